This design comes from an exercise in tuning for small area on the open sky130 flow, not from production work.
At most, simulation tests tie the RTL to the original design; equivalence was not proved.
Order is by start time. A run may have started before the one above it ended, and the first run may already hold edits.
Not every run is shown, and edits may drop behaviour that the tests do not exercise.
No functional check of the RTL was part of run 2.
Power figures rest on the tool's default switching activity, not on a simulated workload.

==> design/flow/design.v <==
package mtmt_pkg;
    typedef logic [31:0] addr_t;
    typedef logic [9:0]  cost_t;
    typedef struct packed {
        cost_t cost;
        addr_t addr;
    } entry_t;
    typedef struct packed {
        logic shift;
        logic wr_en;
    } ring_ctl_t;
    localparam logic [2:0] ACT_LOAD   = 3'd0;
    localparam logic [2:0] ACT_TJOIN  = 3'd1;
    localparam logic [2:0] ACT_RJOIN  = 3'd2;
    localparam logic [2:0] ACT_CJOIN  = 3'd3;
    localparam logic [2:0] ACT_SEG    = 3'd4;
    localparam logic [2:0] ACT_TPRUNE = 3'd5;
    localparam logic [2:0] ACT_CPRUNE = 3'd6;
    localparam logic [2:0] ACT_DATA   = 3'd7;
    localparam logic [2:0] KIND_DONE         = 3'd0;
    localparam logic [2:0] KIND_JOIN_ROOT    = 3'd1;
    localparam logic [2:0] KIND_SEGMENT      = 3'd2;
    localparam logic [2:0] KIND_SEND_VECTOR  = 3'd3;
    localparam logic [2:0] KIND_JOIN_PARENT  = 3'd4;
    localparam logic [2:0] KIND_PRUNE_ROOT   = 3'd5;
    localparam logic [2:0] KIND_PRUNE_PARENT = 3'd6;
    localparam logic [2:0] KIND_FORWARD      = 3'd7;
    localparam logic [1:0] ST_OK      = 2'd0;
    localparam logic [1:0] ST_PRESENT = 2'd1;
    localparam logic [1:0] ST_FULL    = 2'd2;
    localparam logic [1:0] ST_IGNORED = 2'd3;
    localparam logic CFG_OWN_ADDR  = 1'b0;
    localparam logic CFG_ROOT_ADDR = 1'b1;
    localparam cost_t UNKNOWN_COST = 10'd999;
    localparam cost_t COST_MAX     = 10'd1023;
endpackage
module mtmt_cell #(
    parameter int W = 32
) (
    input  logic         clk,
    input  logic         shift,
    input  logic [W-1:0] din,
    output logic [W-1:0] q
);
    logic [W-1:0] q_reg;
    always_ff @(posedge clk)
    begin
        if (shift)
        begin
            q_reg <= din;
        end
    end
    assign q = q_reg;
endmodule
module mtmt_ring
#(
    parameter int W = 32,
    parameter int N = 16
) (
    input  logic         clk,
    input  mtmt_pkg::ring_ctl_t ctl,
    input  logic [W-1:0] wr_data,
    output logic [W-1:0] head
);
    logic [W-1:0] q [N];
    logic [W-1:0] feed;
    assign feed = ctl.wr_en ? wr_data : q[0];
    assign head = q[0];
    for (genvar i = 0; i < N; i++)
    begin : g_cell
        mtmt_cell #(.W(W)) u_cell (
            .clk   (clk),
            .shift (ctl.shift),
            .din   ((i == N - 1) ? feed : q[(i + 1) % N]),
            .q     (q[i])
        );
    end
endmodule
module multicast_tree_member_table_unit
#(
    parameter int MAX_MEMBERS = 16
) (
    input  logic         clk,
    input  logic         rst_n,
    input  logic         s_tvalid,
    output logic         s_tready,
    input  logic [47:0]  s_tdata,    
    input  logic [2:0]   s_tuser,    
    output logic         m_tvalid,
    input  logic         m_tready,
    output logic [111:0] m_tdata,    
    output logic [2:0]   m_tuser,    
    output logic         m_tlast,
    input  logic         cfg_valid,
    output logic         cfg_ready,
    input  logic         cfg_index,
    input  logic [31:0]  cfg_data
);
    localparam int NR = 3 * (MAX_MEMBERS + 1);    
    localparam int NC = MAX_MEMBERS + 1;          
    localparam logic [2:0] ACT_LOAD   = 3'd0;
    localparam logic [2:0] ACT_TJOIN  = 3'd1;
    localparam logic [2:0] ACT_RJOIN  = 3'd2;
    localparam logic [2:0] ACT_CJOIN  = 3'd3;
    localparam logic [2:0] ACT_SEG    = 3'd4;
    localparam logic [2:0] ACT_TPRUNE = 3'd5;
    localparam logic [2:0] ACT_CPRUNE = 3'd6;
    localparam logic [2:0] ACT_DATA   = 3'd7;
    localparam logic [2:0] K_DONE = 3'd0, K_JROOT = 3'd1, K_SEGMENT = 3'd2, K_VEC = 3'd3;
    localparam logic [2:0] K_JPAR = 3'd4, K_PROOT = 3'd5, K_PPAR = 3'd6, K_FWD = 3'd7;
    localparam logic [1:0] ST_OK = 2'd0, ST_PRESENT = 2'd1, ST_FULL = 2'd2, ST_IGNORED = 2'd3;
    localparam logic [3:0] S_INIT  = 4'd0;
    localparam logic [3:0] S_IDLE  = 4'd1;
    localparam logic [3:0] S_PRE   = 4'd2;
    localparam logic [3:0] S_SCAN  = 4'd3;
    localparam logic [3:0] S_UPD   = 4'd4;
    localparam logic [3:0] E_DONE  = 4'd5;
    localparam logic [3:0] E_JROOT = 4'd6;
    localparam logic [3:0] E_PRUNE = 4'd7;
    localparam logic [3:0] E_OWN   = 4'd8;
    localparam logic [3:0] E_TERM  = 4'd9;
    localparam logic [3:0] E_CHILD = 4'd10;
    localparam logic [3:0] E_VEC   = 4'd11;
    localparam logic [3:0] E_SEGJ  = 4'd12;
    localparam logic [3:0] E_SEGW  = 4'd13;
    logic [NR*32-1:0] ar;
    logic [NC*10-1:0] cr, lr;
    logic [31:0] q0;
    logic [9:0]  cq, lq;
    logic        rwe, cwe, lwe;
    logic [31:0] rdata;
    assign q0 = ar[31:0];
    assign cq = cr[9:0];
    assign lq = lr[9:0];
    logic [3:0]  state, state_n;
    logic [4:0]  sub, sub_n;
    logic [1:0]  rg, rg_n;
    logic [4:0]  lcnt, lcnt_n, tcnt, tcnt_n, ccnt, ccnt_n;
    logic [9:0]  path, path_n;
    logic        seen, seen_n;
    logic [31:0] seq, seq_n;
    logic        out_valid, out_valid_n;
    logic [31:0] out_addr, out_addr_n;
    logic [9:0]  out_cost, out_cost_n;
    logic [2:0]  out_kind, out_kind_n;
    logic        out_last, out_last_n;
    logic [2:0]  act, act_n;
    logic [1:0]  st, st_n;
    logic        hit, hit_n, lk_hit, lk_hit_n, any, any_n;
    logic [3:0]  idx, idx_n, cur, cur_n;
    logic [4:0]  lastpos, lastpos_n;
    logic        a_own, a_own_n, a_root, a_root_n, a_par, a_par_n;
    logic        is_root, is_root_n, par0, par0_n, parroot, parroot_n;
    always_ff @(posedge clk)
    begin
        ar <= {(rwe ? rdata : q0), ar[NR*32-1:32]};
        cr <= {(cwe ? out_cost : cq), cr[NC*10-1:10]};
        lr <= {(lwe ? out_cost : lq), lr[NC*10-1:10]};
    end
    logic        p16, at_term, at_own, at_child, at_root, at_link, at_par;
    logic [3:0]  s4;
    logic        eq, free;
    assign p16      = sub[4];
    assign s4       = sub[3:0];
    assign at_term  = (rg == 2'd0) && !p16;
    assign at_own   = (rg == 2'd0) && p16;
    assign at_child = (rg == 2'd1) && !p16;
    assign at_root  = (rg == 2'd1) && p16;
    assign at_link  = (rg == 2'd2) && !p16;
    assign at_par   = (rg == 2'd2) && p16;
    assign eq       = (q0 == out_addr);
    assign free     = !out_valid || m_tready;
    assign s_tready  = (state == S_PRE) && at_par;
    assign cfg_ready = (state == S_IDLE) && (cfg_index ? at_root : at_own);
    logic show_dest, show_seg;
    assign show_dest = (out_kind != K_DONE) && (out_kind != K_SEGMENT);
    assign show_seg  = (out_kind == K_SEGMENT);
    assign m_tvalid  = out_valid;
    assign m_tlast   = out_last;
    assign m_tuser   = out_kind;
    assign m_tdata   = {4'd0,
                        seq & {32{act == ACT_DATA}},
                        st,
                        out_cost & {10{show_seg}},
                        out_addr & {32{show_seg}},
                        out_addr & {32{show_dest}}};
    always_comb
    begin
        logic        full_l, full_t, full_c, tsel, csel, is_seg, a_cur, seg_ok, lst;
        logic [9:0]  add_a, add_b, sat, cur_cost;
        logic [10:0] sum;
        logic [4:0]  nt, nc;
        state_n = state;  lcnt_n = lcnt;  tcnt_n = tcnt;  ccnt_n = ccnt;
        path_n = path;  seen_n = seen;  seq_n = seq;
        out_valid_n = out_valid && !m_tready;
        out_addr_n = out_addr;  out_cost_n = out_cost;  out_kind_n = out_kind;
        out_last_n = out_last;  act_n = act;  st_n = st;
        hit_n = hit;  lk_hit_n = lk_hit;  any_n = any;  idx_n = idx;  cur_n = cur;
        lastpos_n = lastpos;  a_own_n = a_own;  a_root_n = a_root;  a_par_n = a_par;
        is_root_n = is_root;  par0_n = par0;  parroot_n = parroot;
        rwe = 1'b0;  cwe = 1'b0;  lwe = 1'b0;  rdata = out_addr;
        sub_n = p16 ? 5'd0 : sub + 5'd1;
        rg_n  = p16 ? ((rg == 2'd2) ? 2'd0 : rg + 2'd1) : rg;
        full_l = lcnt[4];
        full_t = tcnt[4];
        full_c = ccnt[4];
        tsel   = (act == ACT_TJOIN) || (act == ACT_TPRUNE);
        csel   = (act == ACT_RJOIN) || (act == ACT_CJOIN) || (act == ACT_CPRUNE) ||
                 (act == ACT_DATA);
        is_seg = (act == ACT_SEG);
        a_cur  = par0 ? a_root : a_par;
        cur_cost = is_root ? 10'd0 : path;
        seg_ok = !a_own && ((out_cost < cur_cost) || ((out_cost == cur_cost) && a_cur));
        add_a = is_seg ? out_cost : 10'd0;
        add_b = at_link ? lq : (is_seg ? 10'd999 : 10'd1);
        sum   = {1'b0, add_a} + {1'b0, add_b};
        sat   = sum[10] ? 10'd1023 : sum[9:0];
        nt = tcnt;
        nc = ccnt;
        lst = 1'b0;
        case (state)
            S_INIT:
            begin
                rwe = p16;
                if (at_par)
                    state_n = S_IDLE;
            end
            S_IDLE:
            begin
                if (cfg_valid && cfg_ready)
                begin
                    rwe   = 1'b1;
                    rdata = cfg_data;
                end
                else if (s_tvalid && !out_valid && at_own)
                begin
                    out_addr_n = q0;
                    state_n    = S_PRE;
                end
            end
            S_PRE:
            begin
                if (at_root)
                begin
                    is_root_n  = eq;
                    out_addr_n = q0;
                end
                if (at_par)
                begin
                    parroot_n  = eq;
                    par0_n     = (q0 == 32'd0);
                    out_addr_n = s_tdata[31:0];
                    out_cost_n = s_tdata[41:32];
                    act_n      = s_tuser;
                    hit_n      = 1'b0;
                    lk_hit_n   = 1'b0;
                    any_n      = 1'b0;
                    if (s_tuser == ACT_DATA)
                        seq_n = seq + 32'd1;
                    state_n    = S_SCAN;
                end
            end
            S_SCAN:
            begin
                if (at_term)
                begin
                    if (({1'b0, s4} < tcnt) && eq && tsel)
                    begin
                        hit_n = 1'b1;
                        idx_n = s4;
                    end
                    if ((act == ACT_TPRUNE) && ({1'b0, s4} + 5'd1 == tcnt))
                        out_addr_n = q0;
                    if ((act == ACT_DATA) && ({1'b0, s4} < tcnt))
                    begin
                        lastpos_n = {1'b0, s4};
                        any_n     = 1'b1;
                    end
                end
                if (at_own)
                    a_own_n = eq;
                if (at_child)
                begin
                    if (({1'b0, s4} < ccnt) && eq && csel)
                    begin
                        hit_n = 1'b1;
                        idx_n = s4;
                    end
                    if ((act == ACT_CPRUNE) && ({1'b0, s4} + 5'd1 == ccnt))
                    begin
                        out_addr_n = q0;
                        out_cost_n = cq;
                    end
                    if ((act == ACT_DATA) && ({1'b0, s4} < ccnt) && !eq)
                    begin
                        lastpos_n = {1'b1, s4};
                        any_n     = 1'b1;
                    end
                end
                if (at_root)
                    a_root_n = eq;
                if (at_link && ({1'b0, s4} < lcnt) && eq && !lk_hit &&
                    (is_seg || (act == ACT_RJOIN)))
                begin
                    lk_hit_n   = 1'b1;
                    out_cost_n = sat;
                end
                if (at_par)
                begin
                    a_par_n = eq;
                    if ((is_seg && !lk_hit) || (act == ACT_CJOIN) ||
                        ((act == ACT_RJOIN) && !lk_hit))
                        out_cost_n = sat;
                    state_n = S_UPD;
                end
            end
            S_UPD:
            begin
                case (act)
                    ACT_LOAD:
                        if (at_link && (s4 == lcnt[3:0]) && !full_l)
                        begin
                            rwe = 1'b1;
                            lwe = 1'b1;
                        end
                    ACT_TJOIN:
                        if (at_term && (s4 == tcnt[3:0]) && !hit && !full_t)
                            rwe = 1'b1;
                    ACT_TPRUNE:
                        if (at_term && (s4 == idx) && hit)
                            rwe = 1'b1;
                    ACT_RJOIN, ACT_CJOIN:
                        if (at_child && (s4 == ccnt[3:0]) && !hit && !full_c &&
                            ((act == ACT_CJOIN) || is_root))
                        begin
                            rwe = 1'b1;
                            cwe = 1'b1;
                        end
                    ACT_CPRUNE:
                        if (at_child && (s4 == idx) && hit)
                        begin
                            rwe = 1'b1;
                            cwe = 1'b1;
                        end
                    default:
                    begin
                    end
                endcase
                if (at_par)
                begin
                    cur_n = 4'd0;
                    case (act)
                        ACT_LOAD:
                        begin
                            st_n = full_l ? ST_FULL : ST_OK;
                            if (!full_l)
                            begin
                                lcnt_n = lcnt + 5'd1;
                                if (a_root && !seen)
                                begin
                                    path_n = out_cost;
                                    seen_n = 1'b1;
                                end
                            end
                            state_n = E_DONE;
                        end
                        ACT_TJOIN:
                        begin
                            st_n = hit ? ST_PRESENT : (full_t ? ST_FULL : ST_OK);
                            if (!hit && !full_t)
                                tcnt_n = tcnt + 5'd1;
                            state_n = E_JROOT;
                        end
                        ACT_RJOIN, ACT_CJOIN:
                        begin
                            st_n = hit ? ST_PRESENT : (full_c ? ST_FULL : ST_OK);
                            if ((act == ACT_RJOIN) && !is_root)
                            begin
                                st_n    = ST_IGNORED;
                                state_n = E_DONE;
                            end
                            else
                            begin
                                if (!hit && !full_c)
                                    ccnt_n = ccnt + 5'd1;
                                state_n = (act == ACT_RJOIN) ? E_OWN : E_DONE;
                            end
                        end
                        ACT_SEG:
                        begin
                            st_n = seg_ok ? ST_OK : ST_IGNORED;
                            if (seg_ok)
                                path_n = out_cost;
                            state_n = !seg_ok ? E_DONE : (a_cur ? E_SEGW : E_SEGJ);
                        end
                        ACT_TPRUNE, ACT_CPRUNE:
                        begin
                            st_n = hit ? ST_OK : ST_IGNORED;
                            if (hit)
                            begin
                                if (act == ACT_TPRUNE)
                                    nt = tcnt - 5'd1;
                                else
                                    nc = ccnt - 5'd1;
                            end
                            tcnt_n  = nt;
                            ccnt_n  = nc;
                            state_n = ((nt == 5'd0) && (nc == 5'd0) && !is_root) ? E_PRUNE
                                                                                 : E_DONE;
                        end
                        default:
                        begin
                            st_n    = ST_OK;
                            state_n = !any ? E_DONE : ((tcnt != 5'd0) ? E_TERM : E_CHILD);
                        end
                    endcase
                end
            end
            E_DONE:
            begin
                if (free)
                begin
                    out_valid_n = 1'b1;
                    out_kind_n  = K_DONE;
                    out_last_n  = 1'b1;
                    state_n     = S_IDLE;
                end
            end
            E_JROOT:
            begin
                if (free && at_root)
                begin
                    out_addr_n  = q0;
                    out_valid_n = 1'b1;
                    out_kind_n  = K_JROOT;
                    out_last_n  = 1'b1;
                    state_n     = S_IDLE;
                end
            end
            E_PRUNE:
            begin
                if (free && (par0 ? at_root : at_par))
                begin
                    out_addr_n  = q0;
                    out_valid_n = 1'b1;
                    out_kind_n  = (par0 || parroot) ? K_PROOT : K_PPAR;
                    out_last_n  = 1'b1;
                    state_n     = S_IDLE;
                end
            end
            E_OWN:
            begin
                if (free && at_own)
                begin
                    out_addr_n  = q0;
                    out_cost_n  = 10'd0;
                    out_valid_n = 1'b1;
                    out_kind_n  = K_SEGMENT;
                    out_last_n  = 1'b0;
                    state_n     = E_CHILD;
                end
            end
            E_TERM:
            begin
                if (free && at_term && (s4 == cur))
                begin
                    lst         = (lastpos == {1'b0, cur});
                    out_addr_n  = q0;
                    out_valid_n = 1'b1;
                    out_kind_n  = K_FWD;
                    out_last_n  = lst;
                    cur_n       = cur + 4'd1;
                    if (lst)
                        state_n = S_IDLE;
                    else if ({1'b0, cur} + 5'd1 == tcnt)
                    begin
                        cur_n   = 4'd0;
                        state_n = E_CHILD;
                    end
                end
            end
            E_CHILD:
            begin
                if (at_child && (s4 == cur))
                begin
                    if ((act == ACT_DATA) && hit && (idx == cur))
                        cur_n = cur + 4'd1;
                    else if (free)
                    begin
                        out_addr_n  = q0;
                        out_valid_n = 1'b1;
                        cur_n       = cur + 4'd1;
                        if (act == ACT_DATA)
                        begin
                            lst         = (lastpos == {1'b1, cur});
                            out_kind_n  = K_FWD;
                            out_last_n  = lst;
                            if (lst)
                                state_n = S_IDLE;
                        end
                        else
                        begin
                            out_cost_n  = cq;
                            out_kind_n  = K_SEGMENT;
                            out_last_n  = 1'b0;
                            if ({1'b0, cur} + 5'd1 == ccnt)
                            begin
                                cur_n   = 4'd0;
                                state_n = E_VEC;
                            end
                        end
                    end
                end
            end
            E_VEC:
            begin
                if (free && at_child && (s4 == cur))
                begin
                    lst         = ({1'b0, cur} + 5'd1 == ccnt);
                    out_addr_n  = q0;
                    out_valid_n = 1'b1;
                    out_kind_n  = K_VEC;
                    out_last_n  = lst;
                    cur_n       = cur + 4'd1;
                    if (lst)
                        state_n = S_IDLE;
                end
            end
            E_SEGJ:
            begin
                if (free)
                begin
                    out_valid_n = 1'b1;
                    out_kind_n  = K_JPAR;
                    out_last_n  = 1'b0;
                    state_n     = E_SEGW;
                end
            end
            E_SEGW:
            begin
                if (free && at_par)
                begin
                    rwe        = 1'b1;
                    out_addr_n = q0;
                    if (a_cur)
                    begin
                        out_valid_n = 1'b1;
                        out_kind_n  = K_DONE;
                        out_last_n  = 1'b1;
                        state_n     = S_IDLE;
                    end
                    else if (!par0)
                    begin
                        out_valid_n = 1'b1;
                        out_kind_n  = parroot ? K_PROOT : K_PPAR;
                        out_last_n  = 1'b1;
                        state_n     = S_IDLE;
                    end
                    else
                        state_n = E_PRUNE;
                end
            end
            default:
                state_n = S_IDLE;
        endcase
    end
    always_ff @(posedge clk or negedge rst_n)
    begin
        if (!rst_n)
        begin
            state     <= S_INIT;
            sub       <= 5'd0;
            rg        <= 2'd0;
            lcnt      <= 5'd0;
            tcnt      <= 5'd0;
            ccnt      <= 5'd0;
            path      <= 10'd999;
            seen      <= 1'b0;
            seq       <= 32'd0;
            out_valid <= 1'b0;
            out_addr  <= 32'd0;
        end
        else
        begin
            state     <= state_n;
            sub       <= sub_n;
            rg        <= rg_n;
            lcnt      <= lcnt_n;
            tcnt      <= tcnt_n;
            ccnt      <= ccnt_n;
            path      <= path_n;
            seen      <= seen_n;
            seq       <= seq_n;
            out_valid <= out_valid_n;
            out_addr  <= out_addr_n;
        end
    end
    always_ff @(posedge clk)
    begin
        out_cost <= out_cost_n;
        out_kind <= out_kind_n;
        out_last <= out_last_n;
        act      <= act_n;
        st       <= st_n;
        hit      <= hit_n;
        lk_hit   <= lk_hit_n;
        any      <= any_n;
        idx      <= idx_n;
        cur      <= cur_n;
        lastpos  <= lastpos_n;
        a_own    <= a_own_n;
        a_root   <= a_root_n;
        a_par    <= a_par_n;
        is_root  <= is_root_n;
        par0     <= par0_n;
        parroot  <= parroot_n;
    end
endmodule
==> design/flow/run.sh <==
#!/bin/bash
# synth_recipe.tcl (not shown) runs the flow's synth.tcl, then flattens the netlist and writes it again
# the make line also repeats each setting of config.mk as NAME=value (left out here)
make -C /OpenROAD-flow-scripts/flow DESIGN_CONFIG=/design/flow/config.mk WORK_HOME=/design/flow/orfs CLKGATE_MAP_FILE= SYNTH_SCRIPT=/design/flow/synth_recipe.tcl finish
==> design/flow/config.mk <==
export PLATFORM = sky130hd
export DESIGN_NAME = multicast_tree_member_table_unit
export DESIGN_NICKNAME = multicast_tree_member_table_unit
export VERILOG_FILES = /design/flow/design.v
export SDC_FILE = /design/flow/constraint.sdc
export NUM_CORES = 4
export LEC_CHECK = 0
export CAP_MARGIN = 20
export CORE_MARGIN = 2
export CORE_UTILIZATION = 40
export SLEW_MARGIN = 20
==> design/flow/constraint.sdc <==
create_clock -name core_clock -period 10.0 [get_ports {clk}]
set_input_delay 2.0000 -clock core_clock [delete_from_list [all_inputs] [get_ports {clk}]]
set_output_delay 2.0000 -clock core_clock [all_outputs]
set_load 0.01 [all_outputs]
==> results of run 1 <==
## through the flow
stage          instances  utilization (%)  setup WS (ns)
6_report            5437             48.3           4.68
5_1_grt             5434             48.3           4.56
4_1_cts             5434             48.3           4.65
3_5_place_dp        5095             43.2           4.69
3_3_place_gp        5095             43.2           4.66
2_1_floorplan       3304                -           5.61
## routing by layer
metal  up-vias  routed length (um)  global-route usage [%]  part of all wire [%]
met3       137                5040                    3.68                   5.9
met2       538               34100                    18.1                    40
met5         -                  34                       0                 0.040
met1     11200               44200                    19.6                    52
met4         6                1630                    4.25                   1.9
li1      11500                   -                       -                     -
## worst max path at each step
stage / endpoint / depth (start not counted) / slack, ns / from
CTS: m_tdata[36] / 4 / 4.65 / out_kind[0]
detailed placement: cfg_ready / 5 / 4.69 / cfg_index
global route: m_tdata[36] / 4 / 4.56 / out_kind[0]
global placement: cfg_ready / 5 / 4.66 / cfg_index
floorplan: cfg_ready / 3 / 5.61 / cfg_index
finish: cfg_ready / 5 / 4.68 / cfg_index
## report_power, final
| part | total, mW | internal, mW | switching [mW] |
|---|---|---|---|
| clock network | 7.20 | 4.16 | 3.04 |
| logic | 0.670 | 0.254 | 0.416 |
| registers | 8.62 | 8.53 | 0.0804 |
## flip-flops by register name (all words and copies together) (netlist names), 3 cells and up
signal	cells
lastpos	5
ar	1632
idx	4
out_addr	32
out_cost	10
lr	170
sub	5
seq	32
lcnt	5
cur	4
cr	170
out_kind	3
act	3
path	10
state	4
ccnt	5
tcnt	5
## cells by family after synthesis
logic type / after synthesis
simple gates: 531
compound gates: 223
mux: 150
fa+ha+maj: 41
flops: 2115
buf+inv: 122
other cells: 1
xor+xnor: 118
## layout make-up
| cell class | count | area (um^2) | share of cell area (%) |
|---|---|---|---|
| Antenna cell | 3 | 7.51 | 0.0122 |
| Clock buffer | 255 | 5280 | 8.58 |
| Multi-Input combinational cell | 1067 | 7470 | 12.1 |
| Inverter | 33 | 124 | 0.201 |
| Clock inverter | 84 | 1130 | 1.84 |
| Sequential cell | 2115 | 43300 | 70.4 |
| Timing Repair Buffer | 218 | 2130 | 3.46 |
| Tap cell | 1662 | 2080 | 3.38 |
## cells in the final DEF, fill, tap and decap left out, drive strengths merged, types with 45 or more instances in the layout
| cell | n |
|---|---|
| clkinv | 45 |
| mux2 | 142 |
| xnor2 | 89 |
| dfxtp | 1972 |
| dfrtp | 94 |
| nor2b | 52 |
| nand2 | 161 |
| and3 | 64 |
| inv | 50 |
| clkbuf | 255 |
| clkdlybuf4s50 | 196 |
| o21ai | 78 |
| nor2 | 54 |
## worst max-delay path, cell delays in order
cell	delay (ns)
sky130_fd_sc_hd__clkdlybuf4s50_1	0.48
sky130_fd_sc_hd__xnor2_1	0.14
sky130_fd_sc_hd__nand2_1	0.07
sky130_fd_sc_hd__nor2_1	0.09
sky130_fd_sc_hd__clkdlybuf4s50_1	0.54
==> metrics.json, run 1 <==
{
  "power.ir.vdd_worst": {"value": 0.198, "unit": "mV"},
  "worstHoldEndpoint": {"value": "ar[20]"},
  "min_from": {"value": "ar[52]"},
  "clk_transition_reported_paths": {"value": 0.06, "unit": "ns"},
  "num_io_pins": {"value": 208},
  "yosys.cell_count.top_type": {"value": "sky130_fd_sc_hd__dfxtp_1"},
  "synth_comb_area_leader": {"value": "simple AND/OR/NAND/NOR gates"},
  "synth-simple-area-share": {"value": 5.46, "unit": "%"},
  "fp.dieArea": {"value": 0.131, "unit": "mm^2"},
  "fp.dieH": {"value": 362, "unit": "um"},
  "worstSetupEndpointType": {"value": "output pin"},
  "post_synthesis_compound_gate_area_fraction": {"value": 2.73, "unit": "%"},
  "whs": {"value": 0.274, "unit": "ns"},
  "first_global_vias": {"value": 22800},
  "netlist_instances": {"value": 3301},
  "finalSetupTns": {"value": 0, "unit": "ns"},
  "synth-main-ff-cell": {"value": "sky130_fd_sc_hd__dfxtp_1"},
  "drive_gt1_share": {"value": 12.9, "unit": "%"},
  "initialDrtViolationCount": {"value": 1391},
  "synth_top_cells_by_area": {"value": "sky130_fd_sc_hd__dfxtp_1 77%, sky130_fd_sc_hd__dfrtp_1 4.6%, sky130_fd_sc_hd__mux2_2 3.1%"},
  "clk_root_buffer_cell": {"value": "sky130_fd_sc_hd__clkbuf_16"},
  "setup.worst_path.start_class": {"value": "input pin"},
  "holdBufCountCts": {"value": 0},
  "nets": {"value": 3750},
  "grt_first_pass_wirelength": {"value": 132000, "unit": "um"},
  "power_density": {"value": 268, "unit": "mW/mm^2"},
  "core": {"value": 0.127, "unit": "mm^2"},
  "timing.reg2reg.worst_path_depth": {"value": 12},
  "clk_latency": {"value": 0.80, "unit": "ns"},
  "synth_async_sr_flop_share": {"value": 4.82, "unit": "%"},
  "ys.warnings.count": {"value": 1},
  "synth_largest_type_area_fraction": {"value": 77.0, "unit": "%"},
  "worst_path_class_setup": {"value": "input pin to output pin"},
  "cts_tree": {"value": "built"},
  "finalInstanceArea": {"value": 0.0615, "unit": "mm^2"},
  "setup-violations-final": {"value": 0},
  "synth_cell_type_count": {"value": 75},
  "yosysTopAreaCell": {"value": "sky130_fd_sc_hd__dfxtp_1"},
  "crit_reg_reg_endpoint": {"value": "out_cost[3]"},
  "p_leak": {"value": 24.9, "unit": "nW"},
  "routed_wire_length_per_instance": {"value": 15.6, "unit": "um"},
  "max-clock-path-buffers": {"value": 3},
  "post-cts-setup-buffers": {"value": 0},
  "placed_area": {"value": 0.0551, "unit": "mm^2"},
  "synth_edf_count": {"value": 41},
  "routabilityCongestion": {"value": 0.838},
  "synthTopCellsByCount": {"value": "1972 x sky130_fd_sc_hd__dfxtp_1, 161 x sky130_fd_sc_hd__nand2_1, 141 x sky130_fd_sc_hd__mux2_2, 94 x sky130_fd_sc_hd__dfrtp_1, 89 x sky130_fd_sc_hd__xnor2_1"},
  "grt_start_max_net_pins": {"value": 65},
  "r2r_start": {"value": "act[0]"},
  "synth.yosys.seq_area_share": {"value": 84.4, "unit": "%"},
  "antenna_violations_before_repair": {"value": 13},
  "drc": {"value": 0},
  "grt_setup_unrepaired": {"value": "false"},
  "postCtsResizedCells": {"value": 0},
  "worstMarginPinSlew": {"value": 1.13, "unit": "ns"},
  "timing.critical_path.required": {"value": 8.00, "unit": "ns"},
  "antenna_viol_nets_final": {"value": 0},
  "dp_hpwl": {"value": 53600, "unit": "um"},
  "hold_path_depth": {"value": 0},
  "grt_overflow_total": {"value": 0},
  "critical_path_arrival": {"value": 3.32, "unit": "ns"},
  "cts_made_buffers": {"value": 185},
  "syn_area_cell": {"value": 15.5, "unit": "um^2"},
  "globalRouteTotalUtil": {"value": 13.1, "unit": "%"},
  "die-width": {"value": 362, "unit": "um"},
  "status": {"value": "timing/DRC/antenna clean"},
  "syn-cell-area": {"value": 0.0513, "unit": "mm^2"},
  "max_cap_violations": {"value": 0},
  "number_of_vias_in_the_routed_layout": {"value": 23400},
  "numClockSinks": {"value": 2115},
  "timing_hold_violations_final": {"value": 0},
  "drt-pass1-iter-count": {"value": 5},
  "xor_xnor_fraction_of_synth_area": {"value": 2.02, "unit": "%"},
  "max-slew-margin-rel": {"value": 24.2, "unit": "%"},
  "finalPower": {"value": 16.5, "unit": "mW"},
  "maxClockFrequency": {"value": 188, "unit": "MHz"},
  "regToRegSetupSlack": {"value": 5.88, "unit": "ns"},
  "area_delta_synth_final": {"value": 19.9, "unit": "%"},
  "yosys_register_bits": {"value": 2115},
  "place.port_buffers": {"value": 197},
  "final_max_slew_viol_count": {"value": 0},
  "core.rowCount": {"value": 131},
  "cts_max_level": {"value": 4},
  "final.fill_count": {"value": 10700},
  "route.final.wire_length": {"value": 85000, "unit": "um"},
  "synth.mux.area_fraction": {"value": 3.27, "unit": "%"},
  "synthAdderAreaFrac": {"value": 1.02, "unit": "%"},
  "timing.final.crit_period": {"value": 5.32, "unit": "ns"},
  "timing.final.crit_share": {"value": 53.2, "unit": "%"},
  "vias_per_cell": {"value": 4.31},
  "hold_class": {"value": "register to register"},
  "critical_path_maximum_fanout": {"value": 2},
  "floorplan.initialDensity": {"value": 40.3, "unit": "%"},
  "setup_skew_after_layout": {"value": 0.0645, "unit": "ns"}
}
==> run 2, diff against run 1 <==
--- a/design/flow/design.v
+++ b/design/flow/design.v
@@ -123,20 +123,22 @@
     localparam logic [3:0] E_VEC   = 4'd11;
     localparam logic [3:0] E_SEGJ  = 4'd12;
     localparam logic [3:0] E_SEGW  = 4'd13;
+    localparam logic [3:0] E_CCOST = 4'd14;
     logic [NR*32-1:0] ar;
-    logic [NC*10-1:0] cr, lr;
+    logic [NC*5-1:0]  cr;
+    logic [NC*10-1:0] lr;
     logic [31:0] q0;
-    logic [9:0]  cq, lq;
+    logic [4:0]  cq;
+    logic [9:0]  lq;
     logic        rwe, cwe, lwe;
     logic [31:0] rdata;
     assign q0 = ar[31:0];
-    assign cq = cr[9:0];
+    assign cq = cr[4:0];
     assign lq = lr[9:0];
     logic [3:0]  state, state_n;
     logic [4:0]  sub, sub_n;
     logic [1:0]  rg, rg_n;
     logic [4:0]  lcnt, lcnt_n, tcnt, tcnt_n, ccnt, ccnt_n;
-    logic [9:0]  path, path_n;
     logic        seen, seen_n;
     logic [31:0] seq, seq_n;
     logic        out_valid, out_valid_n;
@@ -154,12 +156,14 @@
     always_ff @(posedge clk)
     begin
         ar <= {(rwe ? rdata : q0), ar[NR*32-1:32]};
-        cr <= {(cwe ? out_cost : cq), cr[NC*10-1:10]};
+        cr <= {(cwe ? out_cost[4:0] : cq), cr[NC*5-1:5]};
         lr <= {(lwe ? out_cost : lq), lr[NC*10-1:10]};
     end
     logic        p16, at_term, at_own, at_child, at_root, at_link, at_par;
     logic [3:0]  s4;
     logic        eq, free;
+    logic [4:0]  cnt_here;
+    logic        lt_here, last_here, at_cnt;
     assign p16      = sub[4];
     assign s4       = sub[3:0];
     assign at_term  = (rg == 2'd0) && !p16;
@@ -170,6 +174,10 @@
     assign at_par   = (rg == 2'd2) && p16;
     assign eq       = (q0 == out_addr);
     assign free     = !out_valid || m_tready;
+    assign cnt_here  = (rg == 2'd0) ? tcnt : ((rg == 2'd1) ? ccnt : lcnt);
+    assign lt_here   = ({1'b0, s4} < cnt_here);
+    assign last_here = ({1'b0, s4} + 5'd1 == cnt_here);
+    assign at_cnt    = ({1'b0, s4} == cnt_here);
     assign s_tready  = (state == S_PRE) && at_par;
     assign cfg_ready = (state == S_IDLE) && (cfg_index ? at_root : at_own);
     logic show_dest, show_seg;
@@ -191,7 +199,7 @@
         logic [10:0] sum;
         logic [4:0]  nt, nc;
         state_n = state;  lcnt_n = lcnt;  tcnt_n = tcnt;  ccnt_n = ccnt;
-        path_n = path;  seen_n = seen;  seq_n = seq;
+        seen_n = seen;  seq_n = seq;
         out_valid_n = out_valid && !m_tready;
         out_addr_n = out_addr;  out_cost_n = out_cost;  out_kind_n = out_kind;
         out_last_n = out_last;  act_n = act;  st_n = st;
@@ -209,10 +217,10 @@
                  (act == ACT_DATA);
         is_seg = (act == ACT_SEG);
         a_cur  = par0 ? a_root : a_par;
-        cur_cost = is_root ? 10'd0 : path;
+        cur_cost = is_root ? 10'd0 : lq;    
         seg_ok = !a_own && ((out_cost < cur_cost) || ((out_cost == cur_cost) && a_cur));
-        add_a = is_seg ? out_cost : 10'd0;
-        add_b = at_link ? lq : (is_seg ? 10'd999 : 10'd1);
+        add_a = out_cost;
+        add_b = at_link ? lq : 10'd999;
         sum   = {1'b0, add_a} + {1'b0, add_b};
         sat   = sum[10] ? 10'd1023 : sum[9:0];
         nt = tcnt;
@@ -222,6 +230,7 @@
             S_INIT:
             begin
                 rwe = p16;
+                lwe = p16;
                 if (at_par)
                     state_n = S_IDLE;
             end
@@ -264,14 +273,14 @@
             begin
                 if (at_term)
                 begin
-                    if (({1'b0, s4} < tcnt) && eq && tsel)
+                    if (lt_here && eq && tsel)
                     begin
                         hit_n = 1'b1;
                         idx_n = s4;
                     end
-                    if ((act == ACT_TPRUNE) && ({1'b0, s4} + 5'd1 == tcnt))
+                    if ((act == ACT_TPRUNE) && last_here)
                         out_addr_n = q0;
-                    if ((act == ACT_DATA) && ({1'b0, s4} < tcnt))
+                    if ((act == ACT_DATA) && lt_here)
                     begin
                         lastpos_n = {1'b0, s4};
                         any_n     = 1'b1;
@@ -281,17 +290,17 @@
                     a_own_n = eq;
                 if (at_child)
                 begin
-                    if (({1'b0, s4} < ccnt) && eq && csel)
+                    if (lt_here && eq && csel)
                     begin
                         hit_n = 1'b1;
                         idx_n = s4;
                     end
-                    if ((act == ACT_CPRUNE) && ({1'b0, s4} + 5'd1 == ccnt))
+                    if ((act == ACT_CPRUNE) && last_here)
                     begin
-                        out_addr_n = q0;
-                        out_cost_n = cq;
+                        out_addr_n      = q0;
+                        out_cost_n[4:0] = cq;
                     end
-                    if ((act == ACT_DATA) && ({1'b0, s4} < ccnt) && !eq)
+                    if ((act == ACT_DATA) && lt_here && !eq)
                     begin
                         lastpos_n = {1'b1, s4};
                         any_n     = 1'b1;
@@ -299,18 +308,22 @@
                 end
                 if (at_root)
                     a_root_n = eq;
-                if (at_link && ({1'b0, s4} < lcnt) && eq && !lk_hit &&
+                if (at_link && lt_here && eq && !lk_hit &&
                     (is_seg || (act == ACT_RJOIN)))
                 begin
-                    lk_hit_n   = 1'b1;
-                    out_cost_n = sat;
+                    lk_hit_n = 1'b1;
+                    if (is_seg)
+                        out_cost_n = sat;
+                    else
+                        out_cost_n[4:0] = {1'b1, s4};
                 end
                 if (at_par)
                 begin
                     a_par_n = eq;
-                    if ((is_seg && !lk_hit) || (act == ACT_CJOIN) ||
-                        ((act == ACT_RJOIN) && !lk_hit))
+                    if (is_seg && !lk_hit)
                         out_cost_n = sat;
+                    if (((act == ACT_CJOIN) || (act == ACT_RJOIN)) && !lk_hit)
+                        out_cost_n[4] = 1'b0;
                     state_n = S_UPD;
                 end
             end
@@ -318,19 +331,19 @@
             begin
                 case (act)
                     ACT_LOAD:
-                        if (at_link && (s4 == lcnt[3:0]) && !full_l)
+                        if (at_link && at_cnt)
                         begin
                             rwe = 1'b1;
                             lwe = 1'b1;
                         end
                     ACT_TJOIN:
-                        if (at_term && (s4 == tcnt[3:0]) && !hit && !full_t)
+                        if (at_term && at_cnt && !hit)
                             rwe = 1'b1;
                     ACT_TPRUNE:
                         if (at_term && (s4 == idx) && hit)
                             rwe = 1'b1;
                     ACT_RJOIN, ACT_CJOIN:
-                        if (at_child && (s4 == ccnt[3:0]) && !hit && !full_c &&
+                        if (at_child && at_cnt && !hit &&
                             ((act == ACT_CJOIN) || is_root))
                         begin
                             rwe = 1'b1;
@@ -358,7 +371,7 @@
                                 lcnt_n = lcnt + 5'd1;
                                 if (a_root && !seen)
                                 begin
-                                    path_n = out_cost;
+                                    lwe    = 1'b1;    
                                     seen_n = 1'b1;
                                 end
                             end
@@ -390,7 +403,7 @@
                         begin
                             st_n = seg_ok ? ST_OK : ST_IGNORED;
                             if (seg_ok)
-                                path_n = out_cost;
+                                lwe = 1'b1;    
                             state_n = !seg_ok ? E_DONE : (a_cur ? E_SEGW : E_SEGJ);
                         end
                         ACT_TPRUNE, ACT_CPRUNE:
@@ -500,18 +513,31 @@
                         end
                         else
                         begin
-                            out_cost_n  = cq;
-                            out_kind_n  = K_SEGMENT;
-                            out_last_n  = 1'b0;
-                            if ({1'b0, cur} + 5'd1 == ccnt)
-                            begin
-                                cur_n   = 4'd0;
-                                state_n = E_VEC;
-                            end
+                            out_valid_n     = 1'b0;
+                            out_cost_n[4:0] = cq;
+                            cur_n           = cur;
+                            state_n         = E_CCOST;
                         end
                     end
                 end
             end
+            E_CCOST:
+            begin
+                if (!out_cost[4] || (!p16 && (s4 == out_cost[3:0])))
+                begin
+                    out_cost_n  = out_cost[4] ? lq : 10'd1;
+                    out_valid_n = 1'b1;
+                    out_kind_n  = K_SEGMENT;
+                    out_last_n  = 1'b0;
+                    cur_n       = cur + 4'd1;
+                    state_n     = E_CHILD;
+                    if ({1'b0, cur} + 5'd1 == ccnt)
+                    begin
+                        cur_n   = 4'd0;
+                        state_n = E_VEC;
+                    end
+                end
+            end
             E_VEC:
             begin
                 if (free && at_child && (s4 == cur))
@@ -574,11 +600,11 @@
             lcnt      <= 5'd0;
             tcnt      <= 5'd0;
             ccnt      <= 5'd0;
-            path      <= 10'd999;
             seen      <= 1'b0;
             seq       <= 32'd0;
             out_valid <= 1'b0;
             out_addr  <= 32'd0;
+            out_cost  <= 10'd999;
         end
         else
         begin
@@ -588,16 +614,15 @@
             lcnt      <= lcnt_n;
             tcnt      <= tcnt_n;
             ccnt      <= ccnt_n;
-            path      <= path_n;
             seen      <= seen_n;
             seq       <= seq_n;
             out_valid <= out_valid_n;
             out_addr  <= out_addr_n;
+            out_cost  <= out_cost_n;
         end
     end
     always_ff @(posedge clk)
     begin
-        out_cost <= out_cost_n;
         out_kind <= out_kind_n;
         out_last <= out_last_n;
         act      <= act_n;
==> design/flow/flow/run.sh (new file) <==
#!/bin/bash
set -euo pipefail
export BUFFER_PORTS_ARGS="-buffer_cell sky130_fd_sc_hd__buf_1"
export CTS_ARGS="-sink_clustering_enable -repair_clock_nets -dont_use_dummy_load -sink_clustering_size 30 -sink_clustering_max_diameter 50 -buf_list sky130_fd_sc_hd__clkbuf_16 "
bash standard.sh finish > flow_make.log 2>&1
==> design/flow/standard.sh (new file) <==
#!/bin/bash
# synth_recipe.tcl (not shown) runs the flow's synth.tcl, then flattens the netlist and writes it again
# the make line also repeats each setting of config.mk as NAME=value (left out here)
make -C /OpenROAD-flow-scripts/flow DESIGN_CONFIG=/design/flow/config.mk WORK_HOME=/design/flow/orfs CLKGATE_MAP_FILE= SYNTH_SCRIPT=/design/flow/synth_recipe.tcl "${@:-finish}"
--- a/design/flow/config.mk
+++ b/design/flow/config.mk
@@ -7,5 +7,5 @@
 export LEC_CHECK = 0
 export CAP_MARGIN = 20
 export CORE_MARGIN = 2
-export CORE_UTILIZATION = 40
+export CORE_UTILIZATION = 65
 export SLEW_MARGIN = 20
removed: design/flow/run.sh
==> run 2 against run 1 <==
  * Clock skew grew 0.071 ns
  * Routed wire length grew 27%
  * Critical path type is now register to output pin
  * Non-clock buffer count is the same
==> metrics.json, run 2 <==
{
  "synth-main-ff-cell": {"value": "sky130_fd_sc_hd__dfxtp_1"},
  "area_delta_synth_final": {"value": 9.21, "unit": "%"},
  "timing.final.crit_period": {"value": 5.15, "unit": "ns", "change": "-0.168 ns"},
  "vias_per_cell": {"value": 5.42, "change": "+26%"},
  "max-clock-path-buffers": {"value": 3, "change": "unchanged"},
  "netlist_instances": {"value": 3251, "change": "-1.5%"},
  "critical_path_maximum_fanout": {"value": 32, "change": "+30"},
  "setup.worst_path.start_class": {"value": "register"},
  "yosys_register_bits": {"value": 2020, "change": "-4.5%"},
  "cts_made_buffers": {"value": 114, "change": "-38%"},
  "clk_transition_reported_paths": {"value": 0.11, "unit": "ns", "change": "+0.05 ns"},
  "largest_register_ff_count": {"value": 1632, "change": "unchanged"},
  "routabilityCongestion": {"value": 0.858, "change": "+2.3%"},
  "maxClockFrequency": {"value": 194, "unit": "MHz", "change": "+3.3%"},
  "synth.yosys.seq_area_share": {"value": 83.1, "unit": "%", "change": "-1.3 points"},
  "syn_area_cell": {"value": 15.3, "unit": "um^2", "change": "-1.7%"},
  "cts_max_level": {"value": 3, "change": "-1"},
  "globalRouteTotalUtil": {"value": 27.7, "unit": "%", "change": "+15 points"},
  "place.port_buffers": {"value": 197, "change": "unchanged"},
  "clk_latency": {"value": 0.72, "unit": "ns", "change": "-0.08 ns"},
  "syn-cell-area": {"value": 0.0497, "unit": "mm^2", "change": "-3.2%"},
  "setup-violations-final": {"value": 0, "change": "unchanged"},
  "synth_top_cells_by_area": {"value": "sky130_fd_sc_hd__dfxtp_1 76%, sky130_fd_sc_hd__dfrtp_1 4.7%, sky130_fd_sc_hd__mux2_2 2.0%"},
  "fp.dieH": {"value": 280, "unit": "um", "change": "-23%"},
  "max_cap_violations": {"value": 0, "change": "unchanged"},
  "worstSetupEndpointType": {"value": "output pin"},
  "largest_register_by_flop_count": {"value": "ar"},
  "max-slew-margin-rel": {"value": 21.0, "unit": "%", "change": "-3.1 points"},
  "yosys.cell_count.top_type": {"value": "sky130_fd_sc_hd__dfxtp_1"},
  "grt_start_max_net_pins": {"value": 75, "change": "+15%"},
  "grt_overflow_total": {"value": 0, "change": "unchanged"},
  "antenna_viol_nets_final": {"value": 0, "change": "unchanged"},
  "grt_setup_unrepaired": {"value": "false"},
  "finalSetupTns": {"value": 0, "unit": "ns", "change": "unchanged"},
  "synthTopCellsByCount": {"value": "1887 x sky130_fd_sc_hd__dfxtp_1, 96 x sky130_fd_sc_hd__nor2_1, 94 x sky130_fd_sc_hd__dfrtp_1, 90 x sky130_fd_sc_hd__mux2_2, 70 x sky130_fd_sc_hd__xnor2_1"},
  "drt-pass1-iter-count": {"value": 7, "change": "+2"},
  "fp.dieArea": {"value": 0.0786, "unit": "mm^2", "change": "-40%"},
  "dp_hpwl": {"value": 63900, "unit": "um", "change": "+19%"},
  "worst_path_class_setup": {"value": "register to output pin"},
  "core": {"value": 0.0758, "unit": "mm^2", "change": "-40%"},
  "finalInstanceArea": {"value": 0.0542, "unit": "mm^2", "change": "-12%"},
  "cts_tree": {"value": "built"},
  "layout.cells.most_common": {"value": "sky130_fd_sc_hd__dfxtp_1"},
  "initialDrtViolationCount": {"value": 1725, "change": "+24%"},
  "synth_edf_count": {"value": 31, "change": "-24%"},
  "grt_first_pass_wirelength": {"value": 162000, "unit": "um", "change": "+23%"},
  "mostFrequentLayoutCells": {"value": "1887 x sky130_fd_sc_hd__dfxtp_1, 196 x sky130_fd_sc_hd__buf_1, 114 x sky130_fd_sc_hd__clkbuf_16"},
  "antenna_violations_before_repair": {"value": 12, "change": "-1"},
  "clk_root_buffer_cell": {"value": "sky130_fd_sc_hd__clkbuf_16"},
  "first_global_vias": {"value": 25600, "change": "+12%"},
  "timing.critical_path.cells": {"value": "or4b_1 -> nor2_4 -> buf_4 -> buf_1"},
  "largestRegisters": {"value": "ar x1632, lr x170, cr x85"},
  "post-cts-setup-buffers": {"value": 0, "change": "unchanged"},
  "routed_wire_length_per_instance": {"value": 24.2, "unit": "um", "change": "+55%"},
  "status": {"value": "timing/DRC/antenna clean"},
  "cpPeakStageDelay": {"value": 0.95, "unit": "ns", "change": "+0.41 ns"},
  "postCtsResizedCells": {"value": 0, "change": "unchanged"},
  "placed_area": {"value": 0.0514, "unit": "mm^2", "change": "-6.7%"},
  "timing.final.crit_share": {"value": 51.5, "unit": "%", "change": "-1.7 points"},
  "timing_hold_violations_final": {"value": 0, "change": "unchanged"},
  "yosysTopAreaCell": {"value": "sky130_fd_sc_hd__dfxtp_1"},
  "timing.critical_path.required": {"value": 8.00, "unit": "ns", "change": "about the same"},
  "area.sequential": {"value": 0.0413, "unit": "mm^2", "change": "-4.6%"},
  "numClockSinks": {"value": 2020, "change": "-4.5%"},
  "synth_cell_type_count": {"value": 96, "change": "+28%"},
  "route.final.wire_length": {"value": 108000, "unit": "um", "change": "+27%"},
  "num_io_pins": {"value": 208, "change": "unchanged"},
  "final.fill_count": {"value": 4435, "change": "-58%"},
  "floorplan.initialDensity": {"value": 65.5, "unit": "%", "change": "+25 points"},
  "die-width": {"value": 280, "unit": "um", "change": "-23%"},
  "worstMarginPinSlew": {"value": 1.18, "unit": "ns", "change": "+0.0525 ns"},
  "final_max_slew_viol_count": {"value": 0, "change": "unchanged"},
  "slowest_stage": {"value": "sky130_fd_sc_hd__or4b_1"},
  "drive_gt1_share": {"value": 8.18, "unit": "%", "change": "-4.7 points"},
  "number_of_vias_in_the_routed_layout": {"value": 24200, "change": "+3.4%"},
  "critical_path_arrival": {"value": 3.15, "unit": "ns", "change": "-0.17 ns"},
  "holdBufCountCts": {"value": 0, "change": "unchanged"},
  "core.rowCount": {"value": 101, "change": "-23%"},
  "nets": {"value": 3610, "change": "-3.7%"},
  "drc": {"value": 0, "change": "unchanged"},
  "synth_largest_type_area_fraction": {"value": 76.1, "unit": "%", "change": "-0.92 points"},
  "synth_async_sr_flop_share": {"value": 5.05, "unit": "%", "change": "+0.23 points"},
  "setup_skew_after_layout": {"value": 0.136, "unit": "ns", "change": "+0.0713 ns"},
  "ys.warnings.count": {"value": 1, "change": "unchanged"},
  "multi_input_area": {"value": 0.00781, "unit": "mm^2", "change": "+4.5%"},
  "hold_class": {"value": "register to register"}
}
-- run 2: layout make-up --
| type | instances | area share [%] |
|---|---|---|
| flip-flops and latches | 2020 | 76.1 |
| multi-input cells | 1090 | 14.4 |
| clock buffers | 114 | 5.26 |
| well taps | 978 | 2.26 |
| repair buffers | 218 | 1.66 |
| inverters | 44 | 0.305 |
| diodes | 6 | 0.0277 |
-- run 2: kinds of logic (layout without fill, tap and decap cells) --
family,Yosys count,after routing,share of synthesized area [%]
adder cells (fa/ha/maj),33,33,0.847
multiplexers,106,106,2.37
AO/OA/AOI/OAI,340,340,4.90
flip-flops,2020,2020,83.1
other,1,10,0.00755
buffers and inverters,144,376,1.27
XOR/XNOR,112,112,1.98
AND/OR/NAND/NOR,495,495,5.53
-- run 2: worst max-delay path, delay by kind of cell (launching register included) --
family,cells,cell delay [ns]
buffers and inverters,2,0.74
DFF,1,0.66
and+or+nand+nor,2,1.12
-- run 2: routing by layer --
metal	global-route usage, %	share of wire, %	wire (um)	vias up
met1	37.6	44	47500	12000
met4	9.67	3.6	3850	6
li1	-	-	-	11200
met2	45.2	47	50800	825
met3	4.91	5.5	5900	241
met5	0	0.038	41	-
-- run 2: worst paths after layout --
path | startpoint | to | slack [ns] | depth (start not counted)
max | state[3] | s_tready | 4.85 | 4
min | ar[889] | ar[857] | 0.26 | 0
max reg2reg | rg[1] | out_cost[1] | 5.70 | 12
min reg2reg | ar[889] | ar[857] | 0.26 | 0
max in group asynchronous | rst_n | ccnt[4] | 7.11 | 2
min in group asynchronous | rst_n | seq[3] | 1.49 | 1
-- run 2: through the flow --
| stage | util (%) | hold WS [ns] | setup WS [ns] | cells |
|---|---|---|---|---|
| finish | 71.5 | 0.262 | 4.85 | 4470 |
| floorplan | - | 0.310 | 5.60 | 3254 |
| CTS | 71.5 | 0.265 | 4.88 | 4464 |
| global placement | 67.7 | 0.310 | 5.21 | 4350 |
| global route | 71.5 | 0.257 | 4.76 | 4464 |
| detailed placement | 67.7 | 0.312 | 5.12 | 4350 |
Power of run 2 is not shown: the default activity estimate is doubtful for this run.
==> run 3, diff against run 2 <==
--- a/design/flow/design.v
+++ b/design/flow/design.v
@@ -254,7 +254,9 @@
                     is_root_n  = eq;
                     out_addr_n = q0;
                 end
-                if (at_par)
+                if (at_par && !s_tvalid)
+                    state_n = S_IDLE;
+                if (at_par && s_tvalid)
                 begin
                     parroot_n  = eq;
                     par0_n     = (q0 == 32'd0);
==> design/flow/flow/run.sh (replaced) <==
#!/bin/bash
# The standard layout (standard.sh, unchanged make targets and settings) with
# three changes:
#  - synthesis maps logic with an area-oriented ABC script (flow/abc_area.script);
#    everything else in synthesis is synth_recipe.tcl as given (same registers);
#  - port buffers use buf_1;
#  - CTS uses clkbuf_16 leaf clusters of at most 33 sinks within 60 um and no dummy loads.
# Each tool's output is in ORFS's own logs under orfs/logs; make's output is in
# flow_make.log.
set -euo pipefail
HERE=$(pwd)
{
  echo "proc abc {args} {"
  echo "  set i [lsearch \$args -script]"
  echo "  set args [lreplace \$args \$i [expr {\$i + 1}] -script $HERE/flow/abc_area.script]"
  echo "  yosys abc {*}\$args"
  echo "}"
  cat synth_recipe.tcl
} > my_synth.tcl
sed "s#SYNTH_SCRIPT=[^ ]*#SYNTH_SCRIPT=$HERE/my_synth.tcl#" standard.sh > my_standard.sh
grep -q "SYNTH_SCRIPT=$HERE/my_synth.tcl" my_standard.sh
export BUFFER_PORTS_ARGS="-buffer_cell sky130_fd_sc_hd__buf_1"
export CTS_ARGS="-sink_clustering_enable -repair_clock_nets -dont_use_dummy_load -sink_clustering_size 33 -sink_clustering_max_diameter 60 -buf_list sky130_fd_sc_hd__clkbuf_16 "
bash my_standard.sh finish > flow_make.log 2>&1
==> design/flow/flow/abc_area.script (new file) <==
strash; balance; rewrite; refactor; balance; rewrite; rewrite -z; balance; refactor -z; rewrite -z; balance; dch -f; amap
==> run 3 against run 2 <==
  * Clock skew is 0.0015 ns lower
  * Critical path type is now register to register
  * Critical endpoint is now seq[29]
  * Setup slack got worse by 1.6 ns
  * Routed wire length decreased by 4.5%
  * Sequential share of layout area up 3.2 points
  * Still clean on timing, DRC and antenna
  * Die area decreased by 3.9%
  * Worst hold slack got worse by 0.014 ns
  * Cell area decreased by 4.1%
==> metrics.json, run 3 <==
{
  "status": {"value": "timing/DRC/antenna clean"},
  "globalRouteTotalUtil": {"value": 27.6, "unit": "%", "change": "-0.10 points"},
  "clk_latency": {"value": 0.69, "unit": "ns", "change": "-0.03 ns"},
  "fp.dieArea": {"value": 0.0756, "unit": "mm^2", "change": "-3.9%"},
  "largest_register_by_flop_count": {"value": "ar"},
  "layout.cells.most_common": {"value": "sky130_fd_sc_hd__dfxtp_1"},
  "timing.final.crit_share": {"value": 67.5, "unit": "%", "change": "+16 points"},
  "finalPower": {"value": 14.3, "unit": "mW"},
  "layout_setup_ws": {"value": 3.25, "unit": "ns", "change": "-1.60 ns"},
  "maxClockFrequency": {"value": 148, "unit": "MHz", "change": "-24%"},
  "synth_edf_count": {"value": 31, "change": "unchanged"},
  "routed_wire_length_per_instance": {"value": 22.8, "unit": "um", "change": "-5.7%"},
  "regToRegSetupSlack": {"value": 3.25, "unit": "ns", "change": "-2.45 ns"},
  "mostFrequentLayoutCells": {"value": "1887 x sky130_fd_sc_hd__dfxtp_1, 315 x sky130_fd_sc_hd__nor2_1, 229 x sky130_fd_sc_hd__clkinv_1"},
  "setup.worst_path.start": {"value": "sub[4]"},
  "syn-cell-area": {"value": 0.0477, "unit": "mm^2", "change": "-3.9%"},
  "critical-path-top-cell-by-count": {"value": "sky130_fd_sc_hd__clkinv_1"},
  "pre_cts_ws": {"value": 3.06, "unit": "ns", "change": "-2.07 ns"},
  "critical_path_arrival": {"value": 7.32, "unit": "ns", "change": "+4.17 ns"},
  "timing_hold_violations_final": {"value": 0, "change": "unchanged"},
  "largestRegisters": {"value": "ar x1632, lr x170, cr x85"},
  "postCtsResizedCells": {"value": 0, "change": "unchanged"},
  "cts_made_buffers": {"value": 87, "change": "-24%"},
  "busiest_layer": {"value": "met2"},
  "timing.final.crit_period": {"value": 6.75, "unit": "ns", "change": "+1.60 ns"},
  "worstSetupEndpointType": {"value": "register"},
  "clk_transition_reported_paths": {"value": 0.10, "unit": "ns", "change": "about the same"},
  "clk_root_buffer_cell": {"value": "sky130_fd_sc_hd__clkbuf_16"},
  "synth_top_cells_by_area": {"value": "sky130_fd_sc_hd__dfxtp_1 79%, sky130_fd_sc_hd__dfrtp_1 4.9%, sky130_fd_sc_hd__nor2_1 2.5%"},
  "cts_tree": {"value": "built"},
  "netlist_instances": {"value": 3266, "change": "+0.46%"},
  "setup_skew_after_layout": {"value": 0.134, "unit": "ns", "change": "-0.00153 ns"},
  "instances_no_fill": {"value": 4530, "change": "+1.3%"},
  "gr-usage-met1": {"value": 35.4, "unit": "%", "change": "-2.2 points"},
  "dp_hpwl": {"value": 64900, "unit": "um", "change": "+1.7%"},
  "antenna_viol_nets_final": {"value": 0, "change": "unchanged"},
  "post-cts-setup-buffers": {"value": 0, "change": "unchanged"},
  "syn_area_cell": {"value": 14.6, "unit": "um^2", "change": "-4.4%"},
  "first_global_vias": {"value": 25500, "change": "-0.48%"},
  "use_met3": {"value": 5.32, "unit": "%", "change": "+0.41 points"},
  "largest_register_ff_count": {"value": 1632, "change": "unchanged"},
  "final_core_utilization": {"value": 71.4, "unit": "%", "change": "-0.094 points"},
  "yosysTopAreaCell": {"value": "sky130_fd_sc_hd__dfxtp_1"},
  "synthTopCellsByCount": {"value": "1887 x sky130_fd_sc_hd__dfxtp_1, 316 x sky130_fd_sc_hd__nor2_1, 230 x sky130_fd_sc_hd__clkinv_1, 183 x sky130_fd_sc_hd__o22ai_1, 94 x sky130_fd_sc_hd__dfrtp_1"},
  "die-width": {"value": 275, "unit": "um", "change": "-2.0%"},
  "finalSetupTns": {"value": 0, "unit": "ns", "change": "unchanged"},
  "synth-main-ff-cell": {"value": "sky130_fd_sc_hd__dfxtp_1"},
  "yosys_register_bits": {"value": 2020, "change": "unchanged"},
  "routabilityCongestion": {"value": 0.901, "change": "+5.0%"},
  "whs": {"value": 0.248, "unit": "ns", "change": "-0.0140 ns"},
  "hold_class": {"value": "register to register"},
  "timing.reg2reg.worst_path_depth": {"value": 28, "change": "+16"},
  "vias_per_cell": {"value": 5.37, "change": "-1.0%"},
  "slowest_stage": {"value": "sky130_fd_sc_hd__dfrtp_1"},
  "num_io_pins": {"value": 208, "change": "unchanged"},
  "numClockSinks": {"value": 2020, "change": "unchanged"},
  "grt_setup_unrepaired": {"value": "false"},
  "area_delta_synth_final": {"value": 9.07, "unit": "%"},
  "synth.yosys.seq_area_share": {"value": 86.5, "unit": "%", "change": "+3.4 points"},
  "cpPeakStageDelay": {"value": 0.57, "unit": "ns", "change": "-0.38 ns"},
  "timing.critical_path.required": {"value": 10.58, "unit": "ns", "change": "+2.58 ns"},
  "r2r_start": {"value": "sub[4]"},
  "grt_first_pass_wirelength": {"value": 155000, "unit": "um", "change": "-4.0%"},
  "setup-violations-final": {"value": 0, "change": "unchanged"},
  "crit_reg_reg_endpoint": {"value": "seq[29]"},
  "power.ir.vdd_worst": {"value": 0.262, "unit": "mV"},
  "worstMarginPinSlew": {"value": 1.19, "unit": "ns", "change": "+0.00962 ns"},
  "nets": {"value": 3691, "change": "+2.2%"},
  "grt_start_max_net_pins": {"value": 58, "change": "-23%"},
  "synth_largest_type_area_fraction": {"value": 79.2, "unit": "%", "change": "+3.1 points"},
  "cts_max_level": {"value": 3, "change": "unchanged"},
  "synth_async_sr_flop_share": {"value": 5.05, "unit": "%", "change": "unchanged"},
  "critical_path_maximum_fanout": {"value": 39, "change": "+22%"},
  "max-clock-path-buffers": {"value": 3, "change": "unchanged"},
  "holdBufCountCts": {"value": 0, "change": "unchanged"},
  "drc": {"value": 0, "change": "unchanged"},
  "ys.warnings.count": {"value": 1, "change": "unchanged"},
  "drt-pass1-iter-count": {"value": 6, "change": "-1"},
  "yosys.cell_count.top_type": {"value": "sky130_fd_sc_hd__dfxtp_1"},
  "globalRouteMet2Util": {"value": 46.4, "unit": "%", "change": "+1.2 points"},
  "initialDrtViolationCount": {"value": 1881, "change": "+9.0%"},
  "setup.worst_path.start_class": {"value": "register"},
  "max_cap_violations": {"value": 0, "change": "unchanged"},
  "grt_overflow_total": {"value": 0, "change": "unchanged"},
  "drive_gt1_share": {"value": 3.45, "unit": "%", "change": "-4.7 points"},
  "synth_cell_type_count": {"value": 55, "change": "-43%"},
  "floorplan.initialDensity": {"value": 65.5, "unit": "%", "change": "about the same"},
  "core.rowCount": {"value": 99, "change": "-2.0%"},
  "max-slew-margin-rel": {"value": 20.2, "unit": "%", "change": "-0.83 points"},
  "route.final.wire_length": {"value": 103000, "unit": "um", "change": "-4.5%"},
  "hold_path_depth": {"value": 0, "change": "unchanged"},
  "core": {"value": 0.0728, "unit": "mm^2", "change": "-3.9%"},
  "dp_cells": {"value": 4438, "change": "+2.0%"},
  "power_density": {"value": 274, "unit": "mW/mm^2"},
  "fp.dieH": {"value": 275, "unit": "um", "change": "-2.0%"},
  "finalInstanceArea": {"value": 0.0520, "unit": "mm^2", "change": "-4.1%"},
  "antenna_violations_before_repair": {"value": 5, "change": "-7"},
  "crit_end": {"value": "seq[29]"},
  "place.port_buffers": {"value": 197, "change": "unchanged"},
  "p_leak": {"value": 20.6, "unit": "nW"},
  "placed_area": {"value": 0.0498, "unit": "mm^2", "change": "-3.0%"},
  "final_max_slew_viol_count": {"value": 0, "change": "unchanged"},
  "worst_path_class_setup": {"value": "register to register"},
  "number_of_vias_in_the_routed_layout": {"value": 24300, "change": "+0.32%"}
}
-- run 3: changes by cell type in the layout (fill, tap and decap cells not counted), sizes merged, moves of 30 or more --
| cell | before | now |
|---|---|---|
| xor2 | 42 | 0 |
| a21oi | 62 | 92 |
| nor2b | 44 | 11 |
| and2 | 43 | 2 |
| inv | 43 | 0 |
| clkinv | 1 | 230 |
| o22ai | 11 | 183 |
| mux2 | 91 | 0 |
| and3 | 59 | 0 |
| a22o | 54 | 0 |
| nand3 | 41 | 11 |
| nor2 | 97 | 316 |
| xnor2 | 70 | 0 |
-- run 3: how the worst min path moves through the flow --
stage,startpoint,slack [ns],endpoint
floorplan,ar[32],0.31,ar[0]
global placement,ar[1508],0.31,ar[1476]
detailed placement,ar[1222],0.31,ar[1190]
CTS,ar[443],0.25,ar[411]
global route,ar[443],0.25,ar[411]
finish,cr[81],0.25,cr[76]
-- run 3: per-layer routing --
layer	up-vias	part of all wire, %
met4	2	4.2
met2	938	49
li1	11300	-
met5	-	0.013
met1	11700	41
met3	304	5.9
-- run 3: cell type report --
class / count / area, um^2
fillers: 4416 / 20800
diodes: 4 / 10.0
inverters: 230 / 865
clock buffers: 87 / 2180
repair buffers: 215 / 898
multi-input cells: 1015 / 5610
well taps: 959 / 1200
flip-flops and latches: 2020 / 41300
-- run 3: cell families (layout without fill, tap and decap cells) --
logic type,Yosys count,count (layout),synth area share (%)
AO/OA/AOI/OAI,440,440,5.92
adder cells (fa/ha/maj),33,33,0.881
buffers and inverters,234,532,1.87
other,1,8,0.00786
AND/OR/NAND/NOR,538,538,4.80
flip-flops,2020,2020,86.5
-- run 3: worst max-delay path, delay by kind of cell, from the launching register on --
family | cells | cell delay (ns)
buf+inv | 10 | 2.32
simple gates | 17 | 3.71
compound gates | 1 | 0.11
flops | 1 | 0.57
-- run 3: power by group --
group	internal (mW)	switching (mW)	leakage, nW
Combinational	0.412	0.923	2.63
Clock	1.56	2.27	1.07
Sequential	8.76	0.325	16.9
Total	10.7	3.52	20.6
==> run 4, diff against run 3 <==
==> design/flow/flow/run.sh (replaced) <==
#!/bin/bash
# The standard layout (standard.sh, unchanged make targets and settings) with
# three changes:
#  - synthesis maps logic with an area-oriented ABC script (flow/abc_area.script);
#    everything else in synthesis is synth_recipe.tcl as given (same registers);
#  - port buffers use buf_1;
#  - CTS uses clkbuf_8 leaf clusters of at most 16 sinks within 40 um and no dummy loads.
# Each tool's output is in ORFS's own logs under orfs/logs; make's output is in
# flow_make.log.
set -euo pipefail
HERE=$(pwd)
{
  echo "proc abc {args} {"
  echo "  set i [lsearch \$args -script]"
  echo "  set args [lreplace \$args \$i [expr {\$i + 1}] -script $HERE/flow/abc_area.script]"
  echo "  yosys abc {*}\$args"
  echo "}"
  cat synth_recipe.tcl
} > my_synth.tcl
sed "s#SYNTH_SCRIPT=[^ ]*#SYNTH_SCRIPT=$HERE/my_synth.tcl#" standard.sh > my_standard.sh
grep -q "SYNTH_SCRIPT=$HERE/my_synth.tcl" my_standard.sh
export BUFFER_PORTS_ARGS="-buffer_cell sky130_fd_sc_hd__buf_1"
export CTS_ARGS="-sink_clustering_enable -repair_clock_nets -dont_use_dummy_load -sink_clustering_size 16 -sink_clustering_max_diameter 40 -buf_list sky130_fd_sc_hd__clkbuf_8 "
bash my_standard.sh finish > flow_make.log 2>&1
==> run 4 against run 3 <==
  * Total power is 0.73% lower
  * Critical path depth stayed put
  * Sequential power hardly changed
  * Via count is 0.44% lower
  * Register-to-register slack better by 0.04 ns
  * Clock power is 1% lower
  * Sequential cell count stayed put
  * Setup slack better by 0.041 ns
  * Worst hold slack better by 0.018 ns
  * Largest cell class unchanged
  * Utilization is 0.16 points higher
  * Still clean
==> metrics.json, run 4 <==
{
  "finalSetupTns": {"value": 0, "unit": "ns", "change": "unchanged"},
  "timing_hold_violations_final": {"value": 0, "change": "unchanged"},
  "worstSetupEndpointType": {"value": "register"},
  "postCtsResizedCells": {"value": 0, "change": "unchanged"},
  "yosys_register_bits": {"value": 2020, "change": "unchanged"},
  "timing.critical_path.required": {"value": 10.76, "unit": "ns", "change": "+0.18 ns"},
  "hold_class": {"value": "register to register"},
  "xor_xnor_fraction_of_synth_area": {"value": 0, "unit": "%", "change": "unchanged"},
  "grt_start_max_net_pins": {"value": 58, "change": "unchanged"},
  "antenna_violations_before_repair": {"value": 4, "change": "-1"},
  "synth_async_sr_flop_share": {"value": 5.05, "unit": "%", "change": "unchanged"},
  "max-clock-path-buffers": {"value": 3, "change": "unchanged"},
  "ys.warnings.count": {"value": 1, "change": "unchanged"},
  "vias_per_cell": {"value": 5.25, "change": "-2.1%"},
  "die-width": {"value": 275, "unit": "um", "change": "unchanged"},
  "layout.cells.most_common": {"value": "sky130_fd_sc_hd__dfxtp_1"},
  "fp.dieArea": {"value": 0.0756, "unit": "mm^2", "change": "unchanged"},
  "nets": {"value": 3771, "change": "+2.2%"},
  "synth.mux.area_fraction": {"value": 0, "unit": "%", "change": "unchanged"},
  "synth_comb_area_leader": {"value": "compound AO/OA/AOI/OAI gates"},
  "largest_register_ff_count": {"value": 1632, "change": "unchanged"},
  "max-slew-margin-rel": {"value": 26.1, "unit": "%", "change": "+5.9 points"},
  "holdBufCountCts": {"value": 0, "change": "unchanged"},
  "worst_path_class_setup": {"value": "register to register"},
  "synth-simple-area-share": {"value": 4.80, "unit": "%", "change": "unchanged"},
  "routed_wire_length_per_instance": {"value": 21.3, "unit": "um", "change": "-6.7%"},
  "initialDrtViolationCount": {"value": 1753, "change": "-6.8%"},
  "hold_path_depth": {"value": 0, "change": "unchanged"},
  "num_io_pins": {"value": 208, "change": "unchanged"},
  "slowest_stage": {"value": "sky130_fd_sc_hd__dfrtp_1"},
  "synth_edf_count": {"value": 31, "change": "unchanged"},
  "floorplan.initialDensity": {"value": 65.5, "unit": "%", "change": "unchanged"},
  "largestRegisters": {"value": "ar x1632, lr x170, cr x85"},
  "dp_hpwl": {"value": 64900, "unit": "um", "change": "unchanged"},
  "cts_max_level": {"value": 4, "change": "+1"},
  "clk_root_buffer_cell": {"value": "sky130_fd_sc_hd__clkbuf_8"},
  "drc": {"value": 0, "change": "unchanged"},
  "whs": {"value": 0.266, "unit": "ns", "change": "+0.0184 ns"},
  "path_buf_inv": {"value": 10, "change": "unchanged"},
  "setup-violations-final": {"value": 0, "change": "unchanged"},
  "status": {"value": "timing/DRC/antenna clean"},
  "setup.worst_path.start_class": {"value": "register"},
  "final_max_slew_viol_count": {"value": 0, "change": "unchanged"},
  "first_global_vias": {"value": 25500, "change": "+0.086%"},
  "area_delta_synth_final": {"value": 9.31, "unit": "%"},
  "post-cts-setup-buffers": {"value": 0, "change": "unchanged"},
  "cp_top_family": {"value": "simple AND/OR/NAND/NOR gates"},
  "place.port_buffers": {"value": 197, "change": "unchanged"},
  "largest_register_by_flop_count": {"value": "ar"},
  "clk_latency": {"value": 0.83, "unit": "ns", "change": "+0.14 ns"},
  "min_from": {"value": "ar[957]"},
  "antenna_viol_nets_final": {"value": 0, "change": "unchanged"},
  "power.ir.vdd_worst": {"value": 0.231, "unit": "mV", "change": "-12%"},
  "crit_reg_reg_endpoint": {"value": "seq[29]"},
  "timing.final.crit_period": {"value": 6.71, "unit": "ns", "change": "-0.0414 ns"},
  "synth_cell_type_count": {"value": 55, "change": "unchanged"},
  "routabilityCongestion": {"value": 0.901, "change": "unchanged"},
  "synthAdderAreaFrac": {"value": 0.881, "unit": "%", "change": "unchanged"},
  "critical_path_arrival": {"value": 7.47, "unit": "ns", "change": "+0.15 ns"},
  "route.final.wire_length": {"value": 98000, "unit": "um", "change": "-5.1%"},
  "post_synthesis_compound_gate_area_fraction": {"value": 5.92, "unit": "%", "change": "unchanged"},
  "synthTopCellsByCount": {"value": "1887 x sky130_fd_sc_hd__dfxtp_1, 316 x sky130_fd_sc_hd__nor2_1, 230 x sky130_fd_sc_hd__clkinv_1, 183 x sky130_fd_sc_hd__o22ai_1, 94 x sky130_fd_sc_hd__dfrtp_1"},
  "max_cap_violations": {"value": 0, "change": "unchanged"},
  "grt_first_pass_wirelength": {"value": 148000, "unit": "um", "change": "-4.3%"},
  "numClockSinks": {"value": 2020, "change": "unchanged"},
  "grt_overflow_total": {"value": 0, "change": "unchanged"},
  "core.rowCount": {"value": 99, "change": "unchanged"},
  "regToRegSetupSlack": {"value": 3.29, "unit": "ns", "change": "+0.04 ns"},
  "power_density": {"value": 271, "unit": "mW/mm^2", "change": "-0.94%"},
  "worstHoldEndpoint": {"value": "ar[925]"},
  "synth.yosys.seq_area_share": {"value": 86.5, "unit": "%", "change": "unchanged"},
  "maxClockFrequency": {"value": 149, "unit": "MHz", "change": "+0.62%"},
  "drt-pass1-iter-count": {"value": 6, "change": "unchanged"},
  "mostFrequentLayoutCells": {"value": "1887 x sky130_fd_sc_hd__dfxtp_1, 315 x sky130_fd_sc_hd__nor2_1, 229 x sky130_fd_sc_hd__clkinv_1"},
  "finalPower": {"value": 14.2, "unit": "mW", "change": "-0.73%"},
  "clk_transition_reported_paths": {"value": 0.09, "unit": "ns", "change": "about the same"},
  "timing.final.crit_share": {"value": 67.1, "unit": "%", "change": "-0.41 points"},
  "p_leak": {"value": 20.7, "unit": "nW", "change": "+0.63%"},
  "netlist_instances": {"value": 3266, "change": "unchanged"},
  "timing.reg2reg.worst_path_depth": {"value": 28, "change": "unchanged"},
  "syn-cell-area": {"value": 0.0477, "unit": "mm^2", "change": "unchanged"},
  "final_core_utilization": {"value": 71.6, "unit": "%", "change": "+0.16 points"},
  "synth_top_cells_by_area": {"value": "sky130_fd_sc_hd__dfxtp_1 79%, sky130_fd_sc_hd__dfrtp_1 4.9%, sky130_fd_sc_hd__nor2_1 2.5%"},
  "syn_area_cell": {"value": 14.6, "unit": "um^2", "change": "unchanged"},
  "globalRouteTotalUtil": {"value": 26.4, "unit": "%", "change": "-1.2 points"},
  "cpPeakStageDelay": {"value": 0.57, "unit": "ns", "change": "about the same"},
  "synth_largest_type_area_fraction": {"value": 79.2, "unit": "%", "change": "unchanged"},
  "grt_setup_unrepaired": {"value": "false"},
  "synth-main-ff-cell": {"value": "sky130_fd_sc_hd__dfxtp_1"},
  "critical_path_maximum_fanout": {"value": 39, "change": "unchanged"},
  "cts_made_buffers": {"value": 167, "change": "+92%"},
  "critical-path-top-cell-by-count": {"value": "sky130_fd_sc_hd__clkinv_1"},
  "r2r_start": {"value": "sub[4]"},
  "yosysTopAreaCell": {"value": "sky130_fd_sc_hd__dfxtp_1"},
  "cts_tree": {"value": "built"},
  "drive_gt1_share": {"value": 5.57, "unit": "%", "change": "+2.1 points"},
  "fp.dieH": {"value": 275, "unit": "um", "change": "unchanged"},
  "core": {"value": 0.0728, "unit": "mm^2", "change": "unchanged"},
  "setup_skew_after_layout": {"value": 0.121, "unit": "ns", "change": "-0.0135 ns"},
  "yosys.cell_count.top_type": {"value": "sky130_fd_sc_hd__dfxtp_1"},
  "number_of_vias_in_the_routed_layout": {"value": 24200, "change": "-0.44%"},
  "worstMarginPinSlew": {"value": 1.11, "unit": "ns", "change": "-0.0886 ns"}
}
-- run 4: cell counts after synthesis --
No cell type changed its count.
-- run 4: kinds of logic (layout without fill, tap and decap cells) --
group / count (synthesis) / count (layout)
adders and majority gates: 33 / 33
and+or+nand+nor: 538 / 538
AOI/OAI and AO/OA: 440 / 440
other: 1 / 5
DFF: 2020 / 2020
buffers and inverters: 234 / 612
-- run 4: how the worst max path moves through the flow --
stage,cells past startpoint,to,startpoint,slack (ns)
finish,28,seq[29],sub[4],3.29
global route,32,seq[26],sub[4],2.39
CTS,28,seq[29],sub[4],3.32
detailed placement,24,seq[29],s_tvalid,3.06
global placement,24,seq[29],s_tvalid,3.11
floorplan,25,seq[26],s_tvalid,4.29
-- run 4: area by class of cell --
| class | count | area (um^2) |
|---|---|---|
| antenna | 1 | 2.50 |
| clock buffer | 167 | 2300 |
| fill | 4350 | 20700 |
| inverter | 230 | 865 |
| multi-input combinational | 1015 | 5610 |
| sequential | 2020 | 41300 |
| tap | 959 | 1200 |
| timing repair buffer | 215 | 898 |
-- run 4: per-stage QoR --
stage / worst slack (ns) / cells / cell area [um^2]
final: 3.29 / 4607 / 52100
after CTS: 3.32 / 4605 / 52100
after floorplan: 4.29 / 3269 / 47700
after global routing: 2.39 / 4607 / 52100
after global placement: 3.11 / 4438 / 49800
after detailed placement: 3.06 / 4438 / 49800
-- run 4: metal layers --
metal	track usage, %	routed length [um]	share of wire [%]
met4	11.7	3900	4.0
met5	0	27	0.028
met2	43.2	46200	47
met3	5.42	5740	5.9
met1	34.4	42000	43
-- run 4: worst reg2reg max path: cells and delay by family (launching register included) --
family,cells,cell delay [ns]
flip-flops,1,0.57
AND/OR/NAND/NOR,17,3.72
buffers and inverters,10,2.30
AO/OA/AOI/OAI,1,0.11
-- run 4: power breakdown --
part | total [mW] | switching (mW) | internal (mW)
clock | 3.79 | 2.30 | 1.49
sequential | 9.06 | 0.306 | 8.76
combinational | 1.30 | 0.889 | 0.411
==> run 5, diff against run 4 <==
--- a/design/flow/design.v
+++ b/design/flow/design.v
@@ -148,9 +148,8 @@
     logic        out_last, out_last_n;
     logic [2:0]  act, act_n;
     logic [1:0]  st, st_n;
-    logic        hit, hit_n, lk_hit, lk_hit_n, any, any_n;
+    logic        hit, hit_n, lk_hit, lk_hit_n;
     logic [3:0]  idx, idx_n, cur, cur_n;
-    logic [4:0]  lastpos, lastpos_n;
     logic        a_own, a_own_n, a_root, a_root_n, a_par, a_par_n;
     logic        is_root, is_root_n, par0, par0_n, parroot, parroot_n;
     always_ff @(posedge clk)
@@ -194,7 +193,7 @@
                         out_addr & {32{show_dest}}};
     always_comb
     begin
-        logic        full_l, full_t, full_c, tsel, csel, is_seg, a_cur, seg_ok, lst;
+        logic        full_l, full_t, full_c, tsel, csel, is_seg, a_cur, seg_ok, lst, ech;
         logic [9:0]  add_a, add_b, sat, cur_cost;
         logic [10:0] sum;
         logic [4:0]  nt, nc;
@@ -203,8 +202,8 @@
         out_valid_n = out_valid && !m_tready;
         out_addr_n = out_addr;  out_cost_n = out_cost;  out_kind_n = out_kind;
         out_last_n = out_last;  act_n = act;  st_n = st;
-        hit_n = hit;  lk_hit_n = lk_hit;  any_n = any;  idx_n = idx;  cur_n = cur;
-        lastpos_n = lastpos;  a_own_n = a_own;  a_root_n = a_root;  a_par_n = a_par;
+        hit_n = hit;  lk_hit_n = lk_hit;  idx_n = idx;  cur_n = cur;
+        a_own_n = a_own;  a_root_n = a_root;  a_par_n = a_par;
         is_root_n = is_root;  par0_n = par0;  parroot_n = parroot;
         rwe = 1'b0;  cwe = 1'b0;  lwe = 1'b0;  rdata = out_addr;
         sub_n = p16 ? 5'd0 : sub + 5'd1;
@@ -224,6 +223,7 @@
         sum   = {1'b0, add_a} + {1'b0, add_b};
         sat   = sum[10] ? 10'd1023 : sum[9:0];
         nt = tcnt;
+        ech = (ccnt != {4'd0, hit});    
         nc = ccnt;
         lst = 1'b0;
         case (state)
@@ -265,7 +265,6 @@
                     act_n      = s_tuser;
                     hit_n      = 1'b0;
                     lk_hit_n   = 1'b0;
-                    any_n      = 1'b0;
                     if (s_tuser == ACT_DATA)
                         seq_n = seq + 32'd1;
                     state_n    = S_SCAN;
@@ -282,11 +281,6 @@
                     end
                     if ((act == ACT_TPRUNE) && last_here)
                         out_addr_n = q0;
-                    if ((act == ACT_DATA) && lt_here)
-                    begin
-                        lastpos_n = {1'b0, s4};
-                        any_n     = 1'b1;
-                    end
                 end
                 if (at_own)
                     a_own_n = eq;
@@ -302,11 +296,6 @@
                         out_addr_n      = q0;
                         out_cost_n[4:0] = cq;
                     end
-                    if ((act == ACT_DATA) && lt_here && !eq)
-                    begin
-                        lastpos_n = {1'b1, s4};
-                        any_n     = 1'b1;
-                    end
                 end
                 if (at_root)
                     a_root_n = eq;
@@ -426,7 +415,7 @@
                         default:
                         begin
                             st_n    = ST_OK;
-                            state_n = !any ? E_DONE : ((tcnt != 5'd0) ? E_TERM : E_CHILD);
+                            state_n = ((tcnt == 5'd0) && !ech) ? E_DONE : ((tcnt != 5'd0) ? E_TERM : E_CHILD);
                         end
                     endcase
                 end
@@ -479,7 +468,7 @@
             begin
                 if (free && at_term && (s4 == cur))
                 begin
-                    lst         = (lastpos == {1'b0, cur});
+                    lst         = ({1'b0, cur} + 5'd1 == tcnt) && !ech;
                     out_addr_n  = q0;
                     out_valid_n = 1'b1;
                     out_kind_n  = K_FWD;
@@ -507,7 +496,8 @@
                         cur_n       = cur + 4'd1;
                         if (act == ACT_DATA)
                         begin
-                            lst         = (lastpos == {1'b1, cur});
+                            lst         = ({1'b0, cur} + 5'd1 == ccnt) ||
+                                          (({1'b0, cur} + 5'd2 == ccnt) && hit && (idx == cur + 4'd1));
                             out_kind_n  = K_FWD;
                             out_last_n  = lst;
                             if (lst)
@@ -631,10 +621,8 @@
         st       <= st_n;
         hit      <= hit_n;
         lk_hit   <= lk_hit_n;
-        any      <= any_n;
         idx      <= idx_n;
         cur      <= cur_n;
-        lastpos  <= lastpos_n;
         a_own    <= a_own_n;
         a_root   <= a_root_n;
         a_par    <= a_par_n;
==> design/flow/flow/run.sh (replaced) <==
#!/bin/bash
# The standard layout (standard.sh, unchanged make targets and settings) with
# three changes:
#  - synthesis maps logic with an area-oriented ABC script (flow/abc_area.script);
#    everything else in synthesis is synth_recipe.tcl as given (same registers);
#  - port buffers use buf_1;
#  - CTS uses clkbuf_16 leaf clusters of at most 30 sinks within 50 um and no dummy loads.
# Each tool's output is in ORFS's own logs under orfs/logs; make's output is in
# flow_make.log.
set -euo pipefail
HERE=$(pwd)
{
  echo "proc abc {args} {"
  echo "  set i [lsearch \$args -script]"
  echo "  set args [lreplace \$args \$i [expr {\$i + 1}] -script $HERE/flow/abc_area.script]"
  echo "  yosys abc {*}\$args"
  echo "}"
  cat synth_recipe.tcl
} > my_synth.tcl
sed "s#SYNTH_SCRIPT=[^ ]*#SYNTH_SCRIPT=$HERE/my_synth.tcl#" standard.sh > my_standard.sh
grep -q "SYNTH_SCRIPT=$HERE/my_synth.tcl" my_standard.sh
export BUFFER_PORTS_ARGS="-buffer_cell sky130_fd_sc_hd__buf_1"
export CTS_ARGS="-sink_clustering_enable -repair_clock_nets -dont_use_dummy_load -sink_clustering_size 30 -sink_clustering_max_diameter 50 -buf_list sky130_fd_sc_hd__clkbuf_16 "
bash my_standard.sh finish > flow_make.log 2>&1
==> run 5 against run 4 <==
  * Critical path depth decreased by 1
  * Non-clock buffer count rose by 4
  * Register-to-register slack got worse by 0.46 ns
  * Global-route usage rose by 1.4 points
  * Largest power group unchanged
==> metrics.json, run 5 <==
{
  "synth_largest_type_area_fraction": {"value": 79.4, "unit": "%", "change": "+0.25 points"},
  "finalPower": {"value": 15.3, "unit": "mW", "change": "+8.0%"},
  "yosys.cell_count.top_type": {"value": "sky130_fd_sc_hd__dfxtp_1"},
  "max-clock-path-buffers": {"value": 3, "change": "unchanged"},
  "num_io_pins": {"value": 208, "change": "unchanged"},
  "path_buf_inv": {"value": 9, "change": "-1"},
  "netlist_instances": {"value": 3255, "change": "-0.34%"},
  "yosys_register_bits": {"value": 2014, "change": "-0.30%"},
  "clk_latency": {"value": 0.70, "unit": "ns", "change": "-0.13 ns"},
  "area_delta_synth_final": {"value": 10.7, "unit": "%"},
  "fp.dieArea": {"value": 0.0753, "unit": "mm^2", "change": "-0.32%"},
  "core.rowCount": {"value": 99, "change": "unchanged"},
  "grt_start_max_net_pins": {"value": 61, "change": "+5.2%"},
  "die-width": {"value": 274, "unit": "um", "change": "-0.16%"},
  "synth.yosys.seq_area_share": {"value": 86.4, "unit": "%", "change": "-0.10 points"},
  "synth_async_sr_flop_share": {"value": 5.06, "unit": "%", "change": "+0.015 points"},
  "grt_overflow_total": {"value": 0, "change": "unchanged"},
  "yosysTopAreaCell": {"value": "sky130_fd_sc_hd__dfxtp_1"},
  "timing.final.crit_share": {"value": 71.7, "unit": "%", "change": "+4.6 points"},
  "core": {"value": 0.0727, "unit": "mm^2", "change": "-0.17%"},
  "antenna_violations_before_repair": {"value": 2, "change": "-2"},
  "routed_wire_length_per_instance": {"value": 22.9, "unit": "um", "change": "+7.6%"},
  "timing.critical_path.required": {"value": 10.58, "unit": "ns", "change": "-0.18 ns"},
  "synth_edf_count": {"value": 25, "change": "-19%"},
  "numClockSinks": {"value": 2014, "change": "-0.30%"},
  "drt-pass1-iter-count": {"value": 6, "change": "unchanged"},
  "final.fill_count": {"value": 4219, "change": "-3.0%"},
  "cts_max_level": {"value": 3, "change": "-1"},
  "worstSetupEndpointType": {"value": "register"},
  "layout.cells.most_common": {"value": "sky130_fd_sc_hd__dfxtp_1"},
  "slowest_stage": {"value": "sky130_fd_sc_hd__nor3_1"},
  "grt_setup_unrepaired": {"value": "false"},
  "syn-cell-area": {"value": 0.0475, "unit": "mm^2", "change": "-0.32%"},
  "max_cap_violations": {"value": 0, "change": "unchanged"},
  "setup_skew_after_layout": {"value": 0.119, "unit": "ns", "change": "-0.00181 ns"},
  "routabilityCongestion": {"value": 0.897, "change": "-0.44%"},
  "number_of_vias_in_the_routed_layout": {"value": 24500, "change": "+1.2%"},
  "largest_register_by_flop_count": {"value": "ar"},
  "globalRouteTotalUtil": {"value": 27.9, "unit": "%", "change": "+1.4 points"},
  "worstMarginPinSlew": {"value": 1.13, "unit": "ns", "change": "+0.0193 ns"},
  "max-slew-margin-rel": {"value": 24.8, "unit": "%", "change": "-1.3 points"},
  "placed_area": {"value": 0.0497, "unit": "mm^2", "change": "-0.27%"},
  "p_leak": {"value": 20.8, "unit": "nW", "change": "+0.35%"},
  "holdBufCountCts": {"value": 0, "change": "unchanged"},
  "postCtsResizedCells": {"value": 0, "change": "unchanged"},
  "mostFrequentLayoutCells": {"value": "1887 x sky130_fd_sc_hd__dfxtp_1, 295 x sky130_fd_sc_hd__nor2_1, 236 x sky130_fd_sc_hd__clkinv_1"},
  "clk_root_buffer_cell": {"value": "sky130_fd_sc_hd__clkbuf_16"},
  "vias_per_cell": {"value": 5.38, "change": "+2.5%"},
  "grt_first_pass_wirelength": {"value": 156000, "unit": "um", "change": "+5.4%"},
  "dp_hpwl": {"value": 62000, "unit": "um", "change": "-4.6%"},
  "maxClockFrequency": {"value": 140, "unit": "MHz", "change": "-6.4%"},
  "timing.final.crit_period": {"value": 7.17, "unit": "ns", "change": "+0.460 ns"},
  "clk_transition_reported_paths": {"value": 0.10, "unit": "ns", "change": "about the same"},
  "route.final.wire_length": {"value": 104000, "unit": "um", "change": "+6.2%"},
  "critical-path-top-cell-by-count": {"value": "sky130_fd_sc_hd__clkinv_1"},
  "setup-violations-final": {"value": 0, "change": "unchanged"},
  "final_core_utilization": {"value": 72.4, "unit": "%", "change": "+0.78 points"},
  "power.ir.vdd_worst": {"value": 0.250, "unit": "mV", "change": "+8.4%"},
  "drive_gt1_share": {"value": 4.29, "unit": "%", "change": "-1.3 points"},
  "timing_hold_violations_final": {"value": 0, "change": "unchanged"},
  "synth_cell_type_count": {"value": 55, "change": "unchanged"},
  "floorplan.initialDensity": {"value": 65.4, "unit": "%", "change": "-0.098 points"},
  "cp_top_family": {"value": "simple AND/OR/NAND/NOR gates"},
  "setup.worst_path.start_class": {"value": "register"},
  "synth-main-ff-cell": {"value": "sky130_fd_sc_hd__dfxtp_1"},
  "cpPeakStageDelay": {"value": 0.84, "unit": "ns", "change": "+0.27 ns"},
  "cts_made_buffers": {"value": 114, "change": "-32%"},
  "largestRegisters": {"value": "ar x1632, lr x170, cr x85"},
  "final_max_slew_viol_count": {"value": 0, "change": "unchanged"},
  "finalInstanceArea": {"value": 0.0526, "unit": "mm^2", "change": "+0.92%"},
  "worst_path_class_setup": {"value": "register to register"},
  "largest_register_ff_count": {"value": 1632, "change": "unchanged"},
  "finalSetupTns": {"value": 0, "unit": "ns", "change": "unchanged"},
  "cts_tree": {"value": "built"},
  "critical_path_maximum_fanout": {"value": 39, "change": "unchanged"},
  "synthTopCellsByCount": {"value": "1887 x sky130_fd_sc_hd__dfxtp_1, 297 x sky130_fd_sc_hd__nor2_1, 236 x sky130_fd_sc_hd__clkinv_1, 174 x sky130_fd_sc_hd__o22ai_1, 94 x sky130_fd_sc_hd__dfrtp_1"},
  "whs": {"value": 0.229, "unit": "ns", "change": "-0.0372 ns"},
  "synth_top_cells_by_area": {"value": "sky130_fd_sc_hd__dfxtp_1 79%, sky130_fd_sc_hd__dfrtp_1 4.9%, sky130_fd_sc_hd__nor2_1 2.3%"},
  "first_global_vias": {"value": 25600, "change": "+0.47%"},
  "area.sequential": {"value": 0.0411, "unit": "mm^2", "change": "-0.44%"},
  "antenna_viol_nets_final": {"value": 0, "change": "unchanged"},
  "post-cts-setup-buffers": {"value": 0, "change": "unchanged"},
  "status": {"value": "timing/DRC/antenna clean"},
  "syn_area_cell": {"value": 14.6, "unit": "um^2", "change": "about the same"},
  "initialDrtViolationCount": {"value": 1877, "change": "+7.1%"},
  "nets": {"value": 3712, "change": "-1.6%"},
  "fp.dieH": {"value": 274, "unit": "um", "change": "-0.16%"},
  "place.port_buffers": {"value": 197, "change": "unchanged"},
  "power_density": {"value": 291, "unit": "mW/mm^2", "change": "+7.0%"},
  "drc": {"value": 0, "change": "unchanged"},
  "critical_path_arrival": {"value": 7.75, "unit": "ns", "change": "+0.28 ns"},
  "ys.warnings.count": {"value": 1, "change": "unchanged"},
  "hold_class": {"value": "register to register"},
  "multi_input_area": {"value": 0.00562, "unit": "mm^2", "change": "+0.22%"}
}
run 5: layout make-up:
type | count | area share [%]
antenna | 1 | 0.00476
inverter | 236 | 1.68
sequential | 2014 | 78.1
timing repair buffer | 219 | 1.84
tap | 959 | 2.28
multi-input combinational | 1004 | 10.7
clock buffer | 114 | 5.42
run 5: logic make-up after synthesis:
kind of cell    after synthesis  share of synthesized area, %
buf+inv                     240                          1.93
other cells                   1                       0.00789
simple gates                523                          4.79
flops                      2014                          86.4
compound gates              443                          5.95
fa+ha+maj                    34                         0.910
run 5: final timing paths:
kind / startpoint / endpoint / slack, ns / cells past startpoint
worst min register to register: cr[34] / cr[29] / 0.23 / 0
max in group asynchronous: rst_n / sub[0] / 7.10 / 2
worst max-delay path: sub[4] / seq[29] / 2.83 / 27
worst max register to register: sub[4] / seq[29] / 2.83 / 27
worst min-delay path: cr[34] / cr[29] / 0.23 / 0
min in group asynchronous: rst_n / ccnt[3] / 1.36 / 1
run 5: metal layers:
| metal | up-vias | global-route usage, % | wire (um) |
|---|---|---|---|
| met5 | - | 0 | 0 |
| met4 | 0 | 8.94 | 3230 |
| met3 | 270 | 4.50 | 5420 |
| met2 | 927 | 47.3 | 51200 |
| met1 | 11900 | 36.8 | 44100 |
| li1 | 11400 | - | - |
run 5: stage by stage:
| step | setup WS, ns | std cells |
|---|---|---|
| 2_1_floorplan | 1.32 | 3258 |
| 3_3_place_gp | 3.12 | 4429 |
| 3_5_place_dp | 2.91 | 4429 |
| 4_1_cts | 2.86 | 4543 |
| 5_1_grt | 2.05 | 4546 |
| 6_report | 2.83 | 4547 |
run 5: power breakdown:
part           internal, mW  switching, mW  leakage, nW
Clock                  2.01           2.40         1.40
Combinational         0.466          0.981         2.52
Sequential             9.01          0.418         16.8
Total                  11.5           3.80         20.8
==> run 6, diff against run 5 <==
==> design/flow/flow/run.sh (replaced) <==
#!/bin/bash
# The standard layout (standard.sh, unchanged make targets and settings) with
# three changes:
#  - synthesis maps logic with an area-oriented ABC script (flow/abc_area.script);
#    everything else in synthesis is synth_recipe.tcl as given (same registers);
#  - port buffers use buf_1;
#  - CTS uses clkbuf_8 leaf clusters of at most 16 sinks within 40 um and no dummy loads.
# Each tool's output is in ORFS's own logs under orfs/logs; make's output is in
# flow_make.log.
set -euo pipefail
HERE=$(pwd)
{
  echo "proc abc {args} {"
  echo "  set i [lsearch \$args -script]"
  echo "  set args [lreplace \$args \$i [expr {\$i + 1}] -script $HERE/flow/abc_area.script]"
  echo "  yosys abc {*}\$args"
  echo "}"
  cat synth_recipe.tcl
} > my_synth.tcl
sed "s#SYNTH_SCRIPT=[^ ]*#SYNTH_SCRIPT=$HERE/my_synth.tcl#" standard.sh > my_standard.sh
grep -q "SYNTH_SCRIPT=$HERE/my_synth.tcl" my_standard.sh
export BUFFER_PORTS_ARGS="-buffer_cell sky130_fd_sc_hd__buf_1"
export CTS_ARGS="-sink_clustering_enable -repair_clock_nets -dont_use_dummy_load -sink_clustering_size 16 -sink_clustering_max_diameter 40 -buf_list sky130_fd_sc_hd__clkbuf_8 "
bash my_standard.sh finish > flow_make.log 2>&1
==> run 6 against run 5 <==
  * Still clean on timing, DRC and antenna
  * Non-clock buffer count down 1
  * Via count is 1.2% lower
  * First-iteration DRC count down 4.0%
  * Clock skew grew 0.0083 ns
  * Cell count is 1.1% higher
  * Synthesized cell count did not move
  * Critical path depth unchanged
  * Critical path type unchanged
  * Critical endpoint unchanged
  * Largest power group unchanged
==> metrics.json, run 6 <==
{
  "max_cap_violations": {"value": 0, "change": "unchanged"},
  "syn_area_cell": {"value": 14.6, "unit": "um^2", "change": "unchanged"},
  "hold_class": {"value": "register to register"},
  "floorplan.initialDensity": {"value": 65.4, "unit": "%", "change": "unchanged"},
  "clk_latency": {"value": 0.82, "unit": "ns", "change": "+0.12 ns"},
  "clk_root_buffer_cell": {"value": "sky130_fd_sc_hd__clkbuf_8"},
  "grt_first_pass_wirelength": {"value": 145000, "unit": "um", "change": "-7.3%"},
  "cts_made_buffers": {"value": 162, "change": "+42%"},
  "setup_skew_after_layout": {"value": 0.127, "unit": "ns", "change": "+0.00831 ns"},
  "finalPower": {"value": 14.5, "unit": "mW", "change": "-5.0%"},
  "drt-pass1-iter-count": {"value": 9, "change": "+3"},
  "power_density": {"value": 279, "unit": "mW/mm^2", "change": "-3.8%"},
  "synth.yosys.seq_area_share": {"value": 86.4, "unit": "%", "change": "unchanged"},
  "final.fill_count": {"value": 4370, "change": "+3.6%"},
  "worstMarginPinSlew": {"value": 1.14, "unit": "ns", "change": "+0.0143 ns"},
  "routed_wire_length_per_instance": {"value": 20.7, "unit": "um", "change": "-9.5%"},
  "final_core_utilization": {"value": 71.5, "unit": "%", "change": "-0.89 points"},
  "grt_overflow_total": {"value": 0, "change": "unchanged"},
  "synth_edf_count": {"value": 25, "change": "unchanged"},
  "dp_cells": {"value": 4429, "change": "unchanged"},
  "numClockSinks": {"value": 2014, "change": "unchanged"},
  "netlist_instances": {"value": 3255, "change": "unchanged"},
  "largestRegisters": {"value": "ar x1632, lr x170, cr x85"},
  "holdBufCountCts": {"value": 0, "change": "unchanged"},
  "p_leak": {"value": 20.5, "unit": "nW", "change": "-1.2%"},
  "globalRouteTotalUtil": {"value": 25.7, "unit": "%", "change": "-2.2 points"},
  "status": {"value": "timing/DRC/antenna clean"},
  "timing_hold_violations_final": {"value": 0, "change": "unchanged"},
  "mostFrequentLayoutCells": {"value": "1887 x sky130_fd_sc_hd__dfxtp_1, 295 x sky130_fd_sc_hd__nor2_1, 236 x sky130_fd_sc_hd__clkinv_1"},
  "antenna_violations_before_repair": {"value": 5, "change": "+3"},
  "clk_transition_reported_paths": {"value": 0.09, "unit": "ns", "change": "about the same"},
  "drc": {"value": 0, "change": "unchanged"},
  "largest_register_by_flop_count": {"value": "ar"},
  "synth_cell_type_count": {"value": 55, "change": "unchanged"},
  "worstSetupEndpointType": {"value": "register"},
  "max-slew-margin-rel": {"value": 23.9, "unit": "%", "change": "-0.96 points"},
  "grt_setup_unrepaired": {"value": "false"},
  "route.final.wire_length": {"value": 95100, "unit": "um", "change": "-8.5%"},
  "layout.cells.most_common": {"value": "sky130_fd_sc_hd__dfxtp_1"},
  "routabilityCongestion": {"value": 0.897, "change": "unchanged"},
  "setup-violations-final": {"value": 0, "change": "unchanged"},
  "yosysTopAreaCell": {"value": "sky130_fd_sc_hd__dfxtp_1"},
  "instances_no_fill": {"value": 4595, "change": "+1.1%"},
  "regToRegSetupSlack": {"value": 2.86, "unit": "ns", "change": "+0.03 ns"},
  "critical_path_maximum_fanout": {"value": 39, "change": "unchanged"},
  "layout_setup_ws": {"value": 2.86, "unit": "ns", "change": "+0.0260 ns"},
  "critical_path_arrival": {"value": 7.89, "unit": "ns", "change": "+0.14 ns"},
  "worst_path_class_setup": {"value": "register to register"},
  "fp.dieH": {"value": 274, "unit": "um", "change": "unchanged"},
  "synth_largest_type_area_fraction": {"value": 79.4, "unit": "%", "change": "unchanged"},
  "final_max_slew_viol_count": {"value": 0, "change": "unchanged"},
  "pre_cts_ws": {"value": 2.91, "unit": "ns", "change": "unchanged"},
  "num_io_pins": {"value": 208, "change": "unchanged"},
  "cts_max_level": {"value": 4, "change": "+1"},
  "fp.dieArea": {"value": 0.0753, "unit": "mm^2", "change": "unchanged"},
  "antenna_viol_nets_final": {"value": 0, "change": "unchanged"},
  "syn-cell-area": {"value": 0.0475, "unit": "mm^2", "change": "unchanged"},
  "die-width": {"value": 274, "unit": "um", "change": "unchanged"},
  "max-clock-path-buffers": {"value": 3, "change": "unchanged"},
  "area_delta_synth_final": {"value": 9.30, "unit": "%"},
  "core": {"value": 0.0727, "unit": "mm^2", "change": "unchanged"},
  "synth-main-ff-cell": {"value": "sky130_fd_sc_hd__dfxtp_1"},
  "timing.critical_path.required": {"value": 10.75, "unit": "ns", "change": "+0.17 ns"},
  "maxClockFrequency": {"value": 140, "unit": "MHz", "change": "+0.36%"},
  "synthTopCellsByCount": {"value": "1887 x sky130_fd_sc_hd__dfxtp_1, 297 x sky130_fd_sc_hd__nor2_1, 236 x sky130_fd_sc_hd__clkinv_1, 174 x sky130_fd_sc_hd__o22ai_1, 94 x sky130_fd_sc_hd__dfrtp_1"},
  "place.port_buffers": {"value": 197, "change": "unchanged"},
  "core.rowCount": {"value": 99, "change": "unchanged"},
  "finalSetupTns": {"value": 0, "unit": "ns", "change": "unchanged"},
  "first_global_vias": {"value": 25000, "change": "-2.2%"},
  "dp_hpwl": {"value": 62000, "unit": "um", "change": "unchanged"},
  "setup.worst_path.start_class": {"value": "register"},
  "drive_gt1_share": {"value": 5.53, "unit": "%", "change": "+1.2 points"},
  "nets": {"value": 3759, "change": "+1.3%"},
  "power.ir.vdd_worst": {"value": 0.217, "unit": "mV", "change": "-13%"},
  "ys.warnings.count": {"value": 1, "change": "unchanged"},
  "synth_top_cells_by_area": {"value": "sky130_fd_sc_hd__dfxtp_1 79%, sky130_fd_sc_hd__dfrtp_1 4.9%, sky130_fd_sc_hd__nor2_1 2.3%"},
  "post-cts-setup-buffers": {"value": 0, "change": "unchanged"},
  "grt_start_max_net_pins": {"value": 61, "change": "unchanged"},
  "number_of_vias_in_the_routed_layout": {"value": 24200, "change": "-1.2%"},
  "timing.final.crit_share": {"value": 71.4, "unit": "%", "change": "-0.26 points"},
  "cts_tree": {"value": "built"},
  "vias_per_cell": {"value": 5.27, "change": "-2.2%"},
  "postCtsResizedCells": {"value": 0, "change": "unchanged"},
  "largest_register_ff_count": {"value": 1632, "change": "unchanged"},
  "synth_async_sr_flop_share": {"value": 5.06, "unit": "%", "change": "unchanged"},
  "yosys.cell_count.top_type": {"value": "sky130_fd_sc_hd__dfxtp_1"},
  "initialDrtViolationCount": {"value": 1801, "change": "-4.0%"},
  "timing.final.crit_period": {"value": 7.14, "unit": "ns", "change": "-0.0260 ns"},
  "yosys_register_bits": {"value": 2014, "change": "unchanged"}
}
==> run 6: cell counts after synthesis <==
No cell type changed its count.
==> run 6: report_power, final <==
part | internal, mW | switching [mW] | total (mW) | leakage, nW
Sequential | 9.01 | 0.374 | 9.38 | 16.8
Combinational | 0.458 | 0.954 | 1.41 | 2.51
Clock | 1.45 | 2.28 | 3.73 | 1.16
Total | 10.9 | 3.61 | 14.5 | 20.5
==> run 6: layout make-up <==
type                            count  area [um^2]  area share (%)
Antenna cell                        2         5.00         0.00963
Clock buffer                      162         2230            4.29
Inverter                          236          886            1.70
Multi-Input combinational cell   1004         5620            10.8
Sequential cell                  2014        41100            79.1
Tap cell                          959         1200            2.31
Timing Repair Buffer              218          941            1.81
==> run 6: per-stage QoR <==
step                hold WS (ns)  instance area (um^2)
floorplan                  0.310                 47600
global placement           0.310                 49700
detailed placement         0.312                 49700
CTS                        0.236                 51900
global route               0.249                 52000
finish                     0.239                 52000
==> run 6: path summary, 6_finish.rpt <==
check	from	to	depth (start not counted)
worst min-delay path	ar[36]	ar[4]	0
worst max-delay path	sub[4]	seq[29]	27
max in group asynchronous	rst_n	state[3]	2
min in group asynchronous	rst_n	seq[22]	1
worst min register to register	ar[36]	ar[4]	0
worst max register to register	sub[4]	seq[29]	27
==> run 6: kinds of logic (layout without fill, tap and decap cells) <==
kind of cell / after synthesis / count (layout) / synth area share, %
flip-flops: 2014 / 2014 / 86.4
AND/OR/NAND/NOR: 523 / 523 / 4.79
AO/OA/AOI/OAI: 443 / 443 / 5.95
buffers and inverters: 240 / 616 / 1.93
adder cells (fa/ha/maj): 34 / 34 / 0.910
other: 1 / 6 / 0.00789
==> run 6: critical path, stage by stage, from the launching register on <==
cell and delay [ns]:
sky130_fd_sc_hd__dfrtp_1 0.57, sky130_fd_sc_hd__clkinv_1 0.56, sky130_fd_sc_hd__nor3_1 0.85, sky130_fd_sc_hd__clkinv_1 0.51, sky130_fd_sc_hd__nor2_1 0.24, sky130_fd_sc_hd__nand2_1 0.12, sky130_fd_sc_hd__clkinv_1 0.06, sky130_fd_sc_hd__buf_4 0.51
sky130_fd_sc_hd__nand4_1 0.41, sky130_fd_sc_hd__clkinv_1 0.14, sky130_fd_sc_hd__nand4_1 0.15, sky130_fd_sc_hd__nor2_1 0.22, sky130_fd_sc_hd__nand2_1 0.11, sky130_fd_sc_hd__nor3_1 0.22, sky130_fd_sc_hd__nand2_1 0.14, sky130_fd_sc_hd__nor3_1 0.22
sky130_fd_sc_hd__clkinv_1 0.12, sky130_fd_sc_hd__nor3_1 0.27, sky130_fd_sc_hd__clkinv_1 0.13, sky130_fd_sc_hd__nor3_1 0.25, sky130_fd_sc_hd__clkinv_1 0.16, sky130_fd_sc_hd__nor3_1 0.26, sky130_fd_sc_hd__clkinv_1 0.16, sky130_fd_sc_hd__nor4_1 0.30
sky130_fd_sc_hd__nand2_1 0.12, sky130_fd_sc_hd__nor3_1 0.19, sky130_fd_sc_hd__nand2_1 0.08, sky130_fd_sc_hd__o21ai_0 0.07
==> run 6: layer usage <==
metal  track usage [%]  vias to the layer above  share of wire, %
li1                  -                    11400                 -
met1              34.9                    11600                45
met3              5.28                      254               5.8
met4              10.1                        8               3.2
met2              40.8                      902                46
met5                 0                        -             0.056
==> run 7, diff against run 6 <==
==> design/flow/flow/run.sh (replaced) <==
#!/bin/bash
# The standard layout (standard.sh, unchanged make targets and settings) with
# three changes:
#  - synthesis maps logic with an area-oriented ABC script (flow/abc_area.script);
#    everything else in synthesis is synth_recipe.tcl as given (same registers);
#  - port buffers use buf_1;
#  - CTS uses clkbuf_16 leaf clusters of at most 30 sinks within 60 um and no dummy loads.
# Each tool's output is in ORFS's own logs under orfs/logs; make's output is in
# flow_make.log.
set -euo pipefail
HERE=$(pwd)
{
  echo "proc abc {args} {"
  echo "  set i [lsearch \$args -script]"
  echo "  set args [lreplace \$args \$i [expr {\$i + 1}] -script $HERE/flow/abc_area.script]"
  echo "  yosys abc {*}\$args"
  echo "}"
  cat synth_recipe.tcl
} > my_synth.tcl
sed "s#SYNTH_SCRIPT=[^ ]*#SYNTH_SCRIPT=$HERE/my_synth.tcl#" standard.sh > my_standard.sh
grep -q "SYNTH_SCRIPT=$HERE/my_synth.tcl" my_standard.sh
export BUFFER_PORTS_ARGS="-buffer_cell sky130_fd_sc_hd__buf_1"
export CTS_ARGS="-sink_clustering_enable -repair_clock_nets -dont_use_dummy_load -sink_clustering_size 30 -sink_clustering_max_diameter 60 -buf_list sky130_fd_sc_hd__clkbuf_16 "
bash my_standard.sh finish > flow_make.log 2>&1
==> run 7 against run 6 <==
  * Still clean on timing, DRC and antenna
  * Critical path depth unchanged
  * Cell count decreased by 1.5%
  * Sequential power increased by 0.5%
  * Critical endpoint unchanged
  * Highest routed layer unchanged
==> metrics.json, run 7 <==
{
  "cts_max_level": {"value": 3, "change": "-1"},
  "syn-cell-area": {"value": 0.0475, "unit": "mm^2", "change": "unchanged"},
  "synth_largest_type_area_fraction": {"value": 79.4, "unit": "%", "change": "unchanged"},
  "power.ir.vdd_worst": {"value": 0.274, "unit": "mV", "change": "+26%"},
  "holdBufCountCts": {"value": 0, "change": "unchanged"},
  "slowest_stage": {"value": "sky130_fd_sc_hd__nor3_1"},
  "drt-pass1-iter-count": {"value": 6, "change": "-3"},
  "grt_first_pass_wirelength": {"value": 154000, "unit": "um", "change": "+5.9%"},
  "dp_hpwl": {"value": 62000, "unit": "um", "change": "unchanged"},
  "num_io_pins": {"value": 208, "change": "unchanged"},
  "setup.worst_path.start": {"value": "sub[4]"},
  "clk_root_buffer_cell": {"value": "sky130_fd_sc_hd__clkbuf_16"},
  "yosysTopAreaCell": {"value": "sky130_fd_sc_hd__dfxtp_1"},
  "placed_area": {"value": 0.0497, "unit": "mm^2", "change": "unchanged"},
  "synth.mux.area_fraction": {"value": 0, "unit": "%", "change": "unchanged"},
  "synth_comb_area_leader": {"value": "compound AO/OA/AOI/OAI gates"},
  "die-width": {"value": 274, "unit": "um", "change": "unchanged"},
  "floorplan.initialDensity": {"value": 65.4, "unit": "%", "change": "unchanged"},
  "globalRouteTotalUtil": {"value": 27.4, "unit": "%", "change": "+1.7 points"},
  "yosys.cell_count.top_type": {"value": "sky130_fd_sc_hd__dfxtp_1"},
  "yosys_register_bits": {"value": 2014, "change": "unchanged"},
  "core.rowCount": {"value": 99, "change": "unchanged"},
  "cts_made_buffers": {"value": 91, "change": "-44%"},
  "regToRegSetupSlack": {"value": 2.81, "unit": "ns", "change": "-0.04 ns"},
  "layout.cells.most_common": {"value": "sky130_fd_sc_hd__dfxtp_1"},
  "status": {"value": "timing/DRC/antenna clean"},
  "r2r_start": {"value": "sub[4]"},
  "vias_per_cell": {"value": 5.37, "change": "+1.9%"},
  "cpPeakStageDelay": {"value": 0.82, "unit": "ns", "change": "-0.03 ns"},
  "synth_edf_count": {"value": 25, "change": "unchanged"},
  "syn_area_cell": {"value": 14.6, "unit": "um^2", "change": "unchanged"},
  "finalSetupTns": {"value": 0, "unit": "ns", "change": "unchanged"},
  "drc": {"value": 0, "change": "unchanged"},
  "worstMarginPinSlew": {"value": 1.13, "unit": "ns", "change": "-0.0141 ns"},
  "min_from": {"value": "cr[84]"},
  "met2WireLength": {"value": 49800, "unit": "um", "change": "+13%"},
  "finalInstanceArea": {"value": 0.0520, "unit": "mm^2", "change": "+0.14%"},
  "synthAdderAreaFrac": {"value": 0.910, "unit": "%", "change": "unchanged"},
  "mostFrequentLayoutCells": {"value": "1887 x sky130_fd_sc_hd__dfxtp_1, 295 x sky130_fd_sc_hd__nor2_1, 236 x sky130_fd_sc_hd__clkinv_1"},
  "worstSetupEndpointType": {"value": "register"},
  "initialDrtViolationCount": {"value": 1915, "change": "+6.3%"},
  "p_leak": {"value": 20.5, "unit": "nW", "change": "-0.15%"},
  "largest_register_ff_count": {"value": 1632, "change": "unchanged"},
  "postCtsResizedCells": {"value": 0, "change": "unchanged"},
  "critical_path_maximum_fanout": {"value": 39, "change": "unchanged"},
  "crit_reg_reg_endpoint": {"value": "seq[29]"},
  "worst_path_class_setup": {"value": "register to register"},
  "setup.worst_path.start_class": {"value": "register"},
  "timing_hold_violations_final": {"value": 0, "change": "unchanged"},
  "route.met3.wl": {"value": 5450, "unit": "um", "change": "-0.69%"},
  "max_cap_violations": {"value": 0, "change": "unchanged"},
  "ys.warnings.count": {"value": 1, "change": "unchanged"},
  "synth_cell_type_count": {"value": 55, "change": "unchanged"},
  "synth-simple-area-share": {"value": 4.79, "unit": "%", "change": "unchanged"},
  "routabilityCongestion": {"value": 0.897, "change": "unchanged"},
  "fp.dieH": {"value": 274, "unit": "um", "change": "unchanged"},
  "synth_async_sr_flop_share": {"value": 5.06, "unit": "%", "change": "unchanged"},
  "core": {"value": 0.0727, "unit": "mm^2", "change": "unchanged"},
  "max-slew-margin-rel": {"value": 24.8, "unit": "%", "change": "+0.94 points"},
  "final_core_utilization": {"value": 71.6, "unit": "%", "change": "+0.10 points"},
  "setup_skew_after_layout": {"value": 0.132, "unit": "ns", "change": "+0.00509 ns"},
  "grt_start_max_net_pins": {"value": 61, "change": "unchanged"},
  "timing.final.crit_share": {"value": 71.9, "unit": "%", "change": "+0.45 points"},
  "critical-path-top-cell-by-count": {"value": "sky130_fd_sc_hd__clkinv_1"},
  "numClockSinks": {"value": 2014, "change": "unchanged"},
  "number_of_vias_in_the_routed_layout": {"value": 24300, "change": "+0.36%"},
  "maxClockFrequency": {"value": 139, "unit": "MHz", "change": "-0.62%"},
  "synth_top_cells_by_area": {"value": "sky130_fd_sc_hd__dfxtp_1 79%, sky130_fd_sc_hd__dfrtp_1 4.9%, sky130_fd_sc_hd__nor2_1 2.3%"},
  "wirelength_met1": {"value": 44100, "unit": "um", "change": "+3.5%"},
  "synthTopCellsByCount": {"value": "1887 x sky130_fd_sc_hd__dfxtp_1, 297 x sky130_fd_sc_hd__nor2_1, 236 x sky130_fd_sc_hd__clkinv_1, 174 x sky130_fd_sc_hd__o22ai_1, 94 x sky130_fd_sc_hd__dfrtp_1"},
  "first_global_vias": {"value": 25300, "change": "+0.97%"},
  "timing.final.crit_period": {"value": 7.19, "unit": "ns", "change": "+0.0446 ns"},
  "grt_setup_unrepaired": {"value": "false"},
  "clk_transition_reported_paths": {"value": 0.11, "unit": "ns", "change": "+0.02 ns"},
  "final_max_slew_viol_count": {"value": 0, "change": "unchanged"},
  "largest_register_by_flop_count": {"value": "ar"},
  "critical_path_arrival": {"value": 7.77, "unit": "ns", "change": "-0.12 ns"},
  "place.port_buffers": {"value": 197, "change": "unchanged"},
  "fp.dieArea": {"value": 0.0753, "unit": "mm^2", "change": "unchanged"},
  "timing.critical_path.required": {"value": 10.58, "unit": "ns", "change": "-0.17 ns"},
  "synth.yosys.seq_area_share": {"value": 86.4, "unit": "%", "change": "unchanged"},
  "worstHoldEndpoint": {"value": "cr[79]"},
  "largestRegisters": {"value": "ar x1632, lr x170, cr x85"},
  "setup-violations-final": {"value": 0, "change": "unchanged"},
  "netlist_instances": {"value": 3255, "change": "unchanged"},
  "grt_overflow_total": {"value": 0, "change": "unchanged"},
  "finalPower": {"value": 14.8, "unit": "mW", "change": "+2.1%"},
  "xor_xnor_fraction_of_synth_area": {"value": 0, "unit": "%", "change": "unchanged"},
  "antenna_violations_before_repair": {"value": 3, "change": "-2"},
  "layout_setup_ws": {"value": 2.81, "unit": "ns", "change": "-0.0446 ns"},
  "power_density": {"value": 285, "unit": "mW/mm^2", "change": "+1.9%"},
  "clk_latency": {"value": 0.70, "unit": "ns", "change": "-0.12 ns"},
  "route.top_layer_used": {"value": "met5"},
  "route.final.wire_length": {"value": 103000, "unit": "um", "change": "+8.2%"},
  "pre_cts_ws": {"value": 2.91, "unit": "ns", "change": "unchanged"},
  "max-clock-path-buffers": {"value": 3, "change": "unchanged"},
  "hold_class": {"value": "register to register"},
  "synth-main-ff-cell": {"value": "sky130_fd_sc_hd__dfxtp_1"},
  "antenna_viol_nets_final": {"value": 0, "change": "unchanged"},
  "hold_path_depth": {"value": 0, "change": "unchanged"},
  "nets": {"value": 3689, "change": "-1.9%"},
  "drive_gt1_share": {"value": 3.68, "unit": "%", "change": "-1.9 points"},
  "post_synthesis_compound_gate_area_fraction": {"value": 5.95, "unit": "%", "change": "unchanged"},
  "timing.reg2reg.worst_path_depth": {"value": 27, "change": "unchanged"},
  "post-cts-setup-buffers": {"value": 0, "change": "unchanged"},
  "routed_wire_length_per_instance": {"value": 22.8, "unit": "um", "change": "+9.9%"},
  "cts_tree": {"value": "built"},
  "area_delta_synth_final": {"value": 9.46, "unit": "%"}
}
## run 7: cell types whose count changed in the layout (fill, tap and decap cells not counted)
cell | before | now
sky130_fd_sc_hd__clkbuf_16 | 0 | 91
sky130_fd_sc_hd__clkbuf_8 | 162 | 0
sky130_fd_sc_hd__buf_16 | 2 | 3
## run 7: layout make-up
type,instances,area [um^2]
repair buffers,219,968
inverters,236,886
well taps,959,1200
fillers,4289,20700
flip-flops and latches,2014,41100
clock buffers,91,2280
multi-input cells,1004,5620
diodes,2,5.00
## run 7: cells by family (layout without fill, tap and decap cells)
family | count (synthesis) | in the layout
other cells | 1 | 6
buf+inv | 240 | 546
compound gates | 443 | 443
simple gates | 523 | 523
fa+ha+maj | 34 | 34
flops | 2014 | 2014
## run 7: routing by layer
layer  global-route usage [%]  up-vias
met3                     3.98      268
met4                     9.34        2
met5                        0        -
met1                     36.7    11800
li1                         -    11300
met2                     45.9      931
## run 7: critical path, delay by kind of cell, from the launching register on
| kind | cells | cell delay [ns] |
|---|---|---|
| flip-flops | 1 | 0.56 |
| AND/OR/NAND/NOR | 17 | 4.17 |
| buffers and inverters | 9 | 2.31 |
| AO/OA/AOI/OAI | 1 | 0.09 |
## run 7: worst max path at each step
stage                           to  slack (ns)  depth (start not counted)
final                      seq[29]        2.81                         27
after CTS                  seq[29]        2.84                         27
after detailed placement   seq[29]        2.91                         26
after global placement     seq[29]        3.12                         27
after floorplan           ar[1600]        1.32                          7
after global routing       seq[29]        2.04                         27
## run 7: report_power, final
group / leakage (nW) / internal (mW) / switching [mW]
registers: 16.8 / 9.01 / 0.415
logic: 2.52 / 0.466 / 0.990
clock network: 1.12 / 1.63 / 2.31
total: 20.5 / 11.1 / 3.71
## run 7: metrics by stage
step	instances	hold WS [ns]
6_report	4525	0.202
5_1_grt	4523	0.199
4_1_cts	4520	0.214
3_5_place_dp	4429	0.312
3_3_place_gp	4429	0.310
2_1_floorplan	3258	0.310
==> run 8, diff against run 7 <==
==> design/flow/flow/run.sh (replaced) <==
#!/bin/bash
# The standard layout (standard.sh, unchanged make targets and settings) with
# three changes:
#  - synthesis maps logic with an area-oriented ABC script (flow/abc_area.script);
#    everything else in synthesis is synth_recipe.tcl as given (same registers);
#  - port buffers use buf_1;
#  - CTS uses clkbuf_8 leaf clusters of at most 17 sinks within 50 um and no dummy loads.
# Each tool's output is in ORFS's own logs under orfs/logs; make's output is in
# flow_make.log.
set -euo pipefail
HERE=$(pwd)
{
  echo "proc abc {args} {"
  echo "  set i [lsearch \$args -script]"
  echo "  set args [lreplace \$args \$i [expr {\$i + 1}] -script $HERE/flow/abc_area.script]"
  echo "  yosys abc {*}\$args"
  echo "}"
  cat synth_recipe.tcl
} > my_synth.tcl
sed "s#SYNTH_SCRIPT=[^ ]*#SYNTH_SCRIPT=$HERE/my_synth.tcl#" standard.sh > my_standard.sh
grep -q "SYNTH_SCRIPT=$HERE/my_synth.tcl" my_standard.sh
export BUFFER_PORTS_ARGS="-buffer_cell sky130_fd_sc_hd__buf_1"
export CTS_ARGS="-sink_clustering_enable -repair_clock_nets -dont_use_dummy_load -sink_clustering_size 17 -sink_clustering_max_diameter 50 -buf_list sky130_fd_sc_hd__clkbuf_8 "
bash my_standard.sh finish > flow_make.log 2>&1
==> run 8 against run 7 <==
  * Fmax is 1.6% higher
  * Highest routed layer is now met4
  * Via count fell by 1.5%
  * Largest cell class unchanged
  * Count of clock-buffer cells in the layout is 56 higher
  * Still clean
==> metrics.json, run 8 <==
{
  "yosys.cell_count.top_type": {"value": "sky130_fd_sc_hd__dfxtp_1"},
  "layout_setup_ws": {"value": 2.92, "unit": "ns", "change": "+0.110 ns"},
  "min_from": {"value": "lr[160]"},
  "yosys_register_bits": {"value": 2014, "change": "unchanged"},
  "grt_setup_unrepaired": {"value": "false"},
  "cpPeakStageDelay": {"value": 0.83, "unit": "ns", "change": "about the same"},
  "nets": {"value": 3744, "change": "+1.5%"},
  "first_global_vias": {"value": 24500, "change": "-3.3%"},
  "synthTopCellsByCount": {"value": "1887 x sky130_fd_sc_hd__dfxtp_1, 297 x sky130_fd_sc_hd__nor2_1, 236 x sky130_fd_sc_hd__clkinv_1, 174 x sky130_fd_sc_hd__o22ai_1, 94 x sky130_fd_sc_hd__dfrtp_1"},
  "pre_cts_ws": {"value": 2.91, "unit": "ns", "change": "unchanged"},
  "worst_path_class_setup": {"value": "register to register"},
  "p_sw_share": {"value": 24.5, "unit": "%", "change": "-0.50 points"},
  "dp_cells": {"value": 4429, "change": "unchanged"},
  "core.rowCount": {"value": 99, "change": "unchanged"},
  "drc": {"value": 0, "change": "unchanged"},
  "max-slew-margin-rel": {"value": 27.6, "unit": "%", "change": "+2.8 points"},
  "share_of_total_power_in_combinational_logic": {"value": 9.7, "unit": "%", "change": "about the same"},
  "number_of_vias_in_the_routed_layout": {"value": 23900, "change": "-1.5%"},
  "p_leak": {"value": 20.4, "unit": "nW", "change": "-0.40%"},
  "syn-cell-area": {"value": 0.0475, "unit": "mm^2", "change": "unchanged"},
  "drive_gt1_share": {"value": 5.14, "unit": "%", "change": "+1.5 points"},
  "worstMarginPinSlew": {"value": 1.08, "unit": "ns", "change": "-0.0425 ns"},
  "drt-pass1-iter-count": {"value": 6, "change": "unchanged"},
  "core": {"value": 0.0727, "unit": "mm^2", "change": "unchanged"},
  "r2r_start": {"value": "sub[4]"},
  "netlist_instances": {"value": 3255, "change": "unchanged"},
  "cts_made_buffers": {"value": 147, "change": "+62%"},
  "largest_register_by_flop_count": {"value": "ar"},
  "globalRouteTotalUtil": {"value": 24.8, "unit": "%", "change": "-2.6 points"},
  "clk_root_buffer_cell": {"value": "sky130_fd_sc_hd__clkbuf_8"},
  "clkPwrFrac": {"value": 24.7, "unit": "%", "change": "-1.9 points"},
  "hold_class": {"value": "register to register"},
  "power_density": {"value": 276, "unit": "mW/mm^2", "change": "-3.0%"},
  "cp_top_family": {"value": "simple AND/OR/NAND/NOR gates"},
  "mostFrequentLayoutCells": {"value": "1887 x sky130_fd_sc_hd__dfxtp_1, 295 x sky130_fd_sc_hd__nor2_1, 236 x sky130_fd_sc_hd__clkinv_1"},
  "timing_hold_violations_final": {"value": 0, "change": "unchanged"},
  "clk_transition_reported_paths": {"value": 0.09, "unit": "ns", "change": "-0.02 ns"},
  "finalSetupTns": {"value": 0, "unit": "ns", "change": "unchanged"},
  "instances_no_fill": {"value": 4580, "change": "+1.2%"},
  "routabilityCongestion": {"value": 0.897, "change": "unchanged"},
  "ys.warnings.count": {"value": 1, "change": "unchanged"},
  "area_delta_synth_final": {"value": 8.84, "unit": "%"},
  "routed_wire_length_per_instance": {"value": 20.0, "unit": "um", "change": "-12%"},
  "slowest_stage": {"value": "sky130_fd_sc_hd__nor3_1"},
  "synth.yosys.seq_area_share": {"value": 86.4, "unit": "%", "change": "unchanged"},
  "grt_overflow_total": {"value": 0, "change": "unchanged"},
  "floorplan.initialDensity": {"value": 65.4, "unit": "%", "change": "unchanged"},
  "num_io_pins": {"value": 208, "change": "unchanged"},
  "timing.final.crit_period": {"value": 7.08, "unit": "ns", "change": "-0.110 ns"},
  "synth_largest_type_area_fraction": {"value": 79.4, "unit": "%", "change": "unchanged"},
  "dp_hpwl": {"value": 62000, "unit": "um", "change": "unchanged"},
  "timing.critical_path.required": {"value": 10.73, "unit": "ns", "change": "+0.15 ns"},
  "holdBufCountCts": {"value": 0, "change": "unchanged"},
  "die-width": {"value": 274, "unit": "um", "change": "unchanged"},
  "fp.dieH": {"value": 274, "unit": "um", "change": "unchanged"},
  "place.port_buffers": {"value": 197, "change": "unchanged"},
  "grt_first_pass_wirelength": {"value": 141000, "unit": "um", "change": "-8.5%"},
  "power_switching": {"value": 3.51, "unit": "mW", "change": "-5.5%"},
  "setup-violations-final": {"value": 0, "change": "unchanged"},
  "synth_edf_count": {"value": 25, "change": "unchanged"},
  "max-clock-path-buffers": {"value": 3, "change": "unchanged"},
  "antenna_violations_before_repair": {"value": 2, "change": "-1"},
  "critical-path-top-cell-by-count": {"value": "sky130_fd_sc_hd__clkinv_1"},
  "antenna_viol_nets_final": {"value": 0, "change": "unchanged"},
  "route.final.wire_length": {"value": 91700, "unit": "um", "change": "-11%"},
  "status": {"value": "timing/DRC/antenna clean"},
  "fp.dieArea": {"value": 0.0753, "unit": "mm^2", "change": "unchanged"},
  "largest_register_ff_count": {"value": 1632, "change": "unchanged"},
  "vias_per_cell": {"value": 5.22, "change": "-2.6%"},
  "synth_top_cells_by_area": {"value": "sky130_fd_sc_hd__dfxtp_1 79%, sky130_fd_sc_hd__dfrtp_1 4.9%, sky130_fd_sc_hd__nor2_1 2.3%"},
  "cts_tree": {"value": "built"},
  "synth_async_sr_flop_share": {"value": 5.06, "unit": "%", "change": "unchanged"},
  "largestRegisters": {"value": "ar x1632, lr x170, cr x85"},
  "layout.cells.most_common": {"value": "sky130_fd_sc_hd__dfxtp_1"},
  "critical_path_arrival": {"value": 7.80, "unit": "ns", "change": "+0.03 ns"},
  "numClockSinks": {"value": 2014, "change": "unchanged"},
  "syn_area_cell": {"value": 14.6, "unit": "um^2", "change": "unchanged"},
  "cts_max_level": {"value": 4, "change": "+1"},
  "timing.final.crit_share": {"value": 70.8, "unit": "%", "change": "-1.1 points"},
  "postCtsResizedCells": {"value": 0, "change": "unchanged"},
  "yosysTopAreaCell": {"value": "sky130_fd_sc_hd__dfxtp_1"},
  "maxClockFrequency": {"value": 141, "unit": "MHz", "change": "+1.6%"},
  "synth-main-ff-cell": {"value": "sky130_fd_sc_hd__dfxtp_1"},
  "worstSetupEndpointType": {"value": "register"},
  "setup.worst_path.start_class": {"value": "register"},
  "final_max_slew_viol_count": {"value": 0, "change": "unchanged"},
  "seq_power_share": {"value": 65.6, "unit": "%", "change": "+2.0 points"},
  "whs": {"value": 0.268, "unit": "ns", "change": "+0.0662 ns"},
  "internal-power": {"value": 10.8, "unit": "mW", "change": "-2.9%"},
  "post-cts-setup-buffers": {"value": 0, "change": "unchanged"},
  "critical_path_maximum_fanout": {"value": 39, "change": "unchanged"},
  "grt_start_max_net_pins": {"value": 61, "change": "unchanged"},
  "setup.worst_path.start": {"value": "sub[4]"},
  "setup_skew_after_layout": {"value": 0.126, "unit": "ns", "change": "-0.00631 ns"},
  "clk_latency": {"value": 0.80, "unit": "ns", "change": "+0.10 ns"},
  "power.ir.vdd_worst": {"value": 0.199, "unit": "mV", "change": "-27%"},
  "path_buf_inv": {"value": 9, "change": "unchanged"},
  "initialDrtViolationCount": {"value": 1666, "change": "-13%"},
  "max_cap_violations": {"value": 0, "change": "unchanged"},
  "synth_cell_type_count": {"value": 55, "change": "unchanged"}
}
==> run 8: cell count changes in the layout (fill, tap and decap cells not counted) <==
cell	change
sky130_fd_sc_hd__buf_16	-2
sky130_fd_sc_hd__buf_8	+1
sky130_fd_sc_hd__clkbuf_16	-91
sky130_fd_sc_hd__clkbuf_8	+147
==> run 8: path summary, 6_finish.rpt <==
check,end,slack [ns],cells after the start
setup / recovery,seq[29],2.92,27
min in group asynchronous,ccnt[4],1.24,1
hold / removal,lr[150],0.27,0
hold reg to reg,lr[150],0.27,0
setup reg to reg,seq[29],2.92,27
max in group asynchronous,state[2],7.21,2
==> run 8: power by group through the flow <==
stage	combinational, mW	sequential, mW	clock [mW]
after floorplan	0.824	9.37	0
after global placement	1.27	9.48	0
after detailed placement	1.33	9.54	0
after CTS	1.34	9.38	3.62
after global routing	1.50	9.46	3.89
final	1.38	9.37	3.54
==> run 8: final cells by class <==
cell class	count	area, um^2
tap	959	1200
timing repair buffer	218	928
inverter	236	886
sequential	2014	41100
clock buffer	147	2020
multi-input combinational	1004	5620
fill	4392	21000
antenna	2	5.00
==> run 8: layer usage <==
layer  vias up  wire, um  GRT usage [%]
met1     11400     42100           34.7
met3       229      5030           4.32
met5         -         0              0
met4         0      2620           8.91
met2       841     42000           39.2
li1      11400         -              -
==> run 8: cell families (layout without fill, tap and decap cells) <==
| family | count (synthesis) | in the layout | synth area share [%] |
|---|---|---|---|
| compound gates | 443 | 443 | 5.95 |
| fa+ha+maj | 34 | 34 | 0.910 |
| buf+inv | 240 | 601 | 1.93 |
| flops | 2014 | 2014 | 86.4 |
| other cells | 1 | 6 | 0.00789 |
| simple gates | 523 | 523 | 4.79 |
==> run 8: through the flow <==
stage | util, % | instance area (um^2) | total power, mW
6_report | 71.2 | 51800 | 14.3
5_1_grt | 71.2 | 51800 | 14.8
4_1_cts | 71.1 | 51700 | 14.3
3_5_place_dp | 68.3 | 49700 | 10.9
3_3_place_gp | 68.3 | 49700 | 10.8
2_1_floorplan | - | 47600 | 10.2
==> run 9, diff against run 8 <==
==> design/flow/flow/run.sh (replaced) <==
#!/bin/bash
# The standard layout (standard.sh, unchanged make targets and settings) with
# three changes:
#  - synthesis maps logic with an area-oriented ABC script (flow/abc_area.script);
#    everything else in synthesis is synth_recipe.tcl as given (same registers);
#  - port buffers use buf_1;
#  - CTS uses clkbuf_8 leaf clusters of at most 19 sinks within 55 um and no dummy loads.
# Each tool's output is in ORFS's own logs under orfs/logs; make's output is in
# flow_make.log.
set -euo pipefail
HERE=$(pwd)
{
  echo "proc abc {args} {"
  echo "  set i [lsearch \$args -script]"
  echo "  set args [lreplace \$args \$i [expr {\$i + 1}] -script $HERE/flow/abc_area.script]"
  echo "  yosys abc {*}\$args"
  echo "}"
  cat synth_recipe.tcl
} > my_synth.tcl
sed "s#SYNTH_SCRIPT=[^ ]*#SYNTH_SCRIPT=$HERE/my_synth.tcl#" standard.sh > my_standard.sh
grep -q "SYNTH_SCRIPT=$HERE/my_synth.tcl" my_standard.sh
export BUFFER_PORTS_ARGS="-buffer_cell sky130_fd_sc_hd__buf_1"
export CTS_ARGS="-sink_clustering_enable -repair_clock_nets -dont_use_dummy_load -sink_clustering_size 19 -sink_clustering_max_diameter 55 -buf_list sky130_fd_sc_hd__clkbuf_8 "
bash my_standard.sh finish > flow_make.log 2>&1
==> run 9 against run 8 <==
  * Count of clock-buffer cells in the layout fell by 14
  * Setup slack got worse by 0.10 ns
  * Sequential cell count unchanged
==> metrics.json, run 9 <==
{
  "timing.critical_path.required": {"value": 10.73, "unit": "ns", "change": "about the same"},
  "busiest_layer": {"value": "met2"},
  "dp_cells": {"value": 4429, "change": "unchanged"},
  "grt_first_pass_wirelength": {"value": 140000, "unit": "um", "change": "about the same"},
  "globalRouteMet2Util": {"value": 39.5, "unit": "%", "change": "+0.21 points"},
  "yosys_register_bits": {"value": 2014, "change": "unchanged"},
  "fp.dieArea": {"value": 0.0753, "unit": "mm^2", "change": "unchanged"},
  "clk_latency": {"value": 0.82, "unit": "ns", "change": "+0.02 ns"},
  "drive_gt1_share": {"value": 4.80, "unit": "%", "change": "-0.34 points"},
  "routed_wire_length_per_instance": {"value": 20.2, "unit": "um", "change": "+0.96%"},
  "cp_top_family": {"value": "simple AND/OR/NAND/NOR gates"},
  "clk_root_buffer_cell": {"value": "sky130_fd_sc_hd__clkbuf_8"},
  "area_delta_synth_final": {"value": 8.52, "unit": "%"},
  "worst_path_class_setup": {"value": "register to register"},
  "grt_setup_unrepaired": {"value": "false"},
  "clk_transition_reported_paths": {"value": 0.11, "unit": "ns", "change": "+0.02 ns"},
  "power.ir.vdd_worst": {"value": 0.198, "unit": "mV", "change": "-0.45%"},
  "cts_made_buffers": {"value": 133, "change": "-9.5%"},
  "fp.dieH": {"value": 274, "unit": "um", "change": "unchanged"},
  "pre_cts_ws": {"value": 2.91, "unit": "ns", "change": "unchanged"},
  "path_buf_inv": {"value": 9, "change": "unchanged"},
  "setup-violations-final": {"value": 0, "change": "unchanged"},
  "synth_largest_type_area_fraction": {"value": 79.4, "unit": "%", "change": "unchanged"},
  "final_core_utilization": {"value": 71.0, "unit": "%", "change": "-0.21 points"},
  "finalPower": {"value": 14.2, "unit": "mW", "change": "-0.88%"},
  "p_leak": {"value": 20.3, "unit": "nW", "change": "-0.41%"},
  "max-slew-margin-rel": {"value": 25.7, "unit": "%", "change": "-2.0 points"},
  "drc": {"value": 0, "change": "unchanged"},
  "floorplan.initialDensity": {"value": 65.4, "unit": "%", "change": "unchanged"},
  "postCtsResizedCells": {"value": 0, "change": "unchanged"},
  "netlist_instances": {"value": 3255, "change": "unchanged"},
  "setup.worst_path.start_class": {"value": "register"},
  "drt-pass1-iter-count": {"value": 5, "change": "-1"},
  "synthTopCellsByCount": {"value": "1887 x sky130_fd_sc_hd__dfxtp_1, 297 x sky130_fd_sc_hd__nor2_1, 236 x sky130_fd_sc_hd__clkinv_1, 174 x sky130_fd_sc_hd__o22ai_1, 94 x sky130_fd_sc_hd__dfrtp_1"},
  "status": {"value": "timing/DRC/antenna clean"},
  "critical_path_maximum_fanout": {"value": 39, "change": "unchanged"},
  "instances_no_fill": {"value": 4566, "change": "-0.31%"},
  "maxClockFrequency": {"value": 139, "unit": "MHz", "change": "-1.4%"},
  "timing.final.crit_period": {"value": 7.18, "unit": "ns", "change": "+0.102 ns"},
  "power_density": {"value": 275, "unit": "mW/mm^2", "change": "-0.58%"},
  "dp_hpwl": {"value": 62000, "unit": "um", "change": "unchanged"},
  "min_from": {"value": "cr[81]"},
  "largest_register_by_flop_count": {"value": "ar"},
  "globalRouteTotalUtil": {"value": 24.8, "unit": "%", "change": "+0.040 points"},
  "route.final.wire_length": {"value": 92300, "unit": "um", "change": "+0.65%"},
  "layout_setup_ws": {"value": 2.82, "unit": "ns", "change": "-0.102 ns"},
  "ys.warnings.count": {"value": 1, "change": "unchanged"},
  "whs": {"value": 0.256, "unit": "ns", "change": "-0.0124 ns"},
  "syn-cell-area": {"value": 0.0475, "unit": "mm^2", "change": "unchanged"},
  "yosysTopAreaCell": {"value": "sky130_fd_sc_hd__dfxtp_1"},
  "hold_class": {"value": "register to register"},
  "cts_max_level": {"value": 4, "change": "unchanged"},
  "worstMarginPinSlew": {"value": 1.11, "unit": "ns", "change": "+0.0293 ns"},
  "holdBufCountCts": {"value": 0, "change": "unchanged"},
  "yosys.cell_count.top_type": {"value": "sky130_fd_sc_hd__dfxtp_1"},
  "r2r_start": {"value": "sub[4]"},
  "largestRegisters": {"value": "ar x1632, lr x170, cr x85"},
  "routabilityCongestion": {"value": 0.897, "change": "unchanged"},
  "worstSetupEndpointType": {"value": "register"},
  "first_global_vias": {"value": 24400, "change": "-0.43%"},
  "grt_start_max_net_pins": {"value": 61, "change": "unchanged"},
  "max_cap_violations": {"value": 0, "change": "unchanged"},
  "numClockSinks": {"value": 2014, "change": "unchanged"},
  "critical_path_arrival": {"value": 7.91, "unit": "ns", "change": "+0.11 ns"},
  "synth-main-ff-cell": {"value": "sky130_fd_sc_hd__dfxtp_1"},
  "number_of_vias_in_the_routed_layout": {"value": 23900, "change": "-0.033%"},
  "finalSetupTns": {"value": 0, "unit": "ns", "change": "unchanged"},
  "antenna_viol_nets_final": {"value": 0, "change": "unchanged"},
  "cpPeakStageDelay": {"value": 0.86, "unit": "ns", "change": "+0.03 ns"},
  "die-width": {"value": 274, "unit": "um", "change": "unchanged"},
  "cts_tree": {"value": "built"},
  "largest_register_ff_count": {"value": 1632, "change": "unchanged"},
  "final_max_slew_viol_count": {"value": 0, "change": "unchanged"},
  "layout.cells.most_common": {"value": "sky130_fd_sc_hd__dfxtp_1"},
  "timing_hold_violations_final": {"value": 0, "change": "unchanged"},
  "placed_area": {"value": 0.0497, "unit": "mm^2", "change": "unchanged"},
  "setup.worst_path.start": {"value": "sub[4]"},
  "antenna_violations_before_repair": {"value": 1, "change": "-1"},
  "slowest_stage": {"value": "sky130_fd_sc_hd__nor3_1"},
  "final.fill_count": {"value": 4429, "change": "+0.84%"},
  "finalInstanceArea": {"value": 0.0516, "unit": "mm^2", "change": "-0.30%"},
  "synth_cell_type_count": {"value": 55, "change": "unchanged"},
  "synth_edf_count": {"value": 25, "change": "unchanged"},
  "num_io_pins": {"value": 208, "change": "unchanged"},
  "vias_per_cell": {"value": 5.24, "change": "+0.27%"},
  "critical-path-top-cell-by-count": {"value": "sky130_fd_sc_hd__clkinv_1"},
  "timing.final.crit_share": {"value": 71.8, "unit": "%", "change": "+1.0 points"},
  "post-cts-setup-buffers": {"value": 0, "change": "unchanged"},
  "core": {"value": 0.0727, "unit": "mm^2", "change": "unchanged"},
  "synth_top_cells_by_area": {"value": "sky130_fd_sc_hd__dfxtp_1 79%, sky130_fd_sc_hd__dfrtp_1 4.9%, sky130_fd_sc_hd__nor2_1 2.3%"},
  "core.rowCount": {"value": 99, "change": "unchanged"},
  "mostFrequentLayoutCells": {"value": "1887 x sky130_fd_sc_hd__dfxtp_1, 295 x sky130_fd_sc_hd__nor2_1, 236 x sky130_fd_sc_hd__clkinv_1"},
  "synth_async_sr_flop_share": {"value": 5.06, "unit": "%", "change": "unchanged"},
  "initialDrtViolationCount": {"value": 1683, "change": "+1.0%"},
  "max-clock-path-buffers": {"value": 3, "change": "unchanged"},
  "place.port_buffers": {"value": 197, "change": "unchanged"},
  "syn_area_cell": {"value": 14.6, "unit": "um^2", "change": "unchanged"},
  "use_met3": {"value": 4.36, "unit": "%", "change": "+0.044 points"},
  "synth.yosys.seq_area_share": {"value": 86.4, "unit": "%", "change": "unchanged"},
  "setup_skew_after_layout": {"value": 0.128, "unit": "ns", "change": "+0.00172 ns"},
  "gr-usage-met1": {"value": 34.6, "unit": "%", "change": "-0.062 points"},
  "nets": {"value": 3731, "change": "-0.35%"},
  "grt_overflow_total": {"value": 0, "change": "unchanged"},
  "regToRegSetupSlack": {"value": 2.82, "unit": "ns", "change": "-0.10 ns"}
}
## run 9: cell counts after synthesis
Identical to the previous run, type by type.
## run 9: kinds of logic after synthesis
logic type,synth area share (%)
compound gates,5.95
fa+ha+maj,0.910
other cells,0.00789
buf+inv,1.93
flops,86.4
simple gates,4.79
## run 9: path summary, 6_finish.rpt
| check | to | cells past startpoint |
|---|---|---|
| worst max-delay path | seq[29] | 27 |
| worst max register to register | seq[29] | 27 |
| worst min-delay path | cr[76] | 0 |
| worst min register to register | cr[76] | 0 |
| min in group asynchronous | seq[29] | 1 |
| max in group asynchronous | out_cost[4] | 2 |
## run 9: area by class of cell
cell class | instances | area (um^2) | share of cell area [%]
well taps | 959 | 1200 | 2.33
flip-flops and latches | 2014 | 41100 | 79.6
repair buffers | 219 | 968 | 1.88
inverters | 236 | 886 | 1.72
multi-input cells | 1004 | 5620 | 10.9
diodes | 1 | 2.50 | 0.00485
clock buffers | 133 | 1830 | 3.55
## run 9: power by group
part	switching [mW]	internal, mW	leakage [nW]
Combinational	0.940	0.465	2.52
Clock	2.19	1.20	0.956
Sequential	0.364	9.01	16.8
## run 9: layer usage
layer / vias up / wire length (um)
li1: 11400 / -
met4: 0 / 2300
met1: 11500 / 42000
met3: 196 / 5120
met5: - / 0
met2: 829 / 42900

static timing again, ports no longer ideal:
No port has a modelled driver above. Below, the same layouts with a new extraction and two added sets of constraints. Step 1: set_driving_cell puts a clkbuf_16 on clk and a buf_2 on each other input, an assumption about the parent block. Step 2, shift: input delay + t, output delay - t, t = (earliest + latest rising clock arrival at the registers) / 2. This alone moves slack from input paths to output paths. Slacks: ideal / step 1 / step 2; pairs: ideal / step 1.
run	shift t [ns]	setup slack, ns	latest minus earliest clock arrival (ns)
run 1	0.840	4.685 / 4.634 / 4.661	0.065 / 0.065
run 2	0.724	4.853 / 4.783 / 5.044	0.144 / 0.144
run 3	0.691	3.252 / 3.252 / 3.021	0.139 / 0.140
run 4	0.837	3.293 / 3.293 / 3.058	0.141 / 0.141
run 5	0.718	2.832 / 2.832 / 2.832	0.122 / 0.123
run 6	0.830	2.859 / 2.859 / 2.859	0.147 / 0.146
run 7	0.707	2.814 / 2.814 / 2.814	0.132 / 0.133
run 8	0.809	2.924 / 2.924 / 2.924	0.141 / 0.141
run 9	0.821	2.822 / 2.822 / 2.822	0.136 / 0.136
After both steps every run listed still meets setup and hold. For run 4, which loses most, drivers alone change the setup slack by 0.000 ns; drivers and shift together by -0.235 ns.
